Context: an optimization exercise on an open-source flow, tuned for small area, a short achievable clock period and few clock cycles per item. The choices shown serve that exercise and are no tape-out recipe. Function was checked by simulation only, so behaviour that the tests miss may differ from the original. Order is by start time. A run may have started before the one above it ended, and the first run may already hold edits. The series may have gaps, and a smaller design here may also do less where the tests do not look.

<file path="design/flow/config.mk">
export PLATFORM = sky130hd
export DESIGN_NAME = byte_stack_machine
export DESIGN_NICKNAME = byte_stack_machine
export VERILOG_FILES = /design/flow/design.v
export SDC_FILE = /design/flow/constraint.sdc
export NUM_CORES = 4
export LEC_CHECK = 0
export CAP_MARGIN = 20
export CORE_MARGIN = 2
export CORE_UTILIZATION = 40
export PLACE_DENSITY = 0.6
export SLEW_MARGIN = 20
</file>
<file path="design/flow/constraint.sdc">
create_clock -name core_clock -period 6.0 [get_ports {clk_i}]
set_input_delay 1.2000 -clock core_clock [delete_from_list [all_inputs] [get_ports {clk_i}]]
set_output_delay 1.2000 -clock core_clock [all_outputs]
set_load 0.01 [all_outputs]
</file>
<file path="design/flow/design.v">
package bsm_pkg;
  localparam logic [7:0] OP_HALT = 8'd0;
  localparam logic [7:0] OP_PUSH = 8'd1;
  localparam logic [7:0] OP_POP  = 8'd2;
  localparam logic [7:0] OP_ADD  = 8'd3;
  localparam logic [7:0] OP_SUB  = 8'd4;
  localparam logic [7:0] OP_MUL  = 8'd5;
  localparam logic [7:0] OP_DIV  = 8'd6;
  localparam logic [2:0] ST_OK        = 3'd0;
  localparam logic [2:0] ST_POPPED    = 3'd1;
  localparam logic [2:0] ST_HALTED    = 3'd2;
  localparam logic [2:0] ST_OVERFLOW  = 3'd3;
  localparam logic [2:0] ST_UNDERFLOW = 3'd4;
  localparam logic [2:0] ST_DIVZERO   = 3'd5;
  localparam logic [2:0] ST_UNKNOWN   = 3'd6;
  localparam logic [2:0] ST_STOPPED   = 3'd7;
  typedef struct packed {
    logic [7:0] action;
    logic [7:0] operand_value;
  } in_item_t;
  typedef struct packed {
    logic [2:0] status;
    logic [7:0] result_value;
  } out_item_t;
  typedef struct packed {
    logic       load;       
    logic       rd_en;      
    logic       rd_next;    
    logic       lat_a;
    logic       lat_b;
    logic       wr_en;
    logic       wr_res;     
    logic       cnt_up;
    logic       cnt_dn;
    logic       set_stop;
    logic       alu_go;
    logic       div_go;
    logic       div_take;
    logic       out_load;
    logic [2:0] out_status;
  } cmd_t;
  typedef struct packed {
    logic [7:0] op;
    logic       stopped;
    logic       cnt_zero;
    logic       cnt_lt2;
    logic       cnt_full;
    logic       b_zero;
    logic       div_done;
    logic       out_free;
  } stat_t;
endpackage
module bsm_div (
  input  logic       clk_i,
  input  logic       rst_ni,
  input  logic       start_i,
  input  logic [7:0] dividend_i,
  input  logic [7:0] divisor_i,
  output logic       done_o,
  output logic [7:0] quotient_o
);
  logic       busy_q, busy_d;
  logic       done_q, done_d;
  logic [2:0] cnt_q, cnt_d;
  logic [7:0] rem_q, rem_d;
  logic [7:0] quo_q, quo_d;
  logic [7:0] dvs_q, dvs_d;
  logic [8:0] trial;
  logic [8:0] diff;
  assign trial = {rem_q, quo_q[7]};
  assign diff  = trial - {1'b0, dvs_q};
  always_comb begin
    busy_d = busy_q;
    done_d = 1'b0;
    cnt_d  = cnt_q;
    rem_d  = rem_q;
    quo_d  = quo_q;
    dvs_d  = dvs_q;
    if (start_i) begin
      busy_d = 1'b1;
      cnt_d  = 3'd0;
      rem_d  = 8'd0;
      quo_d  = dividend_i;
      dvs_d  = divisor_i;
    end else if (busy_q) begin
      if (!diff[8]) begin
        rem_d = diff[7:0];
        quo_d = {quo_q[6:0], 1'b1};
      end else begin
        rem_d = trial[7:0];
        quo_d = {quo_q[6:0], 1'b0};
      end
      cnt_d = cnt_q + 3'd1;
      if (cnt_q == 3'd7) begin
        busy_d = 1'b0;
        done_d = 1'b1;
      end
    end
  end
  always_ff @(posedge clk_i or negedge rst_ni) begin
    if (!rst_ni) begin
      busy_q <= 1'b0;
      done_q <= 1'b0;
      cnt_q  <= 3'd0;
    end else begin
      busy_q <= busy_d;
      done_q <= done_d;
      cnt_q  <= cnt_d;
    end
  end
  always_ff @(posedge clk_i) begin
    rem_q <= rem_d;
    quo_q <= quo_d;
    dvs_q <= dvs_d;
  end
  assign done_o     = done_q;
  assign quotient_o = quo_q;
endmodule
module bsm_dp #(
  parameter int STACK_DEPTH = 256
) (
  input  logic              clk_i,
  input  logic              rst_ni,
  input  bsm_pkg::in_item_t in_data_i,
  input  bsm_pkg::cmd_t     cmd_i,
  output bsm_pkg::stat_t    stat_o,
  output logic              out_valid_o,
  input  logic              out_stall_i,
  output bsm_pkg::out_item_t out_data_o
);
  localparam int AW = $clog2(STACK_DEPTH);
  logic [7:0]    mem [STACK_DEPTH];
  logic [AW-1:0] cnt_q, cnt_d;
  logic          stop_q, stop_d;
  logic          out_valid_q, out_valid_d;
  bsm_pkg::out_item_t out_q;
  logic [7:0]    op_q, operand_q;
  logic [7:0]    a_q, b_q, r_q, rdata_q;
  logic [AW-1:0] rd_addr, wr_addr;
  logic [7:0]    wr_data;
  logic [15:0]   prod;
  logic [7:0]    alu_res;
  logic          div_done;
  logic [7:0]    quotient;
  assign rd_addr = cmd_i.rd_next ? (cnt_q - AW'(2)) : (cnt_q - AW'(1));
  assign wr_addr = cmd_i.wr_res ? (cnt_q - AW'(2)) : cnt_q;
  assign wr_data = cmd_i.wr_res ? r_q : operand_q;
  assign prod = a_q * b_q;
  always_comb begin
    case (op_q)
      bsm_pkg::OP_ADD: alu_res = a_q + b_q;
      bsm_pkg::OP_SUB: alu_res = a_q - b_q;
      default:         alu_res = prod[7:0];
    endcase
  end
  bsm_div u_div (
    .clk_i      (clk_i),
    .rst_ni     (rst_ni),
    .start_i    (cmd_i.div_go),
    .dividend_i (a_q),
    .divisor_i  (b_q),
    .done_o     (div_done),
    .quotient_o (quotient)
  );
  always_comb begin
    cnt_d = cnt_q;
    if (cmd_i.cnt_up) begin
      cnt_d = cnt_q + AW'(1);
    end else if (cmd_i.cnt_dn) begin
      cnt_d = cnt_q - AW'(1);
    end
    stop_d = stop_q | cmd_i.set_stop;
    out_valid_d = out_valid_q;
    if (cmd_i.out_load) begin
      out_valid_d = 1'b1;
    end else if (!out_stall_i) begin
      out_valid_d = 1'b0;
    end
  end
  always_ff @(posedge clk_i or negedge rst_ni) begin
    if (!rst_ni) begin
      cnt_q       <= '0;
      stop_q      <= 1'b0;
      out_valid_q <= 1'b0;
    end else begin
      cnt_q       <= cnt_d;
      stop_q      <= stop_d;
      out_valid_q <= out_valid_d;
    end
  end
  always_ff @(posedge clk_i) begin
    if (cmd_i.wr_en) begin
      mem[wr_addr] <= wr_data;
    end
    if (cmd_i.rd_en) begin
      rdata_q <= mem[rd_addr];
    end
  end
  always_ff @(posedge clk_i) begin
    if (cmd_i.load) begin
      op_q      <= in_data_i.action;
      operand_q <= in_data_i.operand_value;
    end
    if (cmd_i.lat_a) begin
      a_q <= rdata_q;
    end
    if (cmd_i.lat_b) begin
      b_q <= rdata_q;
    end
    if (cmd_i.div_take) begin
      r_q <= quotient;
    end else if (cmd_i.alu_go) begin
      r_q <= alu_res;
    end
    if (cmd_i.out_load) begin
      out_q.status       <= cmd_i.out_status;
      out_q.result_value <= (cmd_i.out_status == bsm_pkg::ST_POPPED) ? rdata_q : 8'd0;
    end
  end
  assign stat_o.op       = op_q;
  assign stat_o.stopped  = stop_q;
  assign stat_o.cnt_zero = (cnt_q == '0);
  assign stat_o.cnt_lt2  = (cnt_q < AW'(2));
  assign stat_o.cnt_full = (cnt_q == AW'(STACK_DEPTH - 1));
  assign stat_o.b_zero   = (b_q == 8'd0);
  assign stat_o.div_done = div_done;
  assign stat_o.out_free = !out_valid_q || !out_stall_i;
  assign out_valid_o = out_valid_q;
  assign out_data_o  = out_q;
endmodule
module bsm_ctrl (
  input  logic           clk_i,
  input  logic           rst_ni,
  input  logic           in_valid_i,
  output logic           in_stall_o,
  input  bsm_pkg::stat_t stat_i,
  output bsm_pkg::cmd_t  cmd_o
);
  typedef enum logic [8:0] {
    S_IDLE   = 9'b000000001,
    S_DECODE = 9'b000000010,
    S_POP    = 9'b000000100,
    S_BIN_A  = 9'b000001000,
    S_BIN_B  = 9'b000010000,
    S_EXEC   = 9'b000100000,
    S_DIV    = 9'b001000000,
    S_WRITE  = 9'b010000000,
    S_DONE   = 9'b100000000
  } state_e;
  state_e     state_q, state_d;
  logic [2:0] pend_q, pend_d;
  always_comb begin
    state_d = state_q;
    pend_d  = pend_q;
    cmd_o   = '0;
    cmd_o.out_status = pend_q;
    case (state_q)
      S_IDLE: begin
        if (in_valid_i) begin
          cmd_o.load = 1'b1;
          state_d = S_DECODE;
        end
      end
      S_DECODE: begin
        state_d = S_DONE;
        if (stat_i.stopped) begin
          pend_d = bsm_pkg::ST_STOPPED;
        end else begin
          case (stat_i.op)
            bsm_pkg::OP_HALT: begin
              cmd_o.set_stop = 1'b1;
              pend_d = bsm_pkg::ST_HALTED;
            end
            bsm_pkg::OP_PUSH: begin
              if (stat_i.cnt_full) begin
                cmd_o.set_stop = 1'b1;
                pend_d = bsm_pkg::ST_OVERFLOW;
              end else begin
                cmd_o.wr_en  = 1'b1;
                cmd_o.cnt_up = 1'b1;
                pend_d = bsm_pkg::ST_OK;
              end
            end
            bsm_pkg::OP_POP: begin
              if (stat_i.cnt_zero) begin
                cmd_o.set_stop = 1'b1;
                pend_d = bsm_pkg::ST_UNDERFLOW;
              end else begin
                cmd_o.rd_en  = 1'b1;
                cmd_o.cnt_dn = 1'b1;
                pend_d  = bsm_pkg::ST_POPPED;
              end
            end
            bsm_pkg::OP_ADD, bsm_pkg::OP_SUB, bsm_pkg::OP_MUL, bsm_pkg::OP_DIV: begin
              if (stat_i.cnt_lt2) begin
                cmd_o.set_stop = 1'b1;
                pend_d = bsm_pkg::ST_UNDERFLOW;
              end else begin
                cmd_o.rd_en = 1'b1;
                state_d = S_BIN_A;
              end
            end
            default: begin
              cmd_o.set_stop = 1'b1;
              pend_d = bsm_pkg::ST_UNKNOWN;
            end
          endcase
        end
      end
      S_BIN_A: begin
        cmd_o.lat_a   = 1'b1;
        cmd_o.rd_en   = 1'b1;
        cmd_o.rd_next = 1'b1;
        state_d = S_BIN_B;
      end
      S_BIN_B: begin
        cmd_o.lat_b = 1'b1;
        state_d = S_EXEC;
      end
      S_EXEC: begin
        if (stat_i.op == bsm_pkg::OP_DIV) begin
          if (stat_i.b_zero) begin
            cmd_o.set_stop = 1'b1;
            pend_d  = bsm_pkg::ST_DIVZERO;
            state_d = S_DONE;
          end else begin
            cmd_o.div_go = 1'b1;
            state_d = S_DIV;
          end
        end else begin
          cmd_o.alu_go = 1'b1;
          state_d = S_WRITE;
        end
      end
      S_DIV: begin
        if (stat_i.div_done) begin
          cmd_o.div_take = 1'b1;
          state_d = S_WRITE;
        end
      end
      S_WRITE: begin
        cmd_o.wr_en  = 1'b1;
        cmd_o.wr_res = 1'b1;
        cmd_o.cnt_dn = 1'b1;
        pend_d  = bsm_pkg::ST_OK;
        state_d = S_DONE;
      end
      S_DONE: begin
        if (stat_i.out_free) begin
          cmd_o.out_load = 1'b1;
          state_d = S_IDLE;
        end
      end
      default: begin
        state_d = S_IDLE;
      end
    endcase
  end
  always_ff @(posedge clk_i or negedge rst_ni) begin
    if (!rst_ni) begin
      state_q <= S_IDLE;
      pend_q  <= bsm_pkg::ST_OK;
    end else begin
      state_q <= state_d;
      pend_q  <= pend_d;
    end
  end
  assign in_stall_o = (state_q != S_IDLE);
endmodule
module byte_stack_machine_core #(
  parameter int STACK_DEPTH = 256
) (
  input  logic               clk_i,
  input  logic               rst_ni,
  input  logic               in_valid_i,
  output logic               in_stall_o,
  input  bsm_pkg::in_item_t  in_data_i,
  output logic               out_valid_o,
  input  logic               out_stall_i,
  output bsm_pkg::out_item_t out_data_o
);
  bsm_pkg::cmd_t  cmd;
  bsm_pkg::stat_t stat;
  bsm_ctrl u_ctrl (
    .clk_i      (clk_i),
    .rst_ni     (rst_ni),
    .in_valid_i (in_valid_i),
    .in_stall_o (in_stall_o),
    .stat_i     (stat),
    .cmd_o      (cmd)
  );
  bsm_dp #(
    .STACK_DEPTH (STACK_DEPTH)
  ) u_dp (
    .clk_i       (clk_i),
    .rst_ni      (rst_ni),
    .in_data_i   (in_data_i),
    .cmd_i       (cmd),
    .stat_o      (stat),
    .out_valid_o (out_valid_o),
    .out_stall_i (out_stall_i),
    .out_data_o  (out_data_o)
  );
endmodule
module byte_stack_machine (
  input  logic       clk_i,
  input  logic       rst_ni,
  input  logic       in_valid_i,
  output logic       in_stall_o,
  input  logic [7:0] in_action_i,
  input  logic [7:0] in_operand_i,
  output logic       out_valid_o,
  input  logic       out_stall_i,
  output logic [2:0] out_status_o,
  output logic [7:0] out_value_o
);
  bsm_pkg::in_item_t  in_data;
  bsm_pkg::out_item_t out_data;
  assign in_data.action        = in_action_i;
  assign in_data.operand_value = in_operand_i;
  byte_stack_machine_core #(
    .STACK_DEPTH (256)
  ) u_core (
    .clk_i       (clk_i),
    .rst_ni      (rst_ni),
    .in_valid_i  (in_valid_i),
    .in_stall_o  (in_stall_o),
    .in_data_i   (in_data),
    .out_valid_o (out_valid_o),
    .out_stall_i (out_stall_i),
    .out_data_o  (out_data)
  );
  assign out_status_o = out_data.status;
  assign out_value_o  = out_data.result_value;
endmodule
</file>
<file path="design/flow/run.sh">
#!/bin/bash
# synth_recipe.tcl (not shown) runs the flow's synth.tcl, then flattens the netlist and writes it again
# the make line also repeats each setting of config.mk as NAME=value (left out here)
make -C /OpenROAD-flow-scripts/flow DESIGN_CONFIG=/design/flow/config.mk WORK_HOME=/design/flow/orfs CLKGATE_MAP_FILE= SYNTH_SCRIPT=/design/flow/synth_recipe.tcl finish
</file>
==> results.sh, run 1 <==
export IMPL_worst_pin_slew_ns=1.32
export IMPL_syn_num_nets=5886
export IMPL_postCtsHoldBufs=0
export IMPL_stdcell_count=9030
export IMPL_synth_distinct_cells=91
export IMPL_critPathKind="flop to flop"
export IMPL_drc=0
export IMPL_fp_dieW_um=469
export IMPL_portBuffers=32
export IMPL_maxSlewHeadroom_pct=10.7
export IMPL_status="complete, no violations"
export IMPL_finalSetupTns_ns=0
export IMPL_cts_htree_levels=4
export IMPL_crit_path_start_kind="flop"
export IMPL_postCtsSetupBuffers=0
export IMPL_dominantRegCellSynth="edfxtp_1"
export IMPL_critPathCapture="u_core.u_dp.mem[246][1]"
export IMPL_synth_cells=5811
export IMPL_finClkSkew_ns=0.0551
export IMPL_synth_edf_count=2123
export IMPL_grt_overflow=0
export IMPL_cts_tree="done"
export IMPL_antenna_found_initial=22
export IMPL_clk_latency_ns=0.88
export IMPL_end_kind="flop"
export IMPL_drive_gt1_share_pct=11.7
export IMPL_grt_start_max_net_pins=185
export IMPL_core_area_um2=215000
export IMPL_period_needed_ns=5.67
export IMPL_finalCritPeriodShare_pct=94.5
export IMPL_fillers=18500
export IMPL_r2r_end="u_core.u_dp.mem[246][1]"
export IMPL_clockBufferDepth=3
export IMPL_yosys_warnings=3
export IMPL_syn_area_um2=86600
export IMPL_dp_cells=8638
export IMPL_die_y_um=469
export IMPL_reg2regPathDepth=7
export IMPL_clock_sinks=2157
export IMPL_ys_seq_area_share_pct=74.5
export IMPL_dr_pass1_iters=6
export IMPL_cts_buffers=214
export IMPL_cts_root_buf="clkbuf_16"
export IMPL_rsz0062_at_grt="no"
export IMPL_cp_startpoint="u_core.u_ctrl.state_q[5]"
export IMPL_hpwl_um=172000
export IMPL_clk_pin_slew_worst_paths_ns=0.06
export IMPL_hold_class="flop to flop"
export IMPL_rows=170
export IMPL_setup_viol=0
export IMPL_ios=33
export IMPL_ys_ff_latch=2157
export IMPL_nNetsFinal=6091
export IMPL_drv_cap=0
export IMPL_finalHoldViolations=0
export IMPL_reg2reg_slack_ns=0.33
export IMPL_syn_to_final_growth_pct=14.3
export IMPL_initial_core_util_pct=40.3
export IMPL_gp_congestion=0.936
export IMPL_async_reset_ff_share_pct=1.21
export IMPL_avgSynthCellArea_um2=14.9
export IMPL_grtUsageTotal_pct=24.8
export IMPL_grt_pass1_vias=52800
export IMPL_fmax_ghz=0.176
export IMPL_synth_top_area_cell="edfxtp_1"
export IMPL_vias_per_cell=6.16
export IMPL_netlist_area_leader_share_pct=73.6
export IMPL_yosys_top_cells_area="edfxtp_1 74%, mux2i_1 4.0%, nand2_1 3.2%, a21oi_1 2.0%, nor2_1 1.6%"
export IMPL_min_from="u_core.u_ctrl.pend_q[0]"
export IMPL_routedWlPerCell_um=31.1
export IMPL_crit_reg2reg_launch="u_core.u_ctrl.state_q[5]"
export IMPL_largest_register="u_core.u_dp.mem"
export IMPL_drt_iter0_markers=8655
export IMPL_crit_required_ns=6.48
export IMPL_drt_wl_total_um=281000
export IMPL_crit_fanout=11
export IMPL_die_area_um2=220000
export IMPL_vias=55600
export IMPL_post_cts_resized=0
export IMPL_cp_arrival_ns=6.14
export IMPL_reg_top3="u_core.u_dp.mem: 2048 flops, u_core.u_dp.out_q: 11 flops"
export IMPL_largest_register_ff_count=2048
export IMPL_grt_pass1_wl_um=397000
export IMPL_drv_slew=0
export IMPL_antenna_left=0
-- cell usage after synthesis, types with 10 or more instances --
library cell,number
nor2_1,358
nand4_1,25
mux2_2,23
ha_1,41
o221ai_1,40
buf_1,35
and2_1,31
buf_2,151
a222oi_1,59
xnor2_1,42
o21ai_0,107
dfrtp_1,25
o31ai_1,13
a221o_1,20
xor2_1,10
nor4_1,82
a21o_1,11
a22oi_1,80
edfxtp_1,2123
a311oi_1,20
a221oi_1,136
fa_1,14
mux2i_1,344
clkbuf_1,182
mux4_2,10
nor2b_1,23
nand2_1,744
or3_1,20
o211ai_1,22
nor3_1,68
or4_1,17
inv_1,59
nand3_1,60
a31oi_1,31
a211oi_1,30
buf_4,11
o22ai_1,201
a21oi_1,350
a2111oi_0,28
-- worst max-delay path: stages (launching register included) --
cell and delay, ns:
dfrtp_1 0.48, or4_4 0.69, nor3_1 0.34, nand3b_1 0.43, o32ai_1 0.97, nand2_1 0.99, buf_4 0.58, nor2_1 0.82
-- cells in the final DEF, fill, tap and decap left out, drive strengths merged, types with 11 or more instances in the layout --
master / n
a2111oi: 28
a211oi: 30
a21o: 11
a21oi: 350
a221o: 20
a221oi: 136
a222oi: 59
a22oi: 80
a311oi: 20
a31oi: 32
and2: 31
buf: 339
bufinv: 15
clkbuf: 261
clkdlybuf4s50: 32
clkinv: 101
dfrtp: 25
edfxtp: 2123
fa: 14
ha: 41
inv: 68
mux2: 26
mux2i: 344
nand2: 746
nand3: 60
nand4: 25
nor2: 358
nor2b: 23
nor3: 69
nor4: 84
o211ai: 22
o21ai: 115
o221ai: 40
o22ai: 201
o31ai: 14
or3: 20
or4: 18
xnor2: 43
-- per-layer routing --
layer	global-route usage, %	wire length, um	up-vias
met2	37.4	125000	3596
met1	34.0	110000	28200
met3	6.69	33900	590
met4	10.0	12200	18
met5	0.195	143	-
li1	-	-	23200
-- how the worst min path moves through the flow --
stage | cells past startpoint | to
final | 0 | u_core.u_dp.out_q[8]
after CTS | 0 | u_core.u_dp.out_q[8]
after global routing | 0 | u_core.u_dp.out_q[8]
after floorplan | 0 | u_core.u_dp.u_div.dvs_q[2]
after detailed placement | 0 | u_core.u_dp.out_q[8]
after global placement | 0 | u_core.u_dp.out_q[8]
-- area by class of cell --
cell class	count	area, um^2	area share, %
antenna	2	5.00	0.00505
tap	2838	3550	3.59
sequential	2157	64600	65.2
inverter	62	233	0.235
multi-input combinational	3210	20500	20.7
clock buffer	261	5580	5.64
clock inverter	129	1210	1.22
timing repair buffer	371	3440	3.47
-- through the flow --
step	hold slack [ns]	utilization (%)	instance area, um^2	worst slack, ns
2_1_floorplan	0.424	-	86600	0.153
3_3_place_gp	0.460	42.9	92200	0.541
5_1_grt	0.495	46.1	99000	0.197
3_5_place_dp	0.464	42.9	92200	0.488
4_1_cts	0.476	46.1	99000	0.516
6_report	0.470	46.1	99000	0.332
-- logic make-up (layout without fill, tap and decap cells) --
kind of cell             after synthesis  count (layout)  synth area share (%)
flip-flops                          2157            2157                  74.5
AO/OA/AOI/OAI                       1246            1246                  9.82
AND/OR/NAND/NOR                     1476            1476                  7.42
buffers and inverters                444             823                  2.22
XOR/XNOR                              53              53                 0.544
other                                  0               2                     0
adder cells (fa/ha/maj)               55              55                 0.916
multiplexers                         380             380                  4.57
Testbench counts, summed over its fixed seeds: cycles 79,889, items 16,000.
Power of run 1 is not shown: the default activity estimate is doubtful for this run.
==> run 2: changes to the inputs <==
==> design/flow/design.v (replaced) <==
package bsm_pkg;
  localparam logic [7:0] OP_HALT = 8'd0;
  localparam logic [7:0] OP_PUSH = 8'd1;
  localparam logic [7:0] OP_POP  = 8'd2;
  localparam logic [7:0] OP_ADD  = 8'd3;
  localparam logic [7:0] OP_SUB  = 8'd4;
  localparam logic [7:0] OP_MUL  = 8'd5;
  localparam logic [7:0] OP_DIV  = 8'd6;
  localparam logic [2:0] ST_OK        = 3'd0;
  localparam logic [2:0] ST_POPPED    = 3'd1;
  localparam logic [2:0] ST_HALTED    = 3'd2;
  localparam logic [2:0] ST_OVERFLOW  = 3'd3;
  localparam logic [2:0] ST_UNDERFLOW = 3'd4;
  localparam logic [2:0] ST_DIVZERO   = 3'd5;
  localparam logic [2:0] ST_UNKNOWN   = 3'd6;
  localparam logic [2:0] ST_STOPPED   = 3'd7;
  typedef struct packed {
    logic [7:0] action;
    logic [7:0] operand_value;
  } in_item_t;
  typedef struct packed {
    logic [2:0] status;
    logic [7:0] result_value;
  } out_item_t;
  typedef struct packed {
    logic       load;       
    logic       rd_en;      
    logic       rd_next;    
    logic       lat_a;
    logic       lat_b;
    logic       wr_en;
    logic       wr_res;     
    logic       cnt_up;
    logic       cnt_dn;
    logic       set_stop;
    logic       alu_go;
    logic       div_go;
    logic       div_take;
    logic       out_load;
    logic [2:0] out_status;
  } cmd_t;
  typedef struct packed {
    logic [7:0] op;
    logic       stopped;
    logic       cnt_zero;
    logic       cnt_lt2;
    logic       cnt_full;
    logic       b_zero;
    logic       div_done;
    logic       out_free;
  } stat_t;
endpackage
module byte_stack_machine (
  input  logic       clk_i,
  input  logic       rst_ni,
  input  logic       in_valid_i,
  output logic       in_stall_o,
  input  logic [7:0] in_action_i,
  input  logic [7:0] in_operand_i,
  output logic       out_valid_o,
  input  logic       out_stall_i,
  output logic [2:0] out_status_o,
  output logic [7:0] out_value_o
);
  localparam int DEPTH = 255;
  logic       ir_v;
  logic       ir_push, ir_pop, ir_bin, ir_halt;
  logic [1:0] ir_alu;   
  logic [7:0] ir_opd;
  logic busy_q;    
  logic sv_q;      
  logic go;        
  logic accept;
  assign go         = ir_v & ~busy_q & ~sv_q;
  assign in_stall_o = ir_v & (busy_q | sv_q);
  assign accept     = in_valid_i & ~in_stall_o;
  always_ff @(posedge clk_i or negedge rst_ni) begin
    if (!rst_ni) begin
      ir_v <= 1'b0;
    end else begin
      ir_v <= accept | (ir_v & ~go);
    end
  end
  always_ff @(posedge clk_i) begin
    if (accept) begin
      ir_push <= (in_action_i == 8'd1);
      ir_pop  <= (in_action_i == 8'd2);
      ir_bin  <= (in_action_i >= 8'd3) && (in_action_i <= 8'd6);
      ir_halt <= (in_action_i == 8'd0);
      ir_alu  <= 2'(in_action_i[2:0] - 3'd3);
      ir_opd  <= in_operand_i;
    end
  end
  logic [7:0] e [DEPTH];
  logic [7:0] cnt_q;
  logic       zero_q, lt2_q, full_q, stop_q;
  logic [7:0] a, b;
  assign a = e[0];
  assign b = e[1];
  logic b_zero, is_div;
  assign b_zero = (b == 8'd0);
  assign is_div = (ir_alu == 2'd3);
  logic ok_push, ok_pop, ok_bin, run, dn, up, set_stop;
  assign ok_push  = ir_push & ~full_q;
  assign ok_pop   = ir_pop & ~zero_q;
  assign ok_bin   = ir_bin & ~lt2_q & ~(is_div & b_zero);
  assign run      = go & ~stop_q;
  assign dn       = run & ok_push;
  assign up       = run & (ok_pop | ok_bin);
  assign set_stop = run & ~(ok_push | ok_pop | ok_bin);
  logic [2:0] res_st;
  logic [7:0] res_val;
  always_comb begin
    res_val = 8'd0;
    if (stop_q)            res_st = 3'd7;
    else if (ir_halt)      res_st = 3'd2;
    else if (ir_push)      res_st = full_q ? 3'd3 : 3'd0;
    else if (ir_pop) begin
      res_st  = zero_q ? 3'd4 : 3'd1;
      res_val = zero_q ? 8'd0 : a;
    end else if (ir_bin)   res_st = lt2_q ? 3'd4 : ((is_div & b_zero) ? 3'd5 : 3'd0);
    else                   res_st = 3'd6;
  end
  logic [7:0] alu;
  always_comb begin
    case (ir_alu)
      2'd0:    alu = a + b;
      2'd1:    alu = a - b;
      default: alu = 8'(a * b);
    endcase
  end
  function automatic logic [3:0] lzc(input logic [7:0] x);
    lzc = 4'd8;
    for (int i = 0; i < 8; i++) begin
      if (x[i]) lzc = 4'(7 - i);
    end
  endfunction
  logic [3:0]  na, nb, steps;
  logic [15:0] rq0;
  assign na    = lzc(a);
  assign nb    = lzc(b);
  assign steps = (nb >= na) ? (nb - na + 4'd1) : 4'd0;
  assign rq0   = {a, 8'd0} >> steps;
  logic [7:0] rem_q, dvs_q;
  logic [2:0] k_q;
  logic [8:0] trial, diff;
  assign trial = {rem_q, a[7]};
  assign diff  = trial - {1'b0, dvs_q};
  logic div_issue;
  assign div_issue = up & ir_bin & is_div;
  always_ff @(posedge clk_i or negedge rst_ni) begin
    if (!rst_ni) begin
      busy_q <= 1'b0;
    end else if (div_issue) begin
      busy_q <= (steps != 4'd0);
    end else if (busy_q && k_q == 3'd0) begin
      busy_q <= 1'b0;
    end
  end
  always_ff @(posedge clk_i) begin
    if (div_issue) begin
      rem_q <= rq0[15:8];
      dvs_q <= b;
      k_q   <= 3'(steps - 4'd1);
    end else if (busy_q) begin
      rem_q <= diff[8] ? trial[7:0] : diff[7:0];
      k_q   <= k_q - 3'd1;
    end
  end
  logic [7:0] top_up;
  always_comb begin
    if (ir_pop)      top_up = b;
    else if (is_div) top_up = (steps == 4'd0) ? 8'd0 : rq0[7:0];
    else             top_up = alu;
  end
  logic hold;
  assign hold = ~(dn | up);
  always_ff @(posedge clk_i) begin
    if (dn)          e[0] <= ir_opd;
    else if (up)     e[0] <= top_up;
    else if (busy_q) e[0] <= {a[6:0], ~diff[8]};
  end
  for (genvar i = 1; i < DEPTH; i++) begin : g_row
    logic [7:0] nxt;
    if (i == DEPTH - 1) begin : g_last
      assign nxt = e[i];
    end else begin : g_mid
      assign nxt = e[i+1];
    end
    always_ff @(posedge clk_i) begin
      e[i] <= ({8{dn}} & e[i-1]) | ({8{up}} & nxt) | ({8{hold}} & e[i]);
    end
  end
  logic [7:0] cnt_d;
  always_comb begin
    cnt_d = cnt_q;
    if (dn)      cnt_d = cnt_q + 8'd1;
    else if (up) cnt_d = cnt_q - 8'd1;
  end
  always_ff @(posedge clk_i or negedge rst_ni) begin
    if (!rst_ni) begin
      cnt_q  <= 8'd0;
      zero_q <= 1'b1;
      lt2_q  <= 1'b1;
      full_q <= 1'b0;
      stop_q <= 1'b0;
    end else begin
      cnt_q  <= cnt_d;
      zero_q <= (cnt_d == 8'd0);
      lt2_q  <= (cnt_d < 8'd2);
      full_q <= (cnt_d == 8'(DEPTH));
      stop_q <= stop_q | set_stop;
    end
  end
  logic       mv_q;
  logic [2:0] ms_q, ss_q;
  logic [7:0] mval_q, sval_q;
  logic       m_take;
  assign m_take = ~mv_q | ~out_stall_i;
  always_ff @(posedge clk_i or negedge rst_ni) begin
    if (!rst_ni) begin
      mv_q <= 1'b0;
      sv_q <= 1'b0;
    end else begin
      if (m_take) begin
        mv_q <= sv_q | go;
        sv_q <= 1'b0;
      end else begin
        sv_q <= sv_q | go;
      end
    end
  end
  always_ff @(posedge clk_i) begin
    if (m_take) begin
      if (sv_q) begin
        ms_q   <= ss_q;
        mval_q <= sval_q;
      end else begin
        ms_q   <= res_st;
        mval_q <= res_val;
      end
    end
    if (!m_take && go) begin
      ss_q   <= res_st;
      sval_q <= res_val;
    end
  end
  assign out_valid_o  = mv_q;
  assign out_status_o = ms_q;
  assign out_value_o  = mval_q;
endmodule
==> results.sh, run 2 <==
export IMPL_routedWlPerCell_um=12.8
export IMPL_yosys_warnings=2
export IMPL_drt_wl_total_um=152000
export IMPL_antenna_found_initial=1
export IMPL_clk_pin_slew_worst_paths_ns=0.06
export IMPL_vias_per_cell=5.20
export IMPL_crit_fanout=11
export IMPL_largest_register_ff_count=2040
export IMPL_fillers=18900
export IMPL_clock_sinks=2111
export IMPL_synth_distinct_cells=68
export IMPL_ios=33
export IMPL_grtUsageTotal_pct=14.5
export IMPL_largest_register="e"
export IMPL_netlist_area_leader_share_pct=50.6
export IMPL_cts_tree="done"
export IMPL_initial_core_util_pct=40.2
export IMPL_clockBufferDepth=3
export IMPL_crit_family="compound AO/OA/AOI/OAI gates"
export IMPL_cts_buffers=214
export IMPL_ys_ff_latch=2111
export IMPL_yosys_top_cells_area="dfxtp_1 51%, nand2_1 19%, a22oi_1 19%, edfxtp_1 2.4%, buf_2 1.9%"
export IMPL_cp_slowest_cell="o31ai_1"
export IMPL_hold_class="flop to flop"
export IMPL_synth_top_area_cell="dfxtp_1"
export IMPL_crit_path_start_kind="flop"
export IMPL_drc=0
export IMPL_status="complete, no violations"
export IMPL_grt_overflow=0
export IMPL_stdcell_count=11900
export IMPL_hpwl_um=85500
export IMPL_maxSlewHeadroom_pct=12.0
export IMPL_finalSetupTns_ns=0
export IMPL_finalCritPeriodShare_pct=77.7
export IMPL_end_kind="flop"
export IMPL_dominantRegCellSynth="dfxtp_1"
export IMPL_async_reset_ff_share_pct=0.758
export IMPL_die_area_um2=204000
export IMPL_drv_cap=0
export IMPL_worst_slack_ns=1.34
export IMPL_postCtsSetupBuffers=0
export IMPL_fp_dieW_um=452
export IMPL_path_cells="inv_1 -> ha_1 -> inv_1 -> ha_1 -> nand2_1 -> a211oi_1 -> ha_1 -> inv_1 -> ha_1 -> inv_1 -> fa_1 -> nand2_1 -> o31ai_1 -> nor2_1 -> a221oi_1 -> o41ai_1"
export IMPL_nNetsFinal=9135
export IMPL_dp_cells=11500
export IMPL_antenna_left=0
export IMPL_grt_start_max_net_pins=239
export IMPL_vias=61800
export IMPL_finalHoldViolations=0
export IMPL_critPathKind="flop to flop"
export IMPL_cts_htree_levels=4
export IMPL_worst_pin_slew_ns=1.32
export IMPL_syn_num_nets=9525
export IMPL_crit_reg2reg_launch="e[1][1]"
export IMPL_setup_viol=0
export IMPL_grt_pass1_wl_um=265000
export IMPL_drt_iter0_markers=4786
export IMPL_crit_required_ns=6.55
export IMPL_drive_gt1_share_pct=4.67
export IMPL_final_core_util_pct=44.6
export IMPL_grt_pass1_vias=57300
export IMPL_die_y_um=452
export IMPL_portBuffers=32
export IMPL_dr_pass1_iters=6
export IMPL_cp_startpoint="e[1][1]"
export IMPL_synth_most_common_cell="nand2_1"
export IMPL_gp_congestion=0.803
export IMPL_synth_edf_count=63
export IMPL_avgSynthCellArea_um2=8.51
export IMPL_post_cts_resized=0
export IMPL_rows=164
export IMPL_critPathMaxStageDelay_ns=0.69
export IMPL_postCtsHoldBufs=0
export IMPL_period_needed_ns=4.66
export IMPL_core_area_um2=200000
export IMPL_finClkSkew_ns=0.0606
export IMPL_final_cell_mix="4090 x nand2_1, 2032 x dfxtp_1, 2021 x a22oi_1, 217 x clkbuf_16, 63 x edfxtp_1"
export IMPL_cts_root_buf="clkbuf_16"
export IMPL_rsz0062_at_grt="no"
export IMPL_fmax_ghz=0.215
export IMPL_ys_seq_area_share_pct=53.5
export IMPL_cp_arrival_ns=5.21
export IMPL_clk_latency_ns=0.85
export IMPL_syn_to_final_growth_pct=10.9
export IMPL_mostFrequentLayoutCell="nand2_1"
export IMPL_synthTopCellsByCount="4090 x nand2_1, 2032 x dfxtp_1, 2021 x a22oi_1"
export IMPL_synth_cells=9439
export IMPL_min_from="e[214][1]"
export IMPL_dp_slack_ns=1.37
export IMPL_drv_slew=0
export IMPL_cp_buffers_inverters=4
export IMPL_syn_area_um2=80300
==> run 2: cell types whose count changed after synthesis, sizes merged, moves of 315 or more <==
cell    change
dfxtp    +2024
a22oi    +1941
mux2i     -328
nand2    +3344
a21oi     -315
edfxtp   -2060
==> run 2: worst min-delay path: stages, from the launching register on <==
cell     delay [ns]
dfxtp_1        0.32
nand2_1        0.06
nand2_1        0.04
==> run 2: stage by stage <==
stage	hold WS, ns	cell area [um^2]
final	0.457	89100
after global routing	0.466	89100
after floorplan	0.403	80300
after CTS	0.457	89100
after global placement	0.445	81900
after detailed placement	0.447	81900
==> run 2: final timing paths <==
kind,endpoint,slack (ns),depth (start not counted)
max in group asynchronous,ir_v,4.65,1
setup reg to reg,e[0][5],1.34,16
setup / recovery,e[0][5],1.34,16
hold / removal,e[214][1],0.46,2
hold reg to reg,e[214][1],0.46,2
min in group asynchronous,stop_q,0.82,1
==> run 2: cell type report <==
cell class | instances | area (um^2) | share of cell area [%]
Antenna cell | 2 | 5.00 | 0.00562
Clock inverter | 59 | 769 | 0.864
Tap cell | 2656 | 3320 | 3.73
Multi-Input combinational cell | 6565 | 34100 | 38.3
Sequential cell | 2111 | 43000 | 48.2
Clock buffer | 335 | 6450 | 7.24
Inverter | 60 | 225 | 0.253
Timing Repair Buffer | 97 | 1250 | 1.40
==> run 2: per-layer routing <==
layer | wire [um] | part of all wire (%) | global-route usage, %
met1 | 73100 | 48 | 18.4
met2 | 70800 | 47 | 24.9
met3 | 5410 | 3.6 | 2.51
met4 | 2960 | 1.9 | 4.23
met5 | 0 | 0 | 0
==> run 2: cell families after synthesis <==
group,synth area share (%)
and+or+nand+nor,20.2
AOI/OAI and AO/OA,20.2
DFF,53.5
buffers and inverters,4.06
adders and majority gates,1.18
xor gates and xnor gates,0.458
muxes,0.396
Testbench counts for the RTL of run 2, summed over its fixed seeds: cycles 17,852, items 16,000.
Power of run 2 is not shown: the default activity estimate is doubtful for this run.
==> run 3: changes to the inputs <==
==> design/flow/design.v (replaced) <==
package bsm_pkg;
  localparam logic [7:0] OP_HALT = 8'd0;
  localparam logic [7:0] OP_PUSH = 8'd1;
  localparam logic [7:0] OP_POP  = 8'd2;
  localparam logic [7:0] OP_ADD  = 8'd3;
  localparam logic [7:0] OP_SUB  = 8'd4;
  localparam logic [7:0] OP_MUL  = 8'd5;
  localparam logic [7:0] OP_DIV  = 8'd6;
  localparam logic [2:0] ST_OK        = 3'd0;
  localparam logic [2:0] ST_POPPED    = 3'd1;
  localparam logic [2:0] ST_HALTED    = 3'd2;
  localparam logic [2:0] ST_OVERFLOW  = 3'd3;
  localparam logic [2:0] ST_UNDERFLOW = 3'd4;
  localparam logic [2:0] ST_DIVZERO   = 3'd5;
  localparam logic [2:0] ST_UNKNOWN   = 3'd6;
  localparam logic [2:0] ST_STOPPED   = 3'd7;
  typedef struct packed {
    logic [7:0] action;
    logic [7:0] operand_value;
  } in_item_t;
  typedef struct packed {
    logic [2:0] status;
    logic [7:0] result_value;
  } out_item_t;
  typedef struct packed {
    logic       load;       
    logic       rd_en;      
    logic       rd_next;    
    logic       lat_a;
    logic       lat_b;
    logic       wr_en;
    logic       wr_res;     
    logic       cnt_up;
    logic       cnt_dn;
    logic       set_stop;
    logic       alu_go;
    logic       div_go;
    logic       div_take;
    logic       out_load;
    logic [2:0] out_status;
  } cmd_t;
  typedef struct packed {
    logic [7:0] op;
    logic       stopped;
    logic       cnt_zero;
    logic       cnt_lt2;
    logic       cnt_full;
    logic       b_zero;
    logic       div_done;
    logic       out_free;
  } stat_t;
endpackage
module bsm_mul_csa (
  input  logic [7:0] a,
  input  logic [7:0] b,
  output logic [7:0] x,
  output logic [7:0] y,
  output logic [7:0] z
);
  wire t1 = a[0] & b[0];
  wire t2 = a[1] & b[0];
  wire t3 = a[2] & b[0];
  wire t4 = a[3] & b[0];
  wire t5 = a[4] & b[0];
  wire t6 = a[5] & b[0];
  wire t7 = a[6] & b[0];
  wire t8 = a[7] & b[0];
  wire t9 = a[0] & b[1];
  wire t10 = a[1] & b[1];
  wire t11 = a[2] & b[1];
  wire t12 = a[3] & b[1];
  wire t13 = a[4] & b[1];
  wire t14 = a[5] & b[1];
  wire t15 = a[6] & b[1];
  wire t16 = a[0] & b[2];
  wire t17 = a[1] & b[2];
  wire t18 = a[2] & b[2];
  wire t19 = a[3] & b[2];
  wire t20 = a[4] & b[2];
  wire t21 = a[5] & b[2];
  wire t22 = a[0] & b[3];
  wire t23 = a[1] & b[3];
  wire t24 = a[2] & b[3];
  wire t25 = a[3] & b[3];
  wire t26 = a[4] & b[3];
  wire t27 = a[0] & b[4];
  wire t28 = a[1] & b[4];
  wire t29 = a[2] & b[4];
  wire t30 = a[3] & b[4];
  wire t31 = a[0] & b[5];
  wire t32 = a[1] & b[5];
  wire t33 = a[2] & b[5];
  wire t34 = a[0] & b[6];
  wire t35 = a[1] & b[6];
  wire t36 = a[0] & b[7];
  wire t37 = t7 ^ t14;
  wire t38 = t7 & t14;
  wire t39 = t8 ^ t15 ^ t21;
  wire t40 = t26 ^ t30;
  wire t41 = t5 ^ t12;
  wire t42 = t5 & t12;
  wire t43 = t6 ^ t13 ^ t19;
  wire t44 = (t6 & t13) | (t6 & t19) | (t13 & t19);
  wire t45 = t24 ^ t28;
  wire t46 = t24 & t28;
  wire t47 = t20 ^ t25 ^ t29;
  wire t48 = (t20 & t25) | (t20 & t29) | (t25 & t29);
  wire t49 = t32 ^ t34 ^ t37;
  wire t50 = (t32 & t34) | (t32 & t37) | (t34 & t37);
  wire t51 = t33 ^ t35 ^ t36;
  wire t52 = t39 ^ t40 ^ t38;
  wire t53 = t4 ^ t11;
  wire t54 = t4 & t11;
  wire t55 = t18 ^ t23 ^ t27;
  wire t56 = (t18 & t23) | (t18 & t27) | (t23 & t27);
  wire t57 = t31 ^ t43 ^ t45;
  wire t58 = (t31 & t43) | (t31 & t45) | (t43 & t45);
  wire t59 = t47 ^ t49 ^ t44;
  wire t60 = (t47 & t49) | (t47 & t44) | (t49 & t44);
  wire t61 = t51 ^ t52 ^ t48;
  assign x = {t50, t46, t42, t41, t17, t3, t2, t1};
  assign y = {t61, t59, t57, t55, t22, t10, t9, 1'b0};
  assign z = {t60, t58, t56, t54, t53, t16, 1'b0, 1'b0};
endmodule
module byte_stack_machine (
  input  logic       clk_i,
  input  logic       rst_ni,
  input  logic       in_valid_i,
  output logic       in_stall_o,
  input  logic [7:0] in_action_i,
  input  logic [7:0] in_operand_i,
  output logic       out_valid_o,
  input  logic       out_stall_i,
  output logic [2:0] out_status_o,
  output logic [7:0] out_value_o
);
  localparam int DEPTH = 255;
  logic       ir_v;
  logic       ir_push, ir_pop, ir_bin, ir_halt;
  logic [1:0] ir_alu;   
  logic [7:0] ir_opd;
  logic       dn_q, up_q, hold_n_q;
  logic       stall_q;
  logic [7:0] e0;
  logic [7:0] q [DEPTH];
  logic [7:0] cnt_q;
  logic       zero_q, lt2_q, full_q, stop_q, bz_q;
  logic       busy_q, mode_div_q;
  logic [1:0] k_q;
  logic [7:0] mx_q, my_q, mz_q;
  logic [7:0] rem_q, dvs_q;
  logic [9:0] dvs3_q;
  logic       mv_q, sv_q;
  logic [2:0] ms_q, ss_q;
  logic [7:0] mval_q, sval_q;
  logic [7:0] a, b;
  assign a = e0;
  assign b = ~q[1];
  logic go, accept;
  assign go     = ir_v & ~busy_q & ~sv_q;
  assign accept = in_valid_i & ~stall_q;
  assign in_stall_o = stall_q;
  logic is_mul, is_div;
  assign is_mul = (ir_alu == 2'd2);
  assign is_div = (ir_alu == 2'd3);
  logic mul_issue, div_issue;
  assign mul_issue = up_q & ir_bin & is_mul;
  assign div_issue = up_q & ir_bin & is_div;
  logic [2:0] res_st;
  logic [7:0] res_val;
  always_comb begin
    res_val = 8'd0;
    if (stop_q)            res_st = 3'd7;
    else if (ir_halt)      res_st = 3'd2;
    else if (ir_push)      res_st = full_q ? 3'd3 : 3'd0;
    else if (ir_pop) begin
      res_st  = zero_q ? 3'd4 : 3'd1;
      res_val = zero_q ? 8'd0 : a;
    end else if (ir_bin)   res_st = lt2_q ? 3'd4 : ((is_div & bz_q) ? 3'd5 : 3'd0);
    else                   res_st = 3'd6;
  end
  logic [7:0] mx, my, mz;
  bsm_mul_csa u_mul (.a(a), .b(b), .x(mx), .y(my), .z(mz));
  logic       lt_b, lt_2b;
  logic [1:0] dcls;    
  logic [7:0] rem0, quo0;
  assign lt_b  = (a < b);
  assign lt_2b = ({1'b0, a} < {b, 1'b0});
  always_comb begin
    if (b[7:6] != 2'b00)      dcls = 2'd0;
    else if (b[5:4] != 2'b00) dcls = 2'd1;
    else if (b[3:2] != 2'b00) dcls = 2'd2;
    else                      dcls = 2'd3;
    case (dcls)
      2'd0:    begin rem0 = {2'b0, a[7:2]}; quo0 = {a[1:0], 6'b0}; end
      2'd1:    begin rem0 = {4'b0, a[7:4]}; quo0 = {a[3:0], 4'b0}; end
      2'd2:    begin rem0 = {6'b0, a[7:6]}; quo0 = {a[5:0], 2'b0}; end
      default: begin rem0 = 8'd0;           quo0 = a;              end
    endcase
  end
  logic [7:0] top_up;
  always_comb begin
    if (ir_pop)      top_up = b;
    else if (is_div) top_up = lt_2b ? {7'd0, ~lt_b} : quo0;
    else if (ir_alu == 2'd1) top_up = a - b;
    else             top_up = a + b;
  end
  logic [9:0] dt, d1, d2, d3;
  logic [1:0] qd;
  logic [7:0] rem_n;
  assign dt = {rem_q, a[7:6]};
  assign d1 = dt - {2'b0, dvs_q};
  assign d2 = dt - {1'b0, dvs_q, 1'b0};
  assign d3 = dt - dvs3_q;
  always_comb begin
    if (dt >= dvs3_q)                    begin qd = 2'd3; rem_n = d3[7:0]; end
    else if (dt >= {1'b0, dvs_q, 1'b0})  begin qd = 2'd2; rem_n = d2[7:0]; end
    else if (dt >= {2'b0, dvs_q})        begin qd = 2'd1; rem_n = d1[7:0]; end
    else                                 begin qd = 2'd0; rem_n = dt[7:0]; end
  end
  logic       e0_keep;
  logic [7:0] busy_val;
  assign e0_keep  = ~(dn_q | up_q | busy_q);
  assign busy_val = mode_div_q ? {a[5:0], qd} : 8'(mx_q + my_q + mz_q);
  always_ff @(posedge clk_i) begin
    e0 <= ({8{dn_q}} & ir_opd) | ({8{up_q}} & top_up) | ({8{busy_q}} & busy_val)
        | ({8{e0_keep}} & e0);
  end
  assign q[0] = e0;
  for (genvar i = 1; i < DEPTH; i++) begin : g_row
    logic [7:0] nxt;
    if (i == DEPTH - 1) begin : g_last
      assign nxt = 8'd0;
    end else begin : g_mid
      assign nxt = q[i+1];
    end
    always_ff @(posedge clk_i) begin
      q[i] <= ~(({8{dn_q}} & q[i-1]) | ({8{up_q}} & nxt) | ~({8{hold_n_q}} | q[i]));
    end
  end
  logic       busy_n;
  always_comb begin
    busy_n = busy_q;
    if (mul_issue)                 busy_n = 1'b1;
    else if (div_issue && !lt_2b)  busy_n = 1'b1;
    else if (busy_q && (!mode_div_q || k_q == 2'd0)) busy_n = 1'b0;
  end
  always_ff @(posedge clk_i or negedge rst_ni) begin
    if (!rst_ni) busy_q <= 1'b0;
    else         busy_q <= busy_n;
  end
  always_ff @(posedge clk_i) begin
    mx_q <= mx;
    my_q <= my;
    mz_q <= mz;
    rem_q <= ({8{up_q}} & rem0) | ({8{~up_q}} & rem_n);
  end
  always_ff @(posedge clk_i) begin
    if (up_q) begin
      mode_div_q <= is_div;
      dvs_q      <= b;
      dvs3_q     <= {2'b0, b} + {1'b0, b, 1'b0};
      k_q        <= dcls;
    end else if (busy_q) begin
      k_q   <= k_q - 2'd1;
    end
  end
  logic m_take, sv_n;
  assign m_take = ~mv_q | ~out_stall_i;
  assign sv_n   = m_take ? 1'b0 : (sv_q | go);
  always_ff @(posedge clk_i or negedge rst_ni) begin
    if (!rst_ni) begin
      mv_q <= 1'b0;
      sv_q <= 1'b0;
    end else begin
      if (m_take) mv_q <= sv_q | go;
      sv_q <= sv_n;
    end
  end
  always_ff @(posedge clk_i) begin
    if (m_take) begin
      if (sv_q) begin
        ms_q   <= ss_q;
        mval_q <= sval_q;
      end else begin
        ms_q   <= res_st;
        mval_q <= res_val;
      end
    end
    if (!m_take && go) begin
      ss_q   <= res_st;
      sval_q <= res_val;
    end
  end
  assign out_valid_o  = mv_q;
  assign out_status_o = ms_q;
  assign out_value_o  = mval_q;
  logic       ir_v_n;
  logic       n_push, n_pop, n_bin, n_div;
  logic [7:0] cnt_n;
  logic       zero_n, lt2_n, full_n, stop_n, bz_n, go_n, run_n, dn_n, up_n;
  assign ir_v_n = accept | (ir_v & ~go);
  assign n_push = accept ? (in_action_i == 8'd1) : ir_push;
  assign n_pop  = accept ? (in_action_i == 8'd2) : ir_pop;
  assign n_bin  = accept ? ((in_action_i >= 8'd3) && (in_action_i <= 8'd6)) : ir_bin;
  assign n_div  = accept ? (in_action_i == 8'd6) : (ir_bin & is_div);
  always_comb begin
    cnt_n = cnt_q;
    if (dn_q)      cnt_n = cnt_q + 8'd1;
    else if (up_q) cnt_n = cnt_q - 8'd1;
  end
  assign zero_n = dn_q ? 1'b0 : (up_q ? (cnt_q == 8'd1) : zero_q);
  assign lt2_n  = dn_q ? zero_q : (up_q ? (cnt_q <= 8'd2) : lt2_q);
  assign full_n = dn_q ? (cnt_q == 8'(DEPTH - 1)) : (up_q ? 1'b0 : full_q);
  assign stop_n = stop_q | (go & ~dn_q & ~up_q);
  assign bz_n   = dn_q ? (a == 8'd0) : (up_q ? (q[2] == 8'd0) : bz_q);
  assign go_n   = ir_v_n & ~busy_n & ~sv_n;
  assign run_n  = go_n & ~stop_n;
  assign dn_n   = run_n & n_push & ~full_n;
  assign up_n   = run_n & ((n_pop & ~zero_n) | (n_bin & ~lt2_n & ~(n_div & bz_n)));
  always_ff @(posedge clk_i or negedge rst_ni) begin
    if (!rst_ni) begin
      ir_v    <= 1'b0;
      dn_q    <= 1'b0;
      up_q    <= 1'b0;
      hold_n_q <= 1'b0;
      stall_q <= 1'b0;
      cnt_q   <= 8'd0;
      zero_q  <= 1'b1;
      lt2_q   <= 1'b1;
      full_q  <= 1'b0;
      stop_q  <= 1'b0;
      bz_q    <= 1'b0;
    end else begin
      ir_v    <= ir_v_n;
      dn_q    <= dn_n;
      up_q    <= up_n;
      hold_n_q <= dn_n | up_n;
      stall_q <= ir_v_n & ~go_n;
      cnt_q   <= cnt_n;
      zero_q  <= zero_n;
      lt2_q   <= lt2_n;
      full_q  <= full_n;
      stop_q  <= stop_n;
      bz_q    <= bz_n;
    end
  end
  always_ff @(posedge clk_i) begin
    if (accept) begin
      ir_push <= (in_action_i == 8'd1);
      ir_pop  <= (in_action_i == 8'd2);
      ir_bin  <= (in_action_i >= 8'd3) && (in_action_i <= 8'd6);
      ir_halt <= (in_action_i == 8'd0);
      ir_alu  <= 2'(in_action_i[2:0] - 3'd3);
      ir_opd  <= in_operand_i;
    end
  end
endmodule
--- a/design/flow/config.mk
+++ b/design/flow/config.mk
@@ -10,3 +10,5 @@
 export CORE_UTILIZATION = 40
+export CTS_CLUSTER_SIZE = 20
 export PLACE_DENSITY = 0.6
+export SETUP_SLACK_MARGIN = 3.0
 export SLEW_MARGIN = 20
==> results.sh, run 3 <==
export IMPL_maxSlewHeadroom_pct=10.4
export IMPL_async_reset_ff_share_pct=0.979
export IMPL_rsz0062_at_grt="yes"
export IMPL_hpwl_um=80500
export IMPL_r2r_end="e0[6]"
export IMPL_clockBufferDepth=3
export IMPL_netlist_area_leader_share_pct=54.3
export IMPL_cts_buffers=215
export IMPL_cts_tree="done"
export IMPL_reg2reg_slack_ns=3.01
export IMPL_syn_num_nets=7677
export IMPL_syn_area_um2=76400
export IMPL_reg2regPathDepth=8
export IMPL_grt_overflow=0
export IMPL_cts_htree_levels=4
export IMPL_routedWlPerCell_um=15.1
export IMPL_initial_core_util_pct=40.2
export IMPL_largest_register="q"
export IMPL_die_y_um=441
export IMPL_crit_path_start_kind="flop"
export IMPL_vias=58000
export IMPL_fp_dieW_um=441
export IMPL_cp_arrival_ns=3.76
export IMPL_setup_viol=0
export IMPL_yosys_top_cells_area="dfxtp_1 54%, a221oi_1 23%, nor2_1 10%, clkbuf_1 3.0%, edfxtp_1 2.1%"
export IMPL_clk_latency_ns=0.83
export IMPL_dominantRegCellSynth="dfxtp_1"
export IMPL_synth_edf_count=53
export IMPL_drt_iter0_markers=5269
export IMPL_grt_pass1_wl_um=255000
export IMPL_drc=0
export IMPL_finClkSkew_ns=0.0395
export IMPL_synth_most_common_cell="nor2_1"
export IMPL_crit_fanout=12
export IMPL_reg_top3="q: 2032 flops, dvs3_q: 9 flops"
export IMPL_stdcell_area_um2=84900
export IMPL_clock_sinks=2146
export IMPL_grtUsageTotal_pct=14.7
export IMPL_gp_congestion=0.868
export IMPL_core_area_um2=190000
export IMPL_whs_endpoint="q[173][5]"
export IMPL_synth_top_area_cell="dfxtp_1"
export IMPL_synthXorXnorAreaFrac_pct=0.539
export IMPL_final_core_util_pct=44.7
export IMPL_grt_pass1_vias=54200
export IMPL_worst_pin_slew_ns=1.34
export IMPL_worst_hold_slack_ns=0.444
export IMPL_synth_distinct_cells=79
export IMPL_antenna_found_initial=1
export IMPL_finalHoldViolations=0
export IMPL_synth_cells=7558
export IMPL_avgSynthCellArea_um2=10.1
export IMPL_rows=160
export IMPL_final_cell_mix="2085 x nor2_1, 2071 x dfxtp_1, 2032 x a221oi_1, 217 x clkbuf_16, 81 x ha_1"
export IMPL_synthTopCellsByCount="2085 x nor2_1, 2072 x dfxtp_1, 2033 x a221oi_1"
export IMPL_drt_wl_total_um=149000
export IMPL_critPathKind="flop to flop"
export IMPL_synth_comb_area_leader="compound AO/OA/AOI/OAI gates"
export IMPL_period_needed_ns=2.99
export IMPL_hold_class="flop to flop"
export IMPL_cp_buffers_inverters=1
export IMPL_die_area_um2=195000
export IMPL_finalSetupTns_ns=0
export IMPL_antenna_left=0
export IMPL_drive_gt1_share_pct=5.69
export IMPL_crit_required_ns=6.78
export IMPL_cp_slowest_cell="dfxtp_1"
export IMPL_status="complete, no violations"
export IMPL_synth_simple_area_share_pct=11.3
export IMPL_portBuffers=32
export IMPL_synth_compound_area_share_pct=25.2
export IMPL_critPathMaxStageDelay_ns=0.66
export IMPL_min_path_cells=1
export IMPL_path_cells="clkinv_1 -> fa_1 -> o21a_1 -> o21ai_1 -> a21o_1 -> a211oi_1 -> or4_1 -> nand3_1"
export IMPL_synthMuxAreaShare_pct=0.319
export IMPL_fmax_ghz=0.335
export IMPL_largest_register_ff_count=2032
export IMPL_place_area_um2=77900
export IMPL_cts_root_buf="clkbuf_16"
export IMPL_synth_fa_ha_area_share_pct=1.80
export IMPL_ys_ff_latch=2146
export IMPL_clk_pin_slew_worst_paths_ns=0.07
export IMPL_grt_start_max_net_pins=266
export IMPL_yosys_warnings=2
export IMPL_dr_pass1_iters=8
export IMPL_ios=33
export IMPL_drv_slew=0
export IMPL_crit_family="flip-flops"
export IMPL_end_kind="flop"
export IMPL_nNetsFinal=7283
export IMPL_drv_cap=0
export IMPL_mostFrequentLayoutCell="nor2_1"
export IMPL_syn_to_final_growth_pct=11.2
export IMPL_crit_reg2reg_launch="e0[1]"
export IMPL_postCtsHoldBufs=0
export IMPL_min_from="q[172][5]"
export IMPL_vias_per_cell=5.89
export IMPL_finalCritPeriodShare_pct=49.8
export IMPL_ys_seq_area_share_pct=57.1
[run 3: area by class of cell]
cell class | instances | area (um^2)
Clock inverter | 62 | 771
Inverter | 65 | 248
Tap cell | 2511 | 3140
Fill cell | 17400 | 105000
Timing Repair Buffer | 87 | 1030
Clock buffer | 324 | 6200
Sequential cell | 2146 | 43600
Multi-Input combinational cell | 4649 | 29900
Antenna cell | 1 | 2.50
[run 3: worst max-delay path by stage]
stage / startpoint / end / slack, ns / cells past startpoint
after CTS: e0[6] / rem_q[0] / 3.00 / 12
after global placement: in_valid_i / hold_n_q / 2.81 / 8
after detailed placement: in_valid_i / dn_q / 2.80 / 8
after floorplan: e0[6] / rem_q[7] / 3.41 / 12
after global routing: e0[1] / e0[6] / 2.90 / 8
final: e0[1] / e0[6] / 3.01 / 8
[run 3: layer usage]
layer | up-vias | part of all wire, % | GRT usage [%]
met5 | - | 0 | 0
met4 | 0 | 2.0 | 4.15
met3 | 234 | 4.5 | 2.98
met2 | 1067 | 46 | 24.0
met1 | 28500 | 48 | 19.7
li1 | 28200 | - | -
[run 3: cells by family (layout without fill, tap and decap cells)]
logic type	after synthesis	in the layout
xor+xnor	47	47
simple gates	2241	2241
buf+inv	764	538
other cells	0	1
compound gates	2239	2240
flops	2146	2146
fa+ha+maj	99	99
mux	22	22
[run 3: per-stage QoR]
stage / instances / setup WS (ns)
floorplan: 7558 / 3.41
global placement: 9455 / 2.81
detailed placement: 9455 / 2.80
CTS: 9841 / 3.00
global route: 9845 / 2.90
finish: 9845 / 3.01
[run 3: repair_timing]
item,CTS,global route
setup buffers,0,2
pin swaps,0,1
endpoints found under the hold margin,0,0
resized for setup,14,7
gates cloned,0,1
setup endpoints to repair,13,232
Testbench counts for the RTL of run 3, summed over its fixed seeds: cycles 18,418, items 16,000.
Power of run 3 is not shown: the default activity estimate is doubtful for this run.
==> run 4: changes to the inputs <==
--- a/design/flow/design.v
+++ b/design/flow/design.v
@@ -147,3 +147,4 @@
   logic       zero_q, lt2_q, full_q, stop_q, bz_q;
-  logic       busy_q, mode_div_q;
+  logic       busy_q;                
+  logic       pend_q;                
   logic [1:0] k_q;
@@ -155,7 +156,9 @@
   logic [7:0] mval_q, sval_q;
-  logic [7:0] a, b;
-  assign a = e0;
-  assign b = ~q[1];
+  logic [7:0] a, b, prod, top;
+  assign a    = e0;
+  assign b    = ~q[1];
+  assign prod = 8'(mx_q + my_q + mz_q);
+  assign top  = pend_q ? prod : e0;    
   logic go, accept;
-  assign go     = ir_v & ~busy_q & ~sv_q;
+  assign go     = ir_v & ~busy_q & ~sv_q & ~(pend_q & ir_bin);
   assign accept = in_valid_i & ~stall_q;
@@ -177,3 +180,3 @@
       res_st  = zero_q ? 3'd4 : 3'd1;
-      res_val = zero_q ? 8'd0 : a;
+      res_val = zero_q ? 8'd0 : top;
     end else if (ir_bin)   res_st = lt2_q ? 3'd4 : ((is_div & bz_q) ? 3'd5 : 3'd0);
@@ -220,11 +223,10 @@
   end
-  logic       e0_keep;
-  logic [7:0] busy_val;
-  assign e0_keep  = ~(dn_q | up_q | busy_q);
-  assign busy_val = mode_div_q ? {a[5:0], qd} : 8'(mx_q + my_q + mz_q);
+  logic e0_keep, e0_fwd;
+  assign e0_fwd  = pend_q & ~dn_q & ~up_q;
+  assign e0_keep = ~(dn_q | up_q | busy_q | pend_q);
   always_ff @(posedge clk_i) begin
-    e0 <= ({8{dn_q}} & ir_opd) | ({8{up_q}} & top_up) | ({8{busy_q}} & busy_val)
-        | ({8{e0_keep}} & e0);
+    e0 <= ({8{dn_q}} & ir_opd) | ({8{up_q}} & top_up) | ({8{busy_q}} & {a[5:0], qd})
+        | ({8{e0_fwd}} & prod) | ({8{e0_keep}} & e0);
   end
-  assign q[0] = e0;
+  assign q[0] = top;
   for (genvar i = 1; i < DEPTH; i++) begin : g_row
@@ -240,12 +242,17 @@
   end
-  logic       busy_n;
+  logic       busy_n, pend_n;
   always_comb begin
     busy_n = busy_q;
-    if (mul_issue)                 busy_n = 1'b1;
-    else if (div_issue && !lt_2b)  busy_n = 1'b1;
-    else if (busy_q && (!mode_div_q || k_q == 2'd0)) busy_n = 1'b0;
+    if (div_issue && !lt_2b)             busy_n = 1'b1;
+    else if (busy_q && k_q == 2'd0)      busy_n = 1'b0;
   end
+  assign pend_n = mul_issue;
   always_ff @(posedge clk_i or negedge rst_ni) begin
-    if (!rst_ni) busy_q <= 1'b0;
-    else         busy_q <= busy_n;
+    if (!rst_ni) begin
+      busy_q <= 1'b0;
+      pend_q <= 1'b0;
+    end else begin
+      busy_q <= busy_n;
+      pend_q <= pend_n;
+    end
   end
@@ -259,3 +266,2 @@
     if (up_q) begin
-      mode_div_q <= is_div;
       dvs_q      <= b;
@@ -279,16 +285,11 @@
   end
+  logic m_from_s, m_from_r, s_load;
+  assign m_from_s = m_take & sv_q;
+  assign m_from_r = m_take & ~sv_q;
+  assign s_load   = ~m_take & go;
   always_ff @(posedge clk_i) begin
-    if (m_take) begin
-      if (sv_q) begin
-        ms_q   <= ss_q;
-        mval_q <= sval_q;
-      end else begin
-        ms_q   <= res_st;
-        mval_q <= res_val;
-      end
-    end
-    if (!m_take && go) begin
-      ss_q   <= res_st;
-      sval_q <= res_val;
-    end
+    ms_q   <= ({3{m_from_s}} & ss_q) | ({3{m_from_r}} & res_st) | ({3{~m_take}} & ms_q);
+    mval_q <= ({8{m_from_s}} & sval_q) | ({8{m_from_r}} & res_val) | ({8{~m_take}} & mval_q);
+    ss_q   <= ({3{s_load}} & res_st) | ({3{~s_load}} & ss_q);
+    sval_q <= ({8{s_load}} & res_val) | ({8{~s_load}} & sval_q);
   end
@@ -298,3 +299,3 @@
   logic       ir_v_n;
-  logic       n_push, n_pop, n_bin, n_div;
+  logic       n_push, n_pop, n_bin;
   logic [7:0] cnt_n;
@@ -305,3 +306,2 @@
   assign n_bin  = accept ? ((in_action_i >= 8'd3) && (in_action_i <= 8'd6)) : ir_bin;
-  assign n_div  = accept ? (in_action_i == 8'd6) : (ir_bin & is_div);
   always_comb begin
@@ -314,8 +314,11 @@
   assign full_n = dn_q ? (cnt_q == 8'(DEPTH - 1)) : (up_q ? 1'b0 : full_q);
-  assign stop_n = stop_q | (go & ~dn_q & ~up_q);
-  assign bz_n   = dn_q ? (a == 8'd0) : (up_q ? (q[2] == 8'd0) : bz_q);
-  assign go_n   = ir_v_n & ~busy_n & ~sv_n;
+  logic err;
+  assign err    = ir_halt | ~(ir_push | ir_pop | ir_bin) | (ir_push & full_q) | (ir_pop & zero_q)
+                | (ir_bin & (lt2_q | (is_div & bz_q)));
+  assign stop_n = stop_q | (go & err);
+  assign bz_n   = dn_q ? (top == 8'd0) : (up_q ? (q[2] == 8'd0) : bz_q);
+  assign go_n   = ir_v_n & ~busy_n & ~sv_n & ~(pend_n & n_bin);
   assign run_n  = go_n & ~stop_n;
-  assign dn_n   = run_n & n_push & ~full_n;
-  assign up_n   = run_n & ((n_pop & ~zero_n) | (n_bin & ~lt2_n & ~(n_div & bz_n)));
+  assign dn_n   = run_n & n_push;
+  assign up_n   = run_n & (n_pop | n_bin);
   always_ff @(posedge clk_i or negedge rst_ni) begin
--- a/design/flow/config.mk
+++ b/design/flow/config.mk
@@ -12,3 +12,3 @@
 export PLACE_DENSITY = 0.6
-export SETUP_SLACK_MARGIN = 3.0
+export SETUP_SLACK_MARGIN = 3.3
 export SLEW_MARGIN = 20
==> results.sh, run 4 <==
export IMPL_clockBufferDepth=3
export IMPL_critPathKind="flop to flop"
export IMPL_maxSlewHeadroom_pct=23.2
export IMPL_setup_viol=0
export IMPL_final_cell_mix="2086 x nor2_1, 2066 x dfxtp_1, 2019 x a221oi_1, 220 x clkbuf_16, 79 x ha_1"
export IMPL_syn_area_um2=76500
export IMPL_worst_pin_slew_ns=1.15
export IMPL_die_y_um=441
export IMPL_reg_top3="q: 2032 flops, dvs3_q: 9 flops"
export IMPL_drive_gt1_share_pct=6.45
export IMPL_antenna_found_initial=0
export IMPL_dominantRegCellSynth="dfxtp_1"
export IMPL_period_needed_ns=2.75
export IMPL_drv_cap=0
export IMPL_crit_path_start_kind="flop"
export IMPL_syn_num_nets=7745
export IMPL_drc=0
export IMPL_synth_most_common_cell="nor2_1"
export IMPL_antenna_left=0
export IMPL_ys_seq_area_share_pct=56.8
export IMPL_core_area_um2=190000
export IMPL_clk_pin_slew_worst_paths_ns=0.07
export IMPL_drt_iter0_markers=5087
export IMPL_nNetsFinal=7354
export IMPL_grt_pass1_wl_um=263000
export IMPL_finClkSkew_ns=0.0413
export IMPL_synth_distinct_cells=71
export IMPL_fp_dieW_um=441
export IMPL_rsz0062_at_grt="yes"
export IMPL_netlist_area_leader_share_pct=54.5
export IMPL_ys_ff_latch=2146
export IMPL_cts_htree_levels=4
export IMPL_clk_latency_ns=0.83
export IMPL_hpwl_um=80900
export IMPL_ios=33
export IMPL_largest_register="q"
export IMPL_end_kind="flop"
export IMPL_synthTopCellsByCount="2086 x nor2_1, 2083 x dfxtp_1, 2019 x a221oi_1"
export IMPL_cts_root_buf="clkbuf_16"
export IMPL_dr_pass1_iters=8
export IMPL_async_reset_ff_share_pct=1.03
export IMPL_clock_sinks=2146
export IMPL_grtUsageTotal_pct=15.1
export IMPL_crit_fanout=4
export IMPL_grt_start_max_net_pins=262
export IMPL_stdcell_count=9918
export IMPL_yosys_warnings=2
export IMPL_dp_cells=9518
export IMPL_synth_edf_count=41
export IMPL_gp_congestion=0.843
export IMPL_initial_core_util_pct=40.2
export IMPL_finalCritPeriodShare_pct=45.8
export IMPL_grt_overflow=0
export IMPL_crit_required_ns=6.77
export IMPL_largest_register_ff_count=2032
export IMPL_cp_arrival_ns=3.52
export IMPL_hold_class="flop to flop"
export IMPL_worst_slack_ns=3.25
export IMPL_finalHoldViolations=0
export IMPL_n_antenna_cell=0
export IMPL_avgSynthCellArea_um2=10.0
export IMPL_syn_to_final_growth_pct=12.0
export IMPL_finalSetupTns_ns=0
export IMPL_yosys_top_cells_area="dfxtp_1 54%, a221oi_1 23%, nor2_1 10%, clkbuf_1 3.2%, edfxtp_1 1.6%"
export IMPL_cts_tree="done"
export IMPL_mostFrequentLayoutCell="nor2_1"
export IMPL_rows=160
export IMPL_fmax_ghz=0.364
export IMPL_drt_wl_total_um=157000
export IMPL_synth_cells=7626
export IMPL_portBuffers=32
export IMPL_grt_pass1_vias=54400
export IMPL_die_area_um2=195000
export IMPL_synth_top_area_cell="dfxtp_1"
export IMPL_vias=58800
export IMPL_dp_slack_ns=2.54
export IMPL_status="complete, no violations"
export IMPL_cts_buffers=210
export IMPL_vias_per_cell=5.93
export IMPL_routedWlPerCell_um=15.8
export IMPL_drv_slew=0
export IMPL_postCtsHoldBufs=0
-- run 4: cell count changes in the layout (fill, tap and decap cells not counted), sizes merged, moves of 12 or more --
| cell | change |
|---|---|
| buf | +12 |
| dlygate4sd2 | -13 |
| edfxtp | -12 |
| mux2 | -13 |
| nor3 | +12 |
| a221oi | -14 |
-- run 4: path summary, 6_finish.rpt --
kind	end	slack, ns	cells past startpoint	start
hold reg to reg	q[195][1]	0.43	1	q[194][1]
min in group asynchronous	ir_v	0.74	2	rst_ni
setup reg to reg	mval_q[6]	3.25	11	mz_q[2]
setup / recovery	mval_q[6]	3.25	11	mz_q[2]
max in group asynchronous	lt2_q	4.96	2	rst_ni
hold / removal	q[195][1]	0.43	1	q[194][1]
-- run 4: what timing repair did --
item | in CTS | in global routing
pin swaps | 5 | 6
setup buffers | 1 | 3
gates cloned | 6 | 5
setup endpoints to repair | 1337 | 1130
gates resized for setup | 80 | 36
-- run 4: final cells by class --
| class | count | area [um^2] |
|---|---|---|
| Clock buffer | 322 | 6270 |
| Clock inverter | 62 | 748 |
| Fill cell | 17400 | 104000 |
| Inverter | 70 | 272 |
| Multi-Input combinational cell | 4701 | 30300 |
| Sequential cell | 2146 | 43500 |
| Tap cell | 2511 | 3140 |
| Timing Repair Buffer | 106 | 1530 |
-- run 4: worst max-delay path: stages, from the launching register on --
cell	delay, ns
dfxtp_2	0.32
inv_2	0.03
fa_1	0.55
inv_2	0.05
ha_4	0.17
fa_2	0.39
a21o_1	0.20
a21oi_2	0.17
xnor2_2	0.19
mux2i_4	0.17
o311ai_2	0.29
o21a_1	0.15
-- run 4: kinds of logic (layout without fill, tap and decap cells) --
logic type	after synthesis	in the layout	synth area share, %
buffers and inverters	779	560	3.82
AO/OA/AOI/OAI	2256	2256	25.2
adder cells (fa/ha/maj)	99	99	1.79
XOR/XNOR	41	41	0.469
flip-flops	2146	2146	56.8
AND/OR/NAND/NOR	2286	2286	11.6
multiplexers	19	19	0.253
-- run 4: through the flow --
step | hold WS, ns | utilization [%] | cell area [um^2]
floorplan | 0.421 | - | 76500
global placement | 0.431 | 41.0 | 78100
detailed placement | 0.440 | 41.0 | 78100
CTS | 0.428 | 44.9 | 85400
global route | 0.463 | 45.1 | 85800
finish | 0.435 | 45.1 | 85800
-- run 4: layer usage --
layer	GRT usage, %	vias to the layer above	routed length (um)
li1	-	28500	-
met1	20.8	29000	75900
met2	24.5	1183	71700
met3	2.44	219	6790
met4	4.10	0	2740
met5	0	-	0
Testbench counts for the RTL of run 4, summed over its fixed seeds: cycles 17,507, items 16,000.
Power of run 4 is not shown: the default activity estimate is doubtful for this run.
==> run 5: changes to the inputs <==
--- a/design/flow/config.mk
+++ b/design/flow/config.mk
@@ -12,3 +12,3 @@
 export PLACE_DENSITY = 0.6
-export SETUP_SLACK_MARGIN = 3.3
+export SETUP_SLACK_MARGIN = 3.55
 export SLEW_MARGIN = 20
==> results.sh, run 5 <==
export IMPL_postCtsHoldBufs=0
export IMPL_synth_top_area_cell="dfxtp_1"
export IMPL_yosys_warnings=2
export IMPL_fmax_ghz=0.380
export IMPL_cts_buffers=211
export IMPL_avgSynthCellArea_um2=10.0
export IMPL_crit_required_ns=6.71
export IMPL_cp_buffers_inverters=7
export IMPL_netlist_area_leader_share_pct=54.5
export IMPL_syn_area_um2=76500
export IMPL_yosys_top_cells_area="dfxtp_1 54%, a221oi_1 23%, nor2_1 10%, clkbuf_1 3.2%, edfxtp_1 1.6%"
export IMPL_largest_register="q"
export IMPL_portBuffers=32
export IMPL_dominantRegCellSynth="dfxtp_1"
export IMPL_grt_busiest_layer="met2"
export IMPL_cpMostUsedCell="buf_4"
export IMPL_met1_usage_pct=20.3
export IMPL_worst_hold_slack_ns=0.351
export IMPL_grt_pass1_vias=54700
export IMPL_cts_root_buf="clkbuf_16"
export IMPL_reg_top3="q: 2032 flops, dvs3_q: 9 flops"
export IMPL_drt_wl_total_um=159000
export IMPL_ys_ff_latch=2146
export IMPL_synth_cells=7626
export IMPL_crit_fanout=2
export IMPL_synthTopCellsByCount="2086 x nor2_1, 2083 x dfxtp_1, 2019 x a221oi_1"
export IMPL_drt_iter0_markers=5034
export IMPL_drc=0
export IMPL_die_area_um2=195000
export IMPL_finalCritPeriodShare_pct=43.9
export IMPL_core_area_um2=190000
export IMPL_gp_congestion=0.837
export IMPL_hpwl_um=80100
export IMPL_final_cell_mix="2086 x nor2_1, 2057 x dfxtp_1, 2017 x a221oi_1, 227 x clkbuf_16, 70 x ha_1"
export IMPL_drv_slew=0
export IMPL_die_y_um=441
export IMPL_grt_start_max_net_pins=247
export IMPL_critPathMaxStageDelay_ns=0.54
export IMPL_clk_latency_ns=0.83
export IMPL_clk_pin_slew_worst_paths_ns=0.06
export IMPL_grt_pass1_wl_um=261000
export IMPL_fp_dieW_um=441
export IMPL_cts_htree_levels=4
export IMPL_syn_to_final_growth_pct=13.0
export IMPL_antenna_found_initial=1
export IMPL_syn_num_nets=7745
export IMPL_dr_pass1_iters=5
export IMPL_vias_per_cell=5.94
export IMPL_synth_edf_count=41
export IMPL_finClkSkew_ns=0.0248
export IMPL_critPathKind="flop to flop"
export IMPL_async_reset_ff_share_pct=1.03
export IMPL_cts_tree="done"
export IMPL_drive_gt1_share_pct=7.59
export IMPL_grtUsageTotal_pct=15.1
export IMPL_synth_distinct_cells=71
export IMPL_worst_pin_slew_ns=1.23
export IMPL_cp_arrival_ns=3.34
export IMPL_drv_cap=0
export IMPL_antenna_left=0
export IMPL_maxSlewHeadroom_pct=18.1
export IMPL_rows=160
export IMPL_crit_family="adder cells"
export IMPL_crit_path_start_kind="flop"
export IMPL_ys_seq_area_share_pct=56.8
export IMPL_gr_usage_met2_pct=24.7
export IMPL_routedWlPerCell_um=16.0
export IMPL_clock_sinks=2146
export IMPL_largest_register_ff_count=2032
export IMPL_hold_class="primary input to asynchronous set/reset pin"
export IMPL_use_met3_pct=2.60
export IMPL_nNetsFinal=7385
export IMPL_end_kind="flop"
export IMPL_rsz0062_at_grt="yes"
export IMPL_vias=59000
export IMPL_clockBufferDepth=3
export IMPL_path_cells="inv_2 -> fa_1 -> inv_2 -> ha_4 -> fa_2 -> buf_4 -> buf_6 -> xnor2_4 -> buf_6 -> buf_4 -> buf_4 -> o21ai_0 -> a221o_1"
export IMPL_ios=33
export IMPL_cp_slowest_cell="fa_1"
export IMPL_period_needed_ns=2.63
export IMPL_mostFrequentLayoutCell="nor2_1"
export IMPL_setup_viol=0
export IMPL_status="complete, no violations"
export IMPL_initial_core_util_pct=40.2
export IMPL_finalHoldViolations=0
export IMPL_grt_overflow=0
export IMPL_synth_most_common_cell="nor2_1"
export IMPL_finalSetupTns_ns=0
[run 5: kinds of logic after synthesis]
family          synth area share [%]
simple gates                    11.6
compound gates                  25.2
flops                           56.8
buf+inv                         3.82
fa+ha+maj                       1.79
xor+xnor                       0.469
mux                            0.253
[run 5: layout make-up]
cell class	count	area [um^2]
Multi-Input combinational cell	4701	30600
Timing Repair Buffer	136	1960
Inverter	70	295
Clock inverter	56	593
Fill cell	17300	104000
Sequential cell	2146	43500
Clock buffer	325	6380
Tap cell	2511	3140
Antenna cell	1	2.50
[run 5: worst reg2reg max path: stages, from the launching register on]
cell,delay (ns)
dfxtp_2,0.32
inv_2,0.04
fa_1,0.54
inv_2,0.05
ha_4,0.16
fa_2,0.34
buf_4,0.15
buf_6,0.12
xnor2_4,0.18
buf_6,0.12
buf_4,0.09
buf_4,0.09
o21ai_0,0.07
a221o_1,0.26
[run 5: stage by stage]
step / worst slack, ns / instance area [um^2] / util (%) / cells
after global placement: 2.66 / 78100 / 41.1 / 9510
after floorplan: 3.56 / 76600 / - / 7626
after CTS: 3.36 / 85800 / 45.1 / 9917
final: 3.37 / 86500 / 45.5 / 9946
after global routing: 3.28 / 86500 / 45.5 / 9946
after detailed placement: 2.57 / 78100 / 41.1 / 9510
[run 5: repair_timing]
action / in CTS / in global routing
resized for setup: 159 / 68
cloned: 4 / 11
setup endpoints to repair: 1774 / 1375
pin swaps: 13 / 22
setup buffers: 22 / 17
[run 5: worst paths after layout]
path	slack, ns	cells after the start	endpoint	from
min in group core_clock	0.44	1	q[253][6]	q[254][6]
worst min-delay path	0.35	1	mv_q	rst_ni
worst max register to register	3.37	13	e0[4]	mx_q[2]
worst max-delay path	3.37	13	e0[4]	mx_q[2]
worst min register to register	0.44	1	q[253][6]	q[254][6]
max in group asynchronous	5.25	1	hold_n_q	rst_ni
[run 5: routing by layer]
layer / wire, um / up-vias
met5: 0 / -
met4: 2940 / 0
met3: 6830 / 226
met2: 72700 / 1166
met1: 76800 / 29100
li1: - / 28600
Power of run 5 is not shown: the default activity estimate is doubtful for this run.
==> run 6: changes to the inputs <==
--- a/design/flow/design.v
+++ b/design/flow/design.v
@@ -52,2 +52,72 @@
 endpackage
+module bsm_add3 (
+  input  logic [7:0] x,
+  input  logic [7:0] y,
+  input  logic [7:0] z,
+  output logic [7:0] s
+);
+  wire s1 = x[0] ^ y[0] ^ z[0];
+  wire s2 = x[1] ^ y[1] ^ z[1];
+  wire s3 = x[2] ^ y[2] ^ z[2];
+  wire s4 = x[3] ^ y[3] ^ z[3];
+  wire s5 = x[4] ^ y[4] ^ z[4];
+  wire s6 = x[5] ^ y[5] ^ z[5];
+  wire s7 = x[6] ^ y[6] ^ z[6];
+  wire s8 = x[7] ^ y[7] ^ z[7];
+  wire s9 = (x[0] & y[0]) | (x[0] & z[0]) | (y[0] & z[0]);
+  wire s10 = (x[1] & y[1]) | (x[1] & z[1]) | (y[1] & z[1]);
+  wire s11 = (x[2] & y[2]) | (x[2] & z[2]) | (y[2] & z[2]);
+  wire s12 = (x[3] & y[3]) | (x[3] & z[3]) | (y[3] & z[3]);
+  wire s13 = (x[4] & y[4]) | (x[4] & z[4]) | (y[4] & z[4]);
+  wire s14 = (x[5] & y[5]) | (x[5] & z[5]) | (y[5] & z[5]);
+  wire s15 = (x[6] & y[6]) | (x[6] & z[6]) | (y[6] & z[6]);
+  wire s16 = s1 & 1'b0;
+  wire s17 = s2 & s9;
+  wire s18 = s3 & s10;
+  wire s19 = s4 & s11;
+  wire s20 = s5 & s12;
+  wire s21 = s6 & s13;
+  wire s22 = s7 & s14;
+  wire s23 = s8 & s15;
+  wire s24 = s1 ^ 1'b0;
+  wire s25 = s2 ^ s9;
+  wire s26 = s3 ^ s10;
+  wire s27 = s4 ^ s11;
+  wire s28 = s5 ^ s12;
+  wire s29 = s6 ^ s13;
+  wire s30 = s7 ^ s14;
+  wire s31 = s8 ^ s15;
+  wire s32 = s17 | (s25 & s16);
+  wire s33 = s25 & s24;
+  wire s34 = s19 | (s27 & s18);
+  wire s35 = s27 & s26;
+  wire s36 = s21 | (s29 & s20);
+  wire s37 = s29 & s28;
+  wire s38 = s23 | (s31 & s22);
+  wire s39 = s31 & s30;
+  wire s40 = s18 | (s26 & s32);
+  wire s41 = s26 & s33;
+  wire s42 = s34 | (s35 & s32);
+  wire s43 = s35 & s33;
+  wire s44 = s22 | (s30 & s36);
+  wire s45 = s30 & s37;
+  wire s46 = s38 | (s39 & s36);
+  wire s47 = s39 & s37;
+  wire s48 = s20 | (s28 & s42);
+  wire s49 = s28 & s43;
+  wire s50 = s36 | (s37 & s42);
+  wire s51 = s37 & s43;
+  wire s52 = s44 | (s45 & s42);
+  wire s53 = s45 & s43;
+  wire s54 = s46 | (s47 & s42);
+  wire s55 = s47 & s43;
+  wire s56 = s25 ^ s16;
+  wire s57 = s26 ^ s32;
+  wire s58 = s27 ^ s40;
+  wire s59 = s28 ^ s42;
+  wire s60 = s29 ^ s48;
+  wire s61 = s30 ^ s50;
+  wire s62 = s31 ^ s52;
+  assign s = {s62, s61, s60, s59, s58, s57, s56, s24};
+endmodule
 module bsm_mul_csa (
@@ -146,3 +216,3 @@
   logic [7:0] cnt_q;
-  logic       zero_q, lt2_q, full_q, stop_q, bz_q;
+  logic       zero_q, lt2_q, full_q, stop_q;
   logic       busy_q;                
@@ -159,3 +229,5 @@
   assign b    = ~q[1];
-  assign prod = 8'(mx_q + my_q + mz_q);
+  logic  b_zero;
+  assign b_zero = (b == 8'd0);
+  bsm_add3 u_prod (.x(mx_q), .y(my_q), .z(mz_q), .s(prod));
   assign top  = pend_q ? prod : e0;    
@@ -181,3 +253,3 @@
       res_val = zero_q ? 8'd0 : top;
-    end else if (ir_bin)   res_st = lt2_q ? 3'd4 : ((is_div & bz_q) ? 3'd5 : 3'd0);
+    end else if (ir_bin)   res_st = lt2_q ? 3'd4 : ((is_div & b_zero) ? 3'd5 : 3'd0);
     else                   res_st = 3'd6;
@@ -285,6 +357,5 @@
   end
-  logic m_from_s, m_from_r, s_load;
+  logic m_from_s, m_from_r;
   assign m_from_s = m_take & sv_q;
   assign m_from_r = m_take & ~sv_q;
-  assign s_load   = ~m_take & go;
   always_ff @(posedge clk_i) begin
@@ -292,4 +363,6 @@
     mval_q <= ({8{m_from_s}} & sval_q) | ({8{m_from_r}} & res_val) | ({8{~m_take}} & mval_q);
-    ss_q   <= ({3{s_load}} & res_st) | ({3{~s_load}} & ss_q);
-    sval_q <= ({8{s_load}} & res_val) | ({8{~s_load}} & sval_q);
+    if (!sv_q) begin
+      ss_q   <= res_st;
+      sval_q <= res_val;
+    end
   end
@@ -301,3 +374,3 @@
   logic [7:0] cnt_n;
-  logic       zero_n, lt2_n, full_n, stop_n, bz_n, go_n, run_n, dn_n, up_n;
+  logic       zero_n, lt2_n, full_n, stop_n, go_n, run_n, dn_n, up_n;
   assign ir_v_n = accept | (ir_v & ~go);
@@ -316,5 +389,4 @@
   assign err    = ir_halt | ~(ir_push | ir_pop | ir_bin) | (ir_push & full_q) | (ir_pop & zero_q)
-                | (ir_bin & (lt2_q | (is_div & bz_q)));
+                | (ir_bin & (lt2_q | (is_div & b_zero)));
   assign stop_n = stop_q | (go & err);
-  assign bz_n   = dn_q ? (top == 8'd0) : (up_q ? (q[2] == 8'd0) : bz_q);
   assign go_n   = ir_v_n & ~busy_n & ~sv_n & ~(pend_n & n_bin);
@@ -335,3 +407,2 @@
       stop_q  <= 1'b0;
-      bz_q    <= 1'b0;
     end else begin
@@ -347,3 +418,2 @@
       stop_q  <= stop_n;
-      bz_q    <= bz_n;
     end
--- a/design/flow/config.mk
+++ b/design/flow/config.mk
@@ -9,6 +9,7 @@
 export CORE_MARGIN = 2
-export CORE_UTILIZATION = 40
-export CTS_CLUSTER_SIZE = 20
-export PLACE_DENSITY = 0.6
-export SETUP_SLACK_MARGIN = 3.55
+export CORE_UTILIZATION = 55
+export CTS_CLUSTER_DIAMETER = 110
+export CTS_CLUSTER_SIZE = 24
+export PLACE_DENSITY = 0.7
+export SETUP_SLACK_MARGIN = 3.45
 export SLEW_MARGIN = 20
==> results.sh, run 6 <==
export IMPL_yosys_top_cells_area="dfxtp_1 55%, a221oi_1 23%, nor2_1 10%, clkbuf_1 3.1%, edfxtp_1 1.6%"
export IMPL_routedWlPerCell_um=16.2
export IMPL_crit_required_ns=6.63
export IMPL_drt_wl_total_um=144000
export IMPL_core_area_um2=138000
export IMPL_mostFrequentLayoutCell="nor2_1"
export IMPL_drt_iter0_markers=5276
export IMPL_clk_pin_slew_worst_paths_ns=0.10
export IMPL_dr_pass1_iters=6
export IMPL_portBuffers=32
export IMPL_postCtsHoldBufs=0
export IMPL_cts_buffers=99
export IMPL_gp_congestion=0.898
export IMPL_crit_family="adder cells"
export IMPL_fmax_ghz=0.365
export IMPL_syn_to_final_growth_pct=5.16
export IMPL_netlist_area_leader_share_pct=54.6
export IMPL_worst_pin_slew_ns=1.13
export IMPL_maxSlewHeadroom_pct=24.4
export IMPL_clockBufferDepth=3
export IMPL_dp_cells=8782
export IMPL_grtUsageTotal_pct=19.1
export IMPL_avgSynthCellArea_um2=10.0
export IMPL_finalSetupTns_ns=0
export IMPL_rsz0062_at_grt="yes"
export IMPL_clock_sinks=2145
export IMPL_dominantRegCellSynth="dfxtp_1"
export IMPL_reg_top3="q: 2032 flops, dvs3_q: 9 flops"
export IMPL_nNetsFinal=7240
export IMPL_period_needed_ns=2.74
export IMPL_end_kind="flop"
export IMPL_crit_reg2reg_launch="mx_q[2]"
export IMPL_rows=136
export IMPL_finalHoldViolations=0
export IMPL_ios=33
export IMPL_cts_root_buf="clkbuf_16"
export IMPL_cp_startpoint="mx_q[2]"
export IMPL_grt_pass1_vias=53100
export IMPL_synth_distinct_cells=77
export IMPL_crit_path_start_kind="flop"
export IMPL_synth_most_common_cell="nor2_1"
export IMPL_synth_top_area_cell="dfxtp_1"
export IMPL_synth_cells=7615
export IMPL_setup_viol=0
export IMPL_cp_buffers_inverters=2
export IMPL_die_y_um=377
export IMPL_grt_start_max_net_pins=238
export IMPL_stdcell_count=8928
export IMPL_finClkSkew_ns=0.0382
export IMPL_cp_slowest_cell="fa_1"
export IMPL_antenna_left=0
export IMPL_fp_dieW_um=377
export IMPL_synth_edf_count=41
export IMPL_fillers=11400
export IMPL_path_cells="fa_1 -> ha_1 -> inv_2 -> fa_2 -> inv_2 -> fa_1 -> a22o_1 -> a222oi_1 -> o21ai_1"
export IMPL_syn_area_um2=76400
export IMPL_grt_overflow=0
export IMPL_critPathMaxStageDelay_ns=0.53
export IMPL_drive_gt1_share_pct=4.16
export IMPL_hpwl_um=79000
export IMPL_final_cell_mix="2110 x nor2_1, 2058 x dfxtp_1, 2025 x a221oi_1, 102 x clkbuf_16"
export IMPL_cts_tree="done"
export IMPL_vias_per_cell=6.45
export IMPL_syn_num_nets=7734
export IMPL_status="complete, no violations"
export IMPL_grt_pass1_wl_um=245000
export IMPL_critPathKind="flop to flop"
export IMPL_drv_cap=0
export IMPL_synthTopCellsByCount="2111 x nor2_1, 2083 x dfxtp_1, 2028 x a221oi_1"
export IMPL_yosys_warnings=2
export IMPL_largest_register="q"
export IMPL_drc=0
export IMPL_die_area_um2=142000
export IMPL_ys_seq_area_share_pct=56.9
export IMPL_cp_arrival_ns=3.37
export IMPL_ys_ff_latch=2145
export IMPL_initial_core_util_pct=55.5
export IMPL_dp_slack_ns=2.76
export IMPL_clk_latency_ns=0.75
export IMPL_antenna_found_initial=1
export IMPL_hold_class="primary input to asynchronous set/reset pin"
export IMPL_worst_slack_ns=3.26
export IMPL_async_reset_ff_share_pct=0.979
export IMPL_vias=57600
export IMPL_drv_slew=0
export IMPL_cts_htree_levels=3
export IMPL_largest_register_ff_count=2032
export IMPL_crit_fanout=2
export IMPL_finalCritPeriodShare_pct=45.7
==> run 6: repair_timing <==
| action | 4_1_cts | 5_1_grt |
|---|---|---|
| hold endpoints to repair | 0 | 0 |
| cloned | 0 | 3 |
| pin swaps | 10 | 27 |
| setup buffers | 5 | 24 |
| resized for setup | 82 | 70 |
| setup endpoints to repair | 1135 | 1103 |
==> run 6: per-stage QoR <==
| stage | hold WS (ns) | util, % | instance area, um^2 |
|---|---|---|---|
| global route | 0.421 | 58.4 | 80400 |
| global placement | 0.433 | 56.0 | 77100 |
| floorplan | 0.421 | - | 76400 |
| CTS | 0.458 | 58.0 | 79800 |
| detailed placement | 0.443 | 56.0 | 77100 |
| finish | 0.415 | 58.4 | 80400 |
==> run 6: worst register-to-register path, stage by stage, from the launching register on <==
cell and delay, ns:
dfxtp_2 0.34, fa_1 0.53, ha_1 0.15, inv_2 0.04, fa_2 0.37, inv_2 0.08, fa_1 0.41, a22o_1 0.22
a222oi_1 0.36, o21ai_1 0.11
==> run 6: area by class of cell <==
cell class | instances | area [um^2] | share of cell area, %
antenna | 1 | 2.50 | 0.00311
clock buffer | 107 | 2530 | 3.15
clock inverter | 6 | 82.6 | 0.103
inverter | 83 | 323 | 0.402
multi-input combinational | 4677 | 30200 | 37.6
sequential | 2145 | 43500 | 54.2
tap | 1794 | 2240 | 2.79
timing repair buffer | 115 | 1430 | 1.78
==> run 6: worst paths after layout <==
kind                                 to  slack [ns]  depth (start not counted)
worst max-delay path              e0[4]        3.26                          9
worst min-delay path             pend_q        0.42                          1
worst max register to register    e0[4]        3.26                          9
worst min register to register  q[1][1]        0.45                          1
max in group asynchronous          up_q        5.20                          1
min in group core_clock         q[1][1]        0.45                          1
==> run 6: routing by layer <==
metal / wire length (um) / track usage [%] / part of all wire [%]
met1: 69700 / 26.1 / 48
met2: 66900 / 32.2 / 46
met4: 2680 / 4.56 / 1.9
met5: 0 / 0 / 0
met3: 5130 / 2.51 / 3.6
==> run 6: cell families (layout without fill, tap and decap cells) <==
| group | count (synthesis) | in the layout | share of synthesized area [%] |
|---|---|---|---|
| AND/OR/NAND/NOR | 2276 | 2276 | 11.5 |
| AO/OA/AOI/OAI | 2234 | 2235 | 25.1 |
| flip-flops | 2145 | 2145 | 56.9 |
| buffers and inverters | 794 | 311 | 3.92 |
| adder cells (fa/ha/maj) | 99 | 99 | 1.81 |
| XOR/XNOR | 46 | 46 | 0.527 |
| multiplexers | 21 | 21 | 0.285 |
| other | 0 | 1 | 0 |
Testbench counts for the RTL of run 6, summed over its fixed seeds: cycles 17,507, items 16,000.
Power of run 6 is not shown: the default activity estimate is doubtful for this run.
==> run 7: changes to the inputs <==
--- a/design/flow/config.mk
+++ b/design/flow/config.mk
@@ -9,6 +9,6 @@
 export CORE_MARGIN = 2
-export CORE_UTILIZATION = 55
-export CTS_CLUSTER_DIAMETER = 110
-export CTS_CLUSTER_SIZE = 24
-export PLACE_DENSITY = 0.7
+export CORE_UTILIZATION = 50
+export CTS_CLUSTER_DIAMETER = 100
+export CTS_CLUSTER_SIZE = 20
+export PLACE_DENSITY = 0.65
 export SETUP_SLACK_MARGIN = 3.45
==> results.sh, run 7 <==
export IMPL_drv_cap=0
export IMPL_rsz0062_at_grt="yes"
export IMPL_stdcell_count=9192
export IMPL_critPathKind="flop to flop"
export IMPL_clockBufferDepth=3
export IMPL_syn_num_nets=7734
export IMPL_reg2reg_slack_ns=3.27
export IMPL_antenna_left=0
export IMPL_die_area_um2=156000
export IMPL_netlist_area_leader_share_pct=54.6
export IMPL_grt_pass1_vias=53800
export IMPL_finClkSkew_ns=0.0403
export IMPL_crit_path_start_kind="flop"
export IMPL_hold_class="primary input to asynchronous set/reset pin"
export IMPL_largest_register_ff_count=2032
export IMPL_grtUsageTotal_pct=17.8
export IMPL_worst_pin_slew_ns=1.11
export IMPL_end_kind="flop"
export IMPL_cts_tree="done"
export IMPL_yosys_top_cells_area="dfxtp_1 55%, a221oi_1 23%, nor2_1 10%, clkbuf_1 3.1%, edfxtp_1 1.6%"
export IMPL_clock_sinks=2145
export IMPL_clk_latency_ns=0.75
export IMPL_fmax_ghz=0.366
export IMPL_ys_ff_latch=2145
export IMPL_wl_met1_um=72300
export IMPL_hpwl_um=80400
export IMPL_fp_dieW_um=395
export IMPL_grt_pass1_wl_um=251000
export IMPL_gp_congestion=0.885
export IMPL_core_area_um2=152000
export IMPL_syn_area_um2=76400
export IMPL_antenna_found_initial=0
export IMPL_finalHoldViolations=0
export IMPL_worst_hold_slack_ns=0.398
export IMPL_cts_htree_levels=3
export IMPL_synth_edf_count=41
export IMPL_syn_to_final_growth_pct=6.34
export IMPL_synth_cells=7615
export IMPL_rows=143
export IMPL_finalSetupTns_ns=0
export IMPL_reg2regPathDepth=9
export IMPL_drt_wl_total_um=149000
export IMPL_initial_core_util_pct=50.3
export IMPL_cp_startpoint="mx_q[2]"
export IMPL_yosys_warnings=2
export IMPL_crit_fanout=2
export IMPL_grt_overflow=0
export IMPL_cts_root_buf="clkbuf_16"
export IMPL_cts_buffers=117
export IMPL_avgSynthCellArea_um2=10.0
export IMPL_postCtsHoldBufs=0
export IMPL_maxSlewHeadroom_pct=25.7
export IMPL_ios=33
export IMPL_nNetsFinal=7264
export IMPL_ys_seq_area_share_pct=56.9
export IMPL_top_layer="met4"
export IMPL_synth_top_area_cell="dfxtp_1"
export IMPL_r2r_end="e0[4]"
export IMPL_vias=57700
export IMPL_dominantRegCellSynth="dfxtp_1"
export IMPL_synth_distinct_cells=77
export IMPL_synth_most_common_cell="nor2_1"
export IMPL_die_y_um=395
export IMPL_reg_top3="q: 2032 flops, dvs3_q: 9 flops"
export IMPL_drive_gt1_share_pct=4.50
export IMPL_drc=0
export IMPL_setup_viol=0
export IMPL_final_cell_mix="2111 x nor2_1, 2057 x dfxtp_1, 2023 x a221oi_1, 122 x clkbuf_16"
export IMPL_cp_arrival_ns=3.37
export IMPL_status="complete, no violations"
export IMPL_portBuffers=32
export IMPL_routedWlPerCell_um=16.2
export IMPL_wl_met2_um=69100
export IMPL_vias_per_cell=6.28
export IMPL_drt_iter0_markers=4788
export IMPL_clk_pin_slew_worst_paths_ns=0.09
export IMPL_dp_cells=9025
export IMPL_place_area_um2=77400
export IMPL_stdcell_area_um2=81300
export IMPL_mostFrequentLayoutCell="nor2_1"
export IMPL_drv_slew=0
export IMPL_crit_reg2reg_launch="mx_q[2]"
export IMPL_async_reset_ff_share_pct=0.979
export IMPL_fillers=13200
export IMPL_grt_start_max_net_pins=269
export IMPL_crit_required_ns=6.64
export IMPL_wl_met3_um=5310
export IMPL_finalCritPeriodShare_pct=45.5
export IMPL_period_needed_ns=2.73
export IMPL_dr_pass1_iters=8
export IMPL_n_antenna_cell=0
export IMPL_largest_register="q"
export IMPL_synthTopCellsByCount="2111 x nor2_1, 2083 x dfxtp_1, 2028 x a221oi_1"
==> run 7: cell counts after synthesis <==
Identical to the previous run, type by type.
==> run 7: cells by family (layout without fill, tap and decap cells) <==
group / count (synthesis) / in the layout / share of synthesized area [%]
AOI/OAI and AO/OA: 2234 / 2235 / 25.1
xor gates and xnor gates: 46 / 46 / 0.527
adders and majority gates: 99 / 99 / 1.81
buffers and inverters: 794 / 340 / 3.92
DFF: 2145 / 2145 / 56.9
muxes: 21 / 21 / 0.285
and+or+nand+nor: 2276 / 2276 / 11.5
==> run 7: cell type report <==
class	instances	area [um^2]	share of cell area [%]
clock buffers	128	3000	3.69
clock inverters	8	186	0.229
inverters	83	315	0.388
multi-input cells	4677	30200	37.2
flip-flops and latches	2145	43500	53.5
well taps	2030	2540	3.13
repair buffers	121	1510	1.86
==> run 7: worst max-delay path by stage <==
stage                 to  slack, ns  cells after the start
6_report           e0[4]       3.27                      9
5_1_grt        mval_q[4]       3.24                     10
4_1_cts            e0[4]       3.31                      9
3_5_place_dp    hold_n_q       2.82                      9
3_3_place_gp    hold_n_q       2.81                      9
2_1_floorplan      e0[4]       3.47                      9
==> run 7: layer usage <==
metal | GRT usage [%] | vias up
met5 | 0 | -
met4 | 4.10 | 0
met3 | 2.19 | 169
met2 | 30.5 | 897
met1 | 24.0 | 28600
li1 | - | 28000
==> run 7: critical path, stage by stage, from the launching register on <==
cell,delay [ns]
dfxtp_1,0.32
fa_1,0.54
ha_1,0.14
inv_1,0.05
fa_2,0.37
inv_2,0.07
fa_1,0.43
a22o_1,0.23
a222oi_1,0.34
o21ai_1,0.12
==> run 7: what timing repair did <==
item,CTS,global route
setup buffers,7,16
gates cloned,2,5
pin swaps,12,25
resized for setup,97,52
setup endpoints to repair,1056,1009
endpoints found under the hold margin,0,0
==> run 7: through the flow <==
| stage | setup WS (ns) | utilization [%] |
|---|---|---|
| after CTS | 3.31 | 53.2 |
| after floorplan | 3.47 | - |
| after global routing | 3.24 | 53.5 |
| after global placement | 2.81 | 50.9 |
| after detailed placement | 2.82 | 50.9 |
| final | 3.27 | 53.5 |
Power of run 7 is not shown: the default activity estimate is doubtful for this run.
==> run 8: changes to the inputs <==
--- a/design/flow/config.mk
+++ b/design/flow/config.mk
@@ -9,7 +9,7 @@
 export CORE_MARGIN = 2
-export CORE_UTILIZATION = 50
-export CTS_CLUSTER_DIAMETER = 100
-export CTS_CLUSTER_SIZE = 20
-export PLACE_DENSITY = 0.65
-export SETUP_SLACK_MARGIN = 3.45
+export CORE_UTILIZATION = 55
+export CTS_CLUSTER_DIAMETER = 110
+export CTS_CLUSTER_SIZE = 24
+export PLACE_DENSITY = 0.7
+export SETUP_SLACK_MARGIN = 3.65
 export SLEW_MARGIN = 20
==> results.sh, run 8 <==
export IMPL_die_area_um2=142000
export IMPL_period_needed_ns=2.83
export IMPL_drt_iter0_markers=5098
export IMPL_clock_sinks=2145
export IMPL_antenna_left=0
export IMPL_finalSetupTns_ns=0
export IMPL_drc=0
export IMPL_synth_cells=7615
export IMPL_grt_pass1_vias=53300
export IMPL_routedWlPerCell_um=16.5
export IMPL_dr_pass1_iters=7
export IMPL_avgSynthCellArea_um2=10.0
export IMPL_reg_top3="q: 2032 flops, dvs3_q: 9 flops"
export IMPL_finalHoldViolations=0
export IMPL_syn_area_um2=76400
export IMPL_netlist_area_leader_share_pct=54.6
export IMPL_maxSlewHeadroom_pct=15.1
export IMPL_cts_root_buf="clkbuf_16"
export IMPL_finalCritPeriodShare_pct=47.2
export IMPL_clockBufferDepth=3
export IMPL_drv_slew=0
export IMPL_critPathCapture="e0[4]"
export IMPL_r2r_end="e0[4]"
export IMPL_ys_ff_latch=2145
export IMPL_fmax_ghz=0.353
export IMPL_drt_wl_total_um=148000
export IMPL_n_antenna_cell=0
export IMPL_crit_reg2reg_launch="mx_q[2]"
export IMPL_largest_register_ff_count=2032
export IMPL_end_kind="flop"
export IMPL_crit_fanout=2
export IMPL_clk_latency_ns=0.75
export IMPL_initial_core_util_pct=55.5
export IMPL_reg2regPathDepth=9
export IMPL_vias_per_cell=6.45
export IMPL_syn_to_final_growth_pct=6.46
export IMPL_vias=57900
export IMPL_final_cell_mix="2110 x nor2_1, 2051 x dfxtp_1, 2024 x a221oi_1, 103 x clkbuf_16, 72 x buf_4"
export IMPL_ys_seq_area_share_pct=56.9
export IMPL_synth_distinct_cells=77
export IMPL_cp_startpoint="mx_q[2]"
export IMPL_multi_input_area_um2=30500
export IMPL_grt_start_max_net_pins=261
export IMPL_grt_pass1_wl_um=250000
export IMPL_hpwl_um=79600
export IMPL_yosys_warnings=2
export IMPL_synthTopCellsByCount="2111 x nor2_1, 2083 x dfxtp_1, 2028 x a221oi_1"
export IMPL_async_reset_ff_share_pct=0.979
export IMPL_rows=136
export IMPL_largest_register="q"
export IMPL_portBuffers=32
export IMPL_dominantRegCellSynth="dfxtp_1"
export IMPL_synth_top_area_cell="dfxtp_1"
export IMPL_finClkSkew_ns=0.0584
export IMPL_critPathKind="flop to flop"
export IMPL_crit_required_ns=6.63
export IMPL_yosys_top_cells_area="dfxtp_1 55%, a221oi_1 23%, nor2_1 10%, clkbuf_1 3.1%, edfxtp_1 1.6%"
export IMPL_synth_edf_count=41
export IMPL_syn_num_nets=7734
export IMPL_hold_class="primary input to asynchronous set/reset pin"
export IMPL_drv_cap=0
export IMPL_setup_viol=0
export IMPL_grt_overflow=0
export IMPL_nNetsFinal=7292
export IMPL_gp_congestion=0.903
export IMPL_synth_most_common_cell="nor2_1"
export IMPL_ff_latch_area_um2=43500
export IMPL_drive_gt1_share_pct=5.52
export IMPL_grtUsageTotal_pct=19.6
export IMPL_clk_pin_slew_worst_paths_ns=0.11
export IMPL_cp_arrival_ns=3.46
export IMPL_die_y_um=377
export IMPL_status="complete, no violations"
export IMPL_rsz0062_at_grt="yes"
export IMPL_fp_dieW_um=377
export IMPL_cts_htree_levels=3
export IMPL_ios=33
export IMPL_core_area_um2=138000
export IMPL_mostFrequentLayoutCell="nor2_1"
export IMPL_crit_path_start_kind="flop"
export IMPL_worst_pin_slew_ns=1.27
export IMPL_cts_buffers=99
export IMPL_cts_tree="done"
export IMPL_fillers=11400
export IMPL_reg2reg_slack_ns=3.17
export IMPL_antenna_found_initial=0
run 8: cell type report:
type	instances	area share, %
clock buffers	109	3.14
clock inverters	5	0.106
inverters	83	0.417
multi-input cells	4678	37.5
flip-flops and latches	2145	53.5
well taps	1794	2.76
repair buffers	166	2.58
run 8: kinds of logic after synthesis:
group | synth area share (%)
XOR/XNOR | 0.527
AO/OA/AOI/OAI | 25.1
AND/OR/NAND/NOR | 11.5
adder cells (fa/ha/maj) | 1.81
buffers and inverters | 3.92
flip-flops | 56.9
multiplexers | 0.285
run 8: what timing repair did:
| action | in CTS | in global routing |
|---|---|---|
| setup endpoints to repair | 1709 | 1208 |
| gates cloned | 8 | 2 |
| setup buffers | 41 | 37 |
| hold endpoints to repair | 0 | 0 |
| gates resized for setup | 153 | 86 |
| hold buffers | 0 | 0 |
| pin swaps | 27 | 31 |
run 8: worst min path at each step:
stage,to,slack [ns],cells past startpoint
global placement,q[253][7],0.43,1
detailed placement,q[253][4],0.44,1
CTS,q[209][4],0.44,1
global route,cnt_q[5],0.41,1
finish,cnt_q[6],0.41,1
floorplan,q[253][7],0.42,1
run 8: metal layers:
| layer | track usage [%] | up-vias | part of all wire, % | routed length [um] |
|---|---|---|---|---|
| met1 | 27.0 | 28700 | 49 | 71900 |
| met3 | 2.17 | 171 | 3.8 | 5630 |
| met4 | 4.57 | 0 | 1.6 | 2400 |
| met2 | 33.2 | 1028 | 46 | 68200 |
| li1 | - | 28100 | - | - |
| met5 | 0 | - | 0 | 0 |
run 8: per-stage QoR:
step                      utilization (%)  instance area, um^2  setup slack (ns)  hold WS (ns)  instances
final                                59.1                81400              3.17         0.405       8980
after global routing                 59.1                81400              3.09         0.411       8980
after CTS                            58.6                80700              3.21         0.441       8941
after detailed placement             56.0                77000              2.86         0.439       8778
after global placement               56.0                77000              2.86         0.430       8778
after floorplan                         -                76500              3.54         0.421       7615
run 8: critical path, stage by stage (launching register included):
cell and delay (ns):
dfxtp_2 0.33, fa_1 0.53, ha_2 0.17, inv_2 0.04
fa_2 0.35, inv_2 0.07, fa_2 0.45, a22o_1 0.22
a222oi_1 0.44, o21ai_1 0.12
Power of run 8 is not shown: the default activity estimate is doubtful for this run.
==> run 9: changes to the inputs <==
--- a/design/flow/config.mk
+++ b/design/flow/config.mk
@@ -9,7 +9,7 @@
 export CORE_MARGIN = 2
-export CORE_UTILIZATION = 55
-export CTS_CLUSTER_DIAMETER = 110
+export CORE_UTILIZATION = 62
+export CTS_CLUSTER_DIAMETER = 100
 export CTS_CLUSTER_SIZE = 24
-export PLACE_DENSITY = 0.7
-export SETUP_SLACK_MARGIN = 3.65
+export PLACE_DENSITY = 0.75
+export SETUP_SLACK_MARGIN = 3.5
 export SLEW_MARGIN = 20
==> results.sh, run 9 <==
export IMPL_grt_start_max_net_pins=281
export IMPL_clk_latency_ns=0.72
export IMPL_fp_dieW_um=355
export IMPL_status="complete, no violations"
export IMPL_antenna_left=0
export IMPL_crit_family="adder cells"
export IMPL_path_cells="fa_1 -> ha_1 -> inv_1 -> fa_2 -> nor2b_1 -> o31a_1 -> nor2_1 -> xnor2_2 -> o21ai_0 -> a21o_1 -> a211o_1"
export IMPL_clock_sinks=2145
export IMPL_syn_to_final_growth_pct=4.93
export IMPL_finalCritPeriodShare_pct=45.0
export IMPL_synth_top_area_cell="dfxtp_1"
export IMPL_mostFrequentLayoutCell="nor2_1"
export IMPL_use_met3_pct=2.55
export IMPL_vias=57700
export IMPL_synthXorXnorAreaFrac_pct=0.527
export IMPL_synth_cells=7615
export IMPL_die_y_um=355
export IMPL_cts_htree_levels=3
export IMPL_grt_overflow=0
export IMPL_syn_area_um2=76400
export IMPL_crit_fanout=2
export IMPL_drt_wl_total_um=144000
export IMPL_synth_edf_count=41
export IMPL_finalHoldViolations=0
export IMPL_synth_compound_area_share_pct=25.1
export IMPL_rows=128
export IMPL_n_antenna_cell=0
export IMPL_nNetsFinal=7249
export IMPL_yosys_top_cells_area="dfxtp_1 55%, a221oi_1 23%, nor2_1 10%, clkbuf_1 3.1%, edfxtp_1 1.6%"
export IMPL_met1_usage_pct=29.0
export IMPL_cp_slowest_cell="fa_1"
export IMPL_worst_pin_slew_ns=1.01
export IMPL_largest_register="q"
export IMPL_dr_pass1_iters=8
export IMPL_ios=33
export IMPL_synth_comb_area_leader="compound AO/OA/AOI/OAI gates"
export IMPL_syn_num_nets=7734
export IMPL_antenna_found_initial=0
export IMPL_hold_class="primary input to asynchronous set/reset pin"
export IMPL_cts_buffers=99
export IMPL_fmax_ghz=0.370
export IMPL_maxSlewHeadroom_pct=32.1
export IMPL_crit_path_start_kind="flop"
export IMPL_cp_buffers_inverters=1
export IMPL_crit_required_ns=6.63
export IMPL_hpwl_um=79800
export IMPL_dominantRegCellSynth="dfxtp_1"
export IMPL_drv_cap=0
export IMPL_final_cell_mix="2111 x nor2_1, 2055 x dfxtp_1, 2026 x a221oi_1, 105 x clkbuf_16, 74 x ha_1"
export IMPL_synth_most_common_cell="nor2_1"
export IMPL_grt_busiest_layer="met2"
export IMPL_ys_ff_latch=2145
export IMPL_cts_tree="done"
export IMPL_grtUsageTotal_pct=21.5
export IMPL_avgSynthCellArea_um2=10.0
export IMPL_end_kind="flop"
export IMPL_drc=0
export IMPL_die_area_um2=126000
export IMPL_ys_seq_area_share_pct=56.9
export IMPL_synthMuxAreaShare_pct=0.285
export IMPL_portBuffers=32
export IMPL_largest_register_ff_count=2032
export IMPL_cts_root_buf="clkbuf_16"
export IMPL_drt_iter0_markers=5807
export IMPL_vias_per_cell=6.58
export IMPL_finalSetupTns_ns=0
export IMPL_critPathKind="flop to flop"
export IMPL_core_area_um2=122000
export IMPL_synth_simple_area_share_pct=11.5
export IMPL_synthTopCellsByCount="2111 x nor2_1, 2083 x dfxtp_1, 2028 x a221oi_1"
export IMPL_clockBufferDepth=3
export IMPL_fillers=9409
export IMPL_async_reset_ff_share_pct=0.979
export IMPL_clk_pin_slew_worst_paths_ns=0.10
export IMPL_setup_viol=0
export IMPL_critPathMaxStageDelay_ns=0.54
export IMPL_reg_top3="q: 2032 flops, dvs3_q: 9 flops"
export IMPL_netlist_area_leader_share_pct=54.6
export IMPL_period_needed_ns=2.70
export IMPL_synth_fa_ha_area_share_pct=1.81
export IMPL_grt_pass1_vias=53400
export IMPL_cp_arrival_ns=3.33
export IMPL_grt_pass1_wl_um=245000
export IMPL_drv_slew=0
export IMPL_drive_gt1_share_pct=4.30
export IMPL_yosys_warnings=2
export IMPL_gr_usage_met2_pct=37.3
export IMPL_gp_congestion=0.897
export IMPL_routedWlPerCell_um=16.5
export IMPL_rsz0062_at_grt="yes"
export IMPL_finClkSkew_ns=0.0284
export IMPL_initial_core_util_pct=62.6
export IMPL_synth_distinct_cells=77
-- run 9: cell count changes in the layout (fill, tap and decap cells not counted), moves of 5 or more --
cell	before	now
buf_4	72	49
ha_4	14	2
inv_1	66	72
ha_1	63	74
buf_2	4	13
nand2_1	68	73
a21oi_2	10	5
a21oi_1	46	51
buf_6	27	11
buf_16	15	10
-- run 9: final timing paths --
kind                            startpoint   endpoint  slack (ns)  cells after the start
worst min-delay path                rst_ni     pend_q        0.41                      1
worst max register to register     mx_q[2]      e0[7]        3.30                     11
worst max-delay path               mx_q[2]      e0[7]        3.30                     11
min in group core_clock          q[254][3]  q[253][3]        0.46                      1
max in group asynchronous           rst_ni       dn_q        5.22                      1
worst min register to register   q[254][3]  q[253][3]        0.46                      1
-- run 9: area by class of cell --
type	count	area (um^2)	area share, %
Timing Repair Buffer	124	1480	1.84
Tap cell	1625	2030	2.54
Multi-Input combinational cell	4677	30200	37.6
Clock buffer	110	2580	3.22
Clock inverter	5	73.8	0.0921
Inverter	83	330	0.412
Sequential cell	2145	43500	54.3
-- run 9: metrics by stage --
stage                     worst slack [ns]  cell area [um^2]  instances  utilization [%]  hold WS, ns
after global routing                  3.12             80200       8769             65.7        0.429
after CTS                             3.31             79700       8747             65.3        0.461
after floorplan                       3.53             76400       7615                -        0.421
final                                 3.30             80200       8769             65.7        0.414
after global placement                2.82             76800       8616             62.9        0.428
after detailed placement              2.77             76800       8616             62.9        0.446
-- run 9: cells by family after synthesis --
kind of cell / Yosys count
compound gates: 2234
xor+xnor: 46
fa+ha+maj: 99
buf+inv: 794
flops: 2145
mux: 21
simple gates: 2276
-- run 9: routing by layer --
metal	up-vias	part of all wire (%)	wire (um)
met2	1092	47	68100
met1	28500	48	68700
met4	0	1.3	1890
met3	150	3.9	5700
li1	28000	-	-
met5	-	0	0
-- run 9: timing repair --
item / 4_1_cts / 5_1_grt
gates cloned: 1 / 4
pin swaps: 10 / 24
resized for setup: 118 / 52
setup buffers: 15 / 17
endpoints found under the setup margin: 977 / 960
hold buffers: 0 / 0
-- run 9: worst register-to-register path, stage by stage (launching register included) --
cell     delay, ns
dfxtp_2       0.34
fa_1          0.54
ha_1          0.15
inv_1         0.05
fa_2          0.35
nor2b_1       0.16
o31a_1        0.19
nor2_1        0.08
xnor2_2       0.20
o21ai_0       0.13
a21o_1        0.21
a211o_1       0.21
Power of run 9 is not shown: the default activity estimate is doubtful for this run.
==> run 10: changes to the inputs <==
--- a/design/flow/config.mk
+++ b/design/flow/config.mk
@@ -9,7 +9,7 @@
 export CORE_MARGIN = 2
-export CORE_UTILIZATION = 62
+export CORE_UTILIZATION = 70
 export CTS_CLUSTER_DIAMETER = 100
 export CTS_CLUSTER_SIZE = 24
-export PLACE_DENSITY = 0.75
-export SETUP_SLACK_MARGIN = 3.5
+export PLACE_DENSITY = 0.8
+export SETUP_SLACK_MARGIN = 3.45
 export SLEW_MARGIN = 20
==> results.sh, run 10 <==
export IMPL_finalHoldViolations=0
export IMPL_clk_latency_ns=0.71
export IMPL_syn_area_um2=76400
export IMPL_hold_class="primary input to asynchronous set/reset pin"
export IMPL_grt_overflow=0
export IMPL_crit_required_ns=6.59
export IMPL_portBuffers=32
export IMPL_cts_htree_levels=3
export IMPL_cp_buffers_inverters=2
export IMPL_clockBufferDepth=3
export IMPL_grtUsageTotal_pct=24.2
export IMPL_dr_pass1_iters=8
export IMPL_antenna_found_initial=2
export IMPL_final_cell_mix="2110 x nor2_1, 2066 x dfxtp_1, 2026 x a221oi_1, 105 x clkbuf_16, 74 x inv_1"
export IMPL_stdcell_count=8540
export IMPL_finalSetupTns_ns=0
export IMPL_gp_congestion=0.903
export IMPL_synth_most_common_cell="nor2_1"
export IMPL_maxSlewHeadroom_pct=10.5
export IMPL_finClkSkew_ns=0.0217
export IMPL_drt_wl_total_um=144000
export IMPL_initial_core_util_pct=70.4
export IMPL_hpwl_um=80400
export IMPL_clock_sinks=2145
export IMPL_synthTopCellsByCount="2111 x nor2_1, 2083 x dfxtp_1, 2028 x a221oi_1"
export IMPL_reg_top3="q: 2032 flops, dvs3_q: 9 flops"
export IMPL_crit_fanout=2
export IMPL_synth_cells=7615
export IMPL_grt_start_max_net_pins=270
export IMPL_crit_family="adder cells"
export IMPL_grt_pass1_vias=53600
export IMPL_ios=33
export IMPL_drc=0
export IMPL_die_y_um=334
export IMPL_cts_buffers=99
export IMPL_period_needed_ns=2.72
export IMPL_finalCritPeriodShare_pct=45.4
export IMPL_yosys_top_cells_area="dfxtp_1 55%, a221oi_1 23%, nor2_1 10%, clkbuf_1 3.1%, edfxtp_1 1.6%"
export IMPL_ff_latch_area_um2=43500
export IMPL_syn_to_final_growth_pct=4.34
export IMPL_multi_input_area_um2=30200
export IMPL_worst_hold_slack_ns=0.445
export IMPL_yosys_warnings=2
export IMPL_rsz0062_at_grt="yes"
export IMPL_drive_gt1_share_pct=3.90
export IMPL_ys_ff_latch=2145
export IMPL_setup_viol=0
export IMPL_drv_slew=0
export IMPL_grt_pass1_wl_um=244000
export IMPL_end_kind="flop"
export IMPL_crit_path_start_kind="flop"
export IMPL_fillers=7637
export IMPL_mostFrequentLayoutCell="nor2_1"
export IMPL_critPathKind="flop to flop"
export IMPL_dominantRegCellSynth="dfxtp_1"
export IMPL_synth_edf_count=41
export IMPL_cts_root_buf="clkbuf_16"
export IMPL_drv_cap=0
export IMPL_status="complete, no violations"
export IMPL_postCtsHoldBufs=0
export IMPL_vias=58000
export IMPL_final_core_util_pct=73.4
export IMPL_path_cells="fa_1 -> ha_1 -> inv_1 -> fa_2 -> inv_2 -> fa_2 -> a22o_1 -> a222oi_1 -> o21ai_1"
export IMPL_fmax_ghz=0.367
export IMPL_ys_seq_area_share_pct=56.9
export IMPL_rows=121
export IMPL_cts_tree="done"
export IMPL_syn_num_nets=7734
export IMPL_largest_register_ff_count=2032
export IMPL_cp_arrival_ns=3.31
export IMPL_avgSynthCellArea_um2=10.0
export IMPL_largest_register="q"
export IMPL_synth_distinct_cells=77
export IMPL_worst_pin_slew_ns=1.34
export IMPL_dp_cells=8401
export IMPL_synth_top_area_cell="dfxtp_1"
export IMPL_netlist_area_leader_share_pct=54.6
export IMPL_critPathMaxStageDelay_ns=0.53
export IMPL_vias_per_cell=6.79
export IMPL_fp_dieW_um=334
export IMPL_die_area_um2=112000
export IMPL_async_reset_ff_share_pct=0.979
export IMPL_clk_pin_slew_worst_paths_ns=0.11
export IMPL_drt_iter0_markers=5201
export IMPL_nNetsFinal=7233
export IMPL_routedWlPerCell_um=16.9
export IMPL_cp_slowest_cell="fa_1"
export IMPL_antenna_left=0
export IMPL_cpMostUsedCell="fa_2"
export IMPL_core_area_um2=109000
[run 10: cell types whose count changed in the layout (fill, tap and decap cells not counted), sizes merged, moves of 2 or more]
cell and delta:
diode +2, clkdlybuf4s15 +3, buf -26, clkbuf +6
[run 10: repair_timing]
action	in CTS	in global routing
gates resized for setup	66	70
cloned	0	5
setup buffers	7	14
endpoints found under the setup margin	1081	895
pin swaps	6	22
[run 10: stage by stage]
stage          setup WS (ns)  area [um^2]
2_1_floorplan           3.47        76400
3_3_place_gp            2.85        76500
3_5_place_dp            2.84        76500
4_1_cts                 3.30        79300
5_1_grt                 3.21        79700
6_report                3.28        79700
[run 10: per-layer routing]
layer	track usage (%)	part of all wire, %
met3	2.60	3.6
met1	32.4	47
met4	5.60	1.9
met2	42.2	48
met5	0	0
[run 10: kinds of logic (layout without fill, tap and decap cells)]
| kind of cell | Yosys count | after routing | synth area share [%] |
|---|---|---|---|
| multiplexers | 21 | 21 | 0.285 |
| buffers and inverters | 794 | 302 | 3.92 |
| XOR/XNOR | 46 | 46 | 0.527 |
| flip-flops | 2145 | 2145 | 56.9 |
| adder cells (fa/ha/maj) | 99 | 99 | 1.81 |
| AND/OR/NAND/NOR | 2276 | 2276 | 11.5 |
| other | 0 | 2 | 0 |
| AO/OA/AOI/OAI | 2234 | 2235 | 25.1 |
[run 10: worst paths after layout]
check | from | end | slack, ns | cells past startpoint
worst min register to register | q[254][4] | q[253][4] | 0.45 | 1
worst max register to register | mx_q[2] | e0[4] | 3.28 | 9
max in group asynchronous | rst_ni | up_q | 5.16 | 1
worst min-delay path | rst_ni | stop_q | 0.44 | 1
min in group core_clock | q[254][4] | q[253][4] | 0.45 | 1
worst max-delay path | mx_q[2] | e0[4] | 3.28 | 9
[run 10: cell type report]
| cell class | instances | share of cell area [%] |
|---|---|---|
| diodes | 2 | 0.00628 |
| clock buffers | 108 | 3.22 |
| clock inverters | 3 | 0.0471 |
| inverters | 83 | 0.403 |
| multi-input cells | 4677 | 37.9 |
| flip-flops and latches | 2145 | 54.6 |
| well taps | 1414 | 2.22 |
| repair buffers | 108 | 1.67 |
Power of run 10 is not shown: the default activity estimate is doubtful for this run.

[afterwards: timing with drivers on the ports]
The results above use ideal ports. As a check the final layouts listed here were re-extracted and re-timed, cells and wires unchanged. Step 1: set_driving_cell puts a clkbuf_16 on clk_i and a buf_2 on each other input, an assumption about the parent block. Step 2, shift: input delay + t, output delay - t, t = (earliest + latest rising clock arrival at the registers) / 2. This alone moves slack from input paths to output paths. a / b / c = ideal ports / drivers / drivers and shift; a / b = the first two.
run | shift t [ns] | setup slack, ns | worst setup path at the end | clock arrival spread, ns | worst register clock-pin slew, ns
run 1 | 0.941 | 0.332 / 0.332 / 0.332 | register to register | 0.057 / 0.058 | 0.07 / 0.07
run 2 | 0.907 | 1.341 / 1.341 / 1.341 | register to register | 0.062 / 0.061 | 0.06 / 0.06
run 3 | 0.897 | 3.013 / 3.013 / 2.789 | input to register | 0.051 / 0.052 | 0.07 / 0.07
run 4 | 0.895 | 3.250 / 3.250 / 2.533 | input to register | 0.049 / 0.050 | 0.07 / 0.07
run 5 | 0.891 | 3.367 / 3.367 / 2.821 | input to register | 0.026 / 0.026 | 0.07 / 0.07
run 6 | 0.805 | 3.260 / 3.260 / 2.765 | input to register | 0.040 / 0.040 | 0.10 / 0.10
run 7 | 0.820 | 3.271 / 3.271 / 2.907 | input to register | 0.058 / 0.057 | 0.09 / 0.09
run 8 | 0.797 | 3.170 / 3.170 / 2.940 | input to register | 0.060 / 0.060 | 0.11 / 0.11
run 9 | 0.786 | 3.300 / 3.300 / 2.861 | input to register | 0.038 / 0.039 | 0.10 / 0.10
run 10 | 0.774 | 3.277 / 3.277 / 2.862 | input to register | 0.022 / 0.021 | 0.11 / 0.11
After both steps every run listed still meets setup and hold. For run 4, which loses most, drivers alone change the setup slack by 0.000 ns; drivers and shift together by -0.717 ns.
